Source: an optimization exercise on an open RTL-to-GDS flow (aim: small area). Production flows keep margins and buffers that such runs may drop. Function was checked by simulation only, so behaviour that the tests miss may differ from the original. The runs stand in the order in which they began. Some may have run side by side, so a run need not build on the results above it, and the first need not be the original design. Not every run is shown, and edits may drop behaviour that the tests do not exercise. No activity file was given, so power comes from the tool's default toggle rates.

## run.sh

```bash
#!/bin/bash
# synth_recipe.tcl (not shown) runs the flow's synth.tcl, then flattens the netlist and writes it again
# the make line also repeats each setting of config.mk as NAME=value (left out here)
make -C /OpenROAD-flow-scripts/flow DESIGN_CONFIG=/design/flow/config.mk WORK_HOME=/design/flow/orfs CLKGATE_MAP_FILE= SYNTH_SCRIPT=/design/flow/synth_recipe.tcl finish
```

## config.mk

```make
export PLATFORM = sky130hd
export DESIGN_NAME = dot_product_top
export DESIGN_NICKNAME = dot_product_top
export VERILOG_FILES = /design/flow/design.v
export SDC_FILE = /design/flow/constraint.sdc
export NUM_CORES = 4
export LEC_CHECK = 0
export CAP_MARGIN = 20
export CORE_MARGIN = 2
export CORE_UTILIZATION = 40
export SLEW_MARGIN = 20
```

## constraint.sdc

```tcl
create_clock -name core_clock -period 10.0 [get_ports {clk1}]
set_input_delay 2.0000 -clock core_clock [delete_from_list [all_inputs] [get_ports {clk1}]]
set_output_delay 2.0000 -clock core_clock [all_outputs]
set_load 0.01 [all_outputs]
```

## design.v

```verilog
package dot_pkg;
	typedef enum logic [1:0] {
		phase_idle,
		phase_vec_a,
		phase_vec_b,
		phase_complete
	} entry_phase_e;
	typedef union packed {
		logic [16-1:0] value;
		logic [4-1:0][3:0] nibble;
	} hex_word_u;
	typedef struct packed {
		logic en;
		logic bank;  
		logic [3-1:0] addr;
		logic [16-1:0] data;
	} word_write_t;
	typedef struct packed {
		logic [16-1:0] a;
		logic [16-1:0] b;
	} operand_pair_t;
	typedef struct packed {
		hex_word_u word;
		entry_phase_e phase;
		logic [3-1:0] index;
	} entry_view_t;
	typedef struct packed {
		logic [8-1:0] digit3;
		logic [8-1:0] digit2;
		logic [8-1:0] digit1;
		logic [8-1:0] digit0;
	} seg_digits_t;
endpackage
module entry_collector (
	input  logic clk1,
	input  logic rst_n,
	input  logic key_valid,
	input  logic [3:0] key_code,
	output dot_pkg::word_write_t wr,
	output logic start,
	output dot_pkg::entry_view_t view
);
	localparam int nib_bits = $clog2(4);
	logic [nib_bits-1:0] nib_cnt;
	logic [3-1:0] elem_cnt;
	dot_pkg::entry_phase_e phase;
	dot_pkg::entry_phase_e key_phase;
	dot_pkg::hex_word_u word;
	dot_pkg::entry_phase_e view_phase;
	logic [3-1:0] view_index;
	logic accept;
	logic last_nibble;
	logic last_elem;
	logic last_write;
	assign accept = key_valid && (phase != dot_pkg::phase_complete);  
	assign last_nibble = (nib_cnt == (4 - 1));
	assign last_elem = (elem_cnt == (8 - 1));
	assign key_phase = (phase == dot_pkg::phase_idle) ? dot_pkg::phase_vec_a : phase;
	assign last_write = wr.en && wr.bank && (wr.addr == (8 - 1));
	always_ff @(posedge clk1 or negedge rst_n) begin
		if (!rst_n) begin
			nib_cnt <= '0;
			elem_cnt <= '0;
			phase <= dot_pkg::phase_idle;
			word <= '0;
			view_phase <= dot_pkg::phase_idle;
			view_index <= '0;
			wr <= '0;
			start <= 1'b0;
		end else begin
			wr.en <= 1'b0;
			start <= last_write;  
			if (accept) begin
				phase <= key_phase;
				view_phase <= key_phase;  
				view_index <= elem_cnt;
				nib_cnt <= nib_cnt + 1'b1;
				if (nib_cnt == '0) begin
					word.value <= {{(16 - 4){1'b0}}, key_code};
				end else begin
					word.nibble[nib_cnt] <= key_code;
				end
				if (last_nibble) begin
					wr.en <= 1'b1;
					wr.bank <= (key_phase == dot_pkg::phase_vec_b);
					wr.addr <= elem_cnt;
					wr.data <= {key_code, word.value[16-5:0]};
					elem_cnt <= elem_cnt + 1'b1;  
					if (last_elem) begin
						phase <= (key_phase == dot_pkg::phase_vec_a) ?
							dot_pkg::phase_vec_b : dot_pkg::phase_complete;
					end
				end
			end
		end
	end
	assign view.word = word;
	assign view.phase = view_phase;
	assign view.index = view_index;
endmodule
module vector_store (
	input  logic clk1,
	input  logic rst_n,
	input  dot_pkg::word_write_t wr,
	input  logic [3-1:0] rd_addr,
	output dot_pkg::operand_pair_t pair
);
	logic [16-1:0] mem [2][8];
	always_ff @(posedge clk1 or negedge rst_n) begin
		if (!rst_n) begin
			for (int b = 0; b < 2; b++) begin
				for (int i = 0; i < 8; i++) begin
					mem[b][i] <= '0;
				end
			end
		end else if (wr.en) begin
			mem[wr.bank][wr.addr] <= wr.data;
		end
	end
	assign pair.a = mem[0][rd_addr];
	assign pair.b = mem[1][rd_addr];
endmodule
module mac_engine (
	input  logic clk1,
	input  logic rst_n,
	input  logic start,
	output logic [3-1:0] rd_addr,
	input  dot_pkg::operand_pair_t pair,
	output logic [16-1:0] result,
	output logic done
);
	logic [3-1:0] addr_cnt;
	logic busy;
	logic last_addr;
	logic [16-1:0] product;
	logic [16-1:0] acc;
	assign last_addr = (addr_cnt == (8 - 1));
	assign product = pair.a * pair.b;
	always_ff @(posedge clk1 or negedge rst_n) begin
		if (!rst_n) begin
			addr_cnt <= '0;
			busy <= 1'b0;
			done <= 1'b0;
			acc <= '0;
		end else if (busy) begin
			acc <= acc + product;  
			addr_cnt <= addr_cnt + 1'b1;
			if (last_addr) begin
				busy <= 1'b0;
				done <= 1'b1;  
			end
		end else if (start && !done) begin
			busy <= 1'b1;
			addr_cnt <= '0;
			acc <= '0;
		end
	end
	assign rd_addr = addr_cnt;
	assign result = acc;
endmodule
module display_driver (
	input  dot_pkg::entry_view_t view,
	input  logic [16-1:0] result,
	input  logic done,
	output dot_pkg::seg_digits_t segments,
	output logic [8-1:0] tracker,
	output logic [3:0] status
);
	dot_pkg::hex_word_u shown;
	function automatic logic [8-1:0] seg_of(input logic [3:0] nib);
		logic [8-1:0] pat;
		case (nib)
			4'h0: pat = 8'hc0;
			4'h1: pat = 8'hf9;
			4'h2: pat = 8'ha4;
			4'h3: pat = 8'hb0;
			4'h4: pat = 8'h99;
			4'h5: pat = 8'h92;
			4'h6: pat = 8'h82;
			4'h7: pat = 8'hf8;
			4'h8: pat = 8'h80;
			4'h9: pat = 8'h98;
			4'ha: pat = 8'h88;
			4'hb: pat = 8'h83;
			4'hc: pat = 8'hc6;
			4'hd: pat = 8'ha1;
			4'he: pat = 8'h86;
			default: pat = 8'h8e;
		endcase
		seg_of = pat;
	endfunction
	always_comb begin
		shown.value = done ? result : view.word.value;
		segments.digit0 = seg_of(shown.nibble[0]);
		segments.digit1 = seg_of(shown.nibble[1]);
		segments.digit2 = seg_of(shown.nibble[2]);
		segments.digit3 = seg_of(shown.nibble[3]);
	end
	always_comb begin
		tracker = '1;
		status = 4'd1;
		if (done) begin
			status = 4'd4;
		end else begin
			case (view.phase)
				dot_pkg::phase_vec_a: begin
					tracker = ~(8'(1) << view.index);  
					status = 4'd2;
				end
				dot_pkg::phase_vec_b: begin
					tracker = ~(8'(1) << view.index);
					status = 4'd3;
				end
				dot_pkg::phase_complete: status = 4'd3;  
				default: status = 4'd1;
			endcase
		end
	end
endmodule
module dot_product_top (
	input  logic clk1,
	input  logic rst_n,
	input  logic key_valid,
	input  logic [3:0] key_code,
	output dot_pkg::seg_digits_t segments,
	output logic [8-1:0] tracker,
	output logic [3:0] status
);
	dot_pkg::word_write_t wr;
	dot_pkg::entry_view_t view;
	dot_pkg::operand_pair_t pair;
	logic start;
	logic [3-1:0] rd_addr;
	logic [16-1:0] result;
	logic done;
	entry_collector u_entry_collector (
		.clk1      (clk1),
		.rst_n     (rst_n),
		.key_valid (key_valid),
		.key_code  (key_code),
		.wr        (wr),
		.start     (start),
		.view      (view)
	);
	vector_store u_vector_store (
		.clk1    (clk1),
		.rst_n   (rst_n),
		.wr      (wr),
		.rd_addr (rd_addr),
		.pair    (pair)
	);
	mac_engine u_mac_engine (
		.clk1    (clk1),
		.rst_n   (rst_n),
		.start   (start),
		.rd_addr (rd_addr),
		.pair    (pair),
		.result  (result),
		.done    (done)
	);
	display_driver u_display_driver (
		.view     (view),
		.result   (result),
		.done     (done),
		.segments (segments),
		.tracker  (tracker),
		.status   (status)
	);
endmodule
```

==> reports/summary.log, run 1 <==
INFO  floorplanning  dieArea=0.0508sqmm
INFO  final_layout   final_cell_mix=sky130_fd_sc_hd__dfrtp_1 (327), sky130_fd_sc_hd__mux2_2 (293), sky130_fd_sc_hd__inv_1 (184)
INFO  worst_setup_path worst-path-max-fanout=20
INFO  timing         timing.fmax=0.126GHz
INFO  synth          yosys.area.top_type=sky130_fd_sc_hd__dfrtp_1
INFO  timing         period_share=79.2%
INFO  clock_tree     postCtsHoldBufs=0
INFO  route          detail_route.drc_violations=0
INFO  global_route   vias_in_the_first_global_route=13900
INFO  worst_setup_path setup.worst_path.class=reg2reg
INFO  clock_tree     post_cts.repair.setup_buffers=0
INFO  timing         max_slew_margin=27.2%
INFO  final_layout   final_common_cell=sky130_fd_sc_hd__dfrtp_1
INFO  final_layout   finalInstanceArea=0.0219sqmm
INFO  placement      portBuffers=45
INFO  floorplanning  initial_utilization=40.3%
INFO  hold_path      worst_hold_path_type=reg2reg
INFO  pwr            leakagePower=10.4nW
INFO  route          vias_per_cell=5.57
INFO  timing         drv_slew=0
INFO  final_layout   antenna_cells=0
INFO  global_route   pin_count_of_the_biggest_net_entering_global_routing=126
INFO  synth          yosys-top-cells-area=sky130_fd_sc_hd__dfrtp_1 (42%), sky130_fd_sc_hd__mux2_2 (17%), sky130_fd_sc_hd__fa_1 (9.6%), sky130_fd_sc_hd__ha_1 (5.5%), sky130_fd_sc_hd__inv_1 (3.5%)
INFO  floorplanning  placementRows=81
INFO  synth          seq_area_frac_synth=41.7%
INFO  global_route   grt_usage=20.1%
INFO  synth          synthCells=1711
INFO  route          drt-pass1-iter-count=9
INFO  synth          yosys_warnings=5
INFO  placement      placement_stage_cell_area=0.0207sqmm
INFO  route          detail_route.iter0.violations=1187
INFO  worst_setup_path setup.worst_path.start_class=flip-flop
INFO  global_route   grt_remaining_overflow=0
INFO  floorplanning  core_area=0.0486sqmm
INFO  synth          synth.ff_latch_count=327
INFO  clock_tree     cts_sinks=327
INFO  timing         setup-tns-final=0ns
INFO  pwr            cellPowerDensity=221mW/mm^2
INFO  job            max-cap-violations=0
INFO  clock_tree     cts.htree.levels=2
INFO  floorplanning  design.portCount=51
INFO  global_route   number_of_antenna_violations_at_the_first_check_in_global_routing=0
INFO  timing         fin_skew=0.0250ns
INFO  synth          postSynth.topFlopCell=sky130_fd_sc_hd__dfrtp_1
INFO  clock_tree     insertion_delay=0.54ns
INFO  clock_tree     tritoncts=done
INFO  synth          count_of_flip_flops_with_a_built_in_enable_after_synthesis=0
INFO  clock_tree     cts_resized=0
INFO  worst_setup_path cp.arrival=8.31ns
INFO  synth          yosysTopAreaCellShare=41.7%
INFO  timing         worst_tran_pin_value=1.09ns
INFO  worst_setup_path cp-end-kind=flip-flop
INFO  placement      gp_routability_congestion=0.846
INFO  final_layout   area_delta_synth_final=11.7%
INFO  timing         timing.final.ws_setup=2.08ns
INFO  timing         post-route-min-period=7.92ns
INFO  status         outcome=complete, no violations
INFO  pwr            ir_worst_vdd=0.112mV
INFO  final_layout   finish.net_count=1924
INFO  floorplanning  die_x=225microns
INFO  synth          synth_cell_types=60
INFO  final_layout   finish.utilization=45.0%
INFO  synth          synth_area=0.0196sqmm
INFO  synth          post_synth.cell_area_avg=11.5squm
INFO  timing         report.final.setup_viol=0
INFO  final_layout   final_layout_size_suffix_gt1_share=23.6%
INFO  worst_setup_path critical_path_required=10.39ns
INFO  route          drt_wl_total=50100microns
INFO  route          detail_routed_net_length_per_standard_cell=21.0microns
INFO  pwr            fin_total_pwr=4.85mW
INFO  global_route   grt_first_pass_wirelength=79700microns
INFO  route          final_antenna_net_count=0
INFO  clock_tree     clk_pin_slew=0.06ns
INFO  placement      place.detailed.hpwl=34900microns
INFO  placement      post_placement_worst_setup_slack=2.14ns
INFO  timing         grt_setup_unrepaired=false
INFO  route          dr_total_vias=13300
INFO  clock_tree     clock-root-buffer=sky130_fd_sc_hd__clkbuf_16
INFO  timing         final_hold_viol_count=0
INFO  synth          synth_async_sr_flop_share=100%
INFO  floorplanning  chipHeight=225microns
INFO  clock_tree     cts_max_path_buffers=3
INFO  clock_tree     cts_buffers=37
-- cell usage after synthesis (all sizes together) (5+ instances only) --
cell    count
nand3b      7
xnor2      28
inv       184
a32o        8
fa         94
nor3        7
ha         87
a221o       5
a22o       23
a22oi       9
xor2        7
o21ai      30
nor2b      22
nor2      119
a41o        5
a211oi      7
clkbuf     62
or2        13
a221oi      5
mux2i      24
nand2      94
mux2      293
nand3      11
o22ai       8
a222oi     59
dfrtp     327
nand2b     46
buf        41
a21oi      28
-- state kept, by name, indices dropped and copies added, names as in the netlist, named ones only --
signal,cells
u_entry_collector.nib_cnt,2
u_entry_collector.word,12
u_entry_collector.wr,21
u_mac_engine.busy,1
u_mac_engine.addr_cnt,3
u_mac_engine.acc,16
u_vector_store.mem,256
u_entry_collector.elem_cnt,3
u_entry_collector.view_phase,2
u_entry_collector.view_index,3
u_mac_engine.done,1
u_entry_collector.start,1
u_entry_collector.phase,2
-- per-layer routing --
metal  global-route usage [%]  wire length [microns]  up-vias
li1                         -                      -     5951
met4                     5.23                   1180        0
met2                     33.4                  23800      320
met3                     3.05                   2610       70
met5                        0                      0        -
met1                     27.6                  22600     6926
-- worst paths after layout --
path | startpoint | end | slack (ns) | cells after the start
min reg2reg | u_vector_store.mem[0][1] | u_vector_store.mem[0][1] | 0.50 | 1
min | u_vector_store.mem[0][1] | u_vector_store.mem[0][1] | 0.50 | 1
max | u_mac_engine.addr_cnt[1] | u_mac_engine.acc[15] | 2.08 | 24
min in group asynchronous | rst_n | u_vector_store.mem[8][9] | 1.57 | 1
max reg2reg | u_mac_engine.addr_cnt[1] | u_mac_engine.acc[15] | 2.08 | 24
max in group asynchronous | rst_n | u_entry_collector.elem_cnt[0] | 7.03 | 2
-- worst max-delay path: stages (launching register included) --
cell                       delay (ns)
sky130_fd_sc_hd__dfrtp_1         0.48
sky130_fd_sc_hd__inv_1           0.13
sky130_fd_sc_hd__ha_2            0.48
sky130_fd_sc_hd__buf_4           0.38
sky130_fd_sc_hd__nor2b_1         0.53
sky130_fd_sc_hd__a222oi_1        0.15
sky130_fd_sc_hd__a41o_1          0.50
sky130_fd_sc_hd__or2_2           0.38
sky130_fd_sc_hd__fa_1            0.41
sky130_fd_sc_hd__fa_1            0.55
sky130_fd_sc_hd__inv_1           0.05
sky130_fd_sc_hd__fa_1            0.46
sky130_fd_sc_hd__fa_1            0.55
sky130_fd_sc_hd__inv_1           0.06
sky130_fd_sc_hd__fa_1            0.51
sky130_fd_sc_hd__fa_1            0.45
sky130_fd_sc_hd__xnor2_1         0.15
sky130_fd_sc_hd__xnor2_1         0.19
sky130_fd_sc_hd__xnor2_1         0.16
sky130_fd_sc_hd__xnor2_1         0.16
sky130_fd_sc_hd__xnor2_1         0.14
sky130_fd_sc_hd__xnor3_1         0.42
sky130_fd_sc_hd__xnor3_1         0.23
sky130_fd_sc_hd__xor2_1          0.15
sky130_fd_sc_hd__o21ai_1         0.07
-- power by group --
part           leakage, nW  total, mW  internal [mW]  switching, mW
Sequential            4.45       1.95           1.59          0.353
Clock                0.584       1.32          0.774          0.544
Combinational         5.42       1.58          0.738          0.842
Total                 10.4       4.85           3.11           1.74
-- cells by family (layout without fill, tap and decap cells) --
group / count (synthesis) / in the layout / share of synthesized area, %
other cells: 2 / 5 / 0.0383
buf+inv: 287 / 333 / 5.93
fa+ha+maj: 181 / 181 / 15.1
simple gates: 329 / 329 / 7.78
xor+xnor: 39 / 39 / 2.06
mux: 317 / 317 / 18.0
flops: 327 / 327 / 41.7
compound gates: 229 / 229 / 9.29
-- cell type report --
type / count / area, sq um
Clock buffer: 54 / 1110
Clock inverter: 9 / 80.1
Fill cell: 4486 / 26700
Tap cell: 622 / 778
Timing Repair Buffer: 86 / 767
Inverter: 184 / 691
Sequential cell: 327 / 8180
Multi-Input combinational cell: 1100 / 10300
-- through the flow --
| step | std cells | hold WS (ns) |
|---|---|---|
| floorplan | 1714 | 0.467 |
| detailed placement | 2318 | 0.486 |
| global placement | 2317 | 0.478 |
| global route | 2382 | 0.515 |
| CTS | 2381 | 0.499 |
| finish | 2382 | 0.495 |
==> run 2: changes to the inputs <==
==> design.v (replaced) <==
package dot_pkg;
	typedef enum logic [1:0] {
		phase_idle,
		phase_vec_a,
		phase_vec_b,
		phase_complete
	} entry_phase_e;
	typedef union packed {
		logic [16-1:0] value;
		logic [4-1:0][3:0] nibble;
	} hex_word_u;
	typedef struct packed {
		logic en;
		logic bank;  
		logic [3-1:0] addr;
		logic [16-1:0] data;
	} word_write_t;
	typedef struct packed {
		logic [16-1:0] a;
		logic [16-1:0] b;
	} operand_pair_t;
	typedef struct packed {
		hex_word_u word;
		entry_phase_e phase;
		logic [3-1:0] index;
	} entry_view_t;
	typedef struct packed {
		logic [8-1:0] digit3;
		logic [8-1:0] digit2;
		logic [8-1:0] digit1;
		logic [8-1:0] digit0;
	} seg_digits_t;
endpackage
module dot_product_top (
	input  logic clk1,
	input  logic rst_n,
	input  logic key_valid,
	input  logic [3:0] key_code,
	output dot_pkg::seg_digits_t segments,
	output logic [8-1:0] tracker,
	output logic [3:0] status
);
	logic any;           
	logic [5:0] last;    
	logic [5:0] nxt;
	logic full;          
	logic accept;
	logic [1:0] nib;     
	logic [15:0] word;   
	logic [15:0] vec_a [8];
	logic [15:0] acc;
	logic [15:0] mcand;
	logic [3:0] mplier;
	logic [15:0] shown;
	assign nxt = last + 6'd1;
	assign full = any & (&last);
	assign accept = key_valid & ~full;
	assign nib = nxt[1:0];
	always_ff @(posedge clk1 or negedge rst_n) begin
		if (!rst_n) begin
			any <= 1'b0;
			last <= '1;
			acc <= '0;
		end else begin
			if (accept) begin
				any <= 1'b1;
				last <= nxt;
			end
			acc <= acc + 16'(mcand * mplier);
		end
	end
	assign mcand = vec_a[0] << {nib, 2'b00};
	assign mplier = key_code & {4{accept & nxt[5]}};
	always_ff @(posedge clk1) begin
		if (accept) word[nib*4 +: 4] <= key_code;
		if (accept && nib == 2'd3) begin
			for (int i = 0; i < 7; i++) vec_a[i] <= vec_a[i+1];
			vec_a[7] <= {key_code, word[11:0]};
		end
	end
	always_comb begin
		for (int p = 0; p < 4; p++)
			shown[p*4 +: 4] = full ? acc[p*4 +: 4] :
				(any && p <= last[1:0]) ? word[p*4 +: 4] : 4'h0;
	end
	function automatic logic [7:0] seg_of(input logic [3:0] n);
		case (n)
			4'h0: seg_of = 8'hc0;
			4'h1: seg_of = 8'hf9;
			4'h2: seg_of = 8'ha4;
			4'h3: seg_of = 8'hb0;
			4'h4: seg_of = 8'h99;
			4'h5: seg_of = 8'h92;
			4'h6: seg_of = 8'h82;
			4'h7: seg_of = 8'hf8;
			4'h8: seg_of = 8'h80;
			4'h9: seg_of = 8'h98;
			4'ha: seg_of = 8'h88;
			4'hb: seg_of = 8'h83;
			4'hc: seg_of = 8'hc6;
			4'hd: seg_of = 8'ha1;
			4'he: seg_of = 8'h86;
			default: seg_of = 8'h8e;
		endcase
	endfunction
	assign segments.digit0 = seg_of(shown[3:0]);
	assign segments.digit1 = seg_of(shown[7:4]);
	assign segments.digit2 = seg_of(shown[11:8]);
	assign segments.digit3 = seg_of(shown[15:12]);
	assign tracker = (any && !full) ? ~(8'd1 << last[4:2]) : 8'hff;
	assign status = !any ? 4'd1 : full ? 4'd4 :
		last[5] ? 4'd3 : 4'd2;
endmodule
--- a/config.mk
+++ b/config.mk
@@ -5,6 +5,7 @@
 export SDC_FILE = /design/flow/constraint.sdc
 export NUM_CORES = 4
 export LEC_CHECK = 0
+export ABC_AREA = 1
 export CAP_MARGIN = 20
 export CORE_MARGIN = 2
 export CORE_UTILIZATION = 40
==> run 2 against run 1 <==
Clock skew shrank 0.015 ns. Area after synthesis shrank 55%. Still clean. Power shrank 35%.
==> reports/summary.log, run 2 <==
INFO  route          vias_per_cell=4.98
INFO  final_layout   top_register=vec_a
INFO  route          final_antenna_net_count=0
INFO  worst_setup_path setup.worst_path.class=in2reg
INFO  placement      portBuffers=45
INFO  floorplanning  chipHeight=153microns
INFO  global_route   vias_in_the_first_global_route=5565
INFO  pwr            ir_worst_vdd=0.187mV
INFO  synth          synthCells=809
INFO  global_route   grt_remaining_overflow=0
INFO  timing         fin_skew=0.0104ns
INFO  pwr            leakagePower=4.23nW
INFO  clock_tree     clock-root-buffer=sky130_fd_sc_hd__clkbuf_16
INFO  clock_tree     clk_pin_slew=0.08ns
INFO  final_layout   final_layout_size_suffix_gt1_share=8.67%
INFO  worst_setup_path series_of_cell_instances_along_the_critical_path=clkdlybuf4s50_1 -> nand2_4 -> inv_4 -> nand3_1 -> nor2_1 -> fa_1 -> fa_1 -> inv_1 -> fa_1 -> inv_1 -> ha_1 -> a21oi_1 -> nand2_1 -> a21boi_0 -> o21ai_0 -> a21oi_1 -> o21ai_0 -> xor2_1
INFO  route          drt-pass1-iter-count=5
INFO  worst_setup_path critical-path-max-stage-delay=0.56ns
INFO  synth          yosys_warnings=2
INFO  pwr            fin_total_pwr=3.15mW
INFO  worst_setup_path cp.arrival=6.84ns
INFO  synth          synth.ff_latch_count=167
INFO  pwr            cellPowerDensity=307mW/mm^2
INFO  floorplanning  die_x=153microns
INFO  synth          synthMuxAreaShare=0%
INFO  floorplanning  design.portCount=51
INFO  timing         max_slew_margin=46.5%
INFO  final_layout   area_of_the_multi_input_gates=0.00334sqmm
INFO  placement      gp_routability_congestion=0.905
INFO  synth          synth_area=0.00889sqmm
INFO  synth          count_of_flip_flops_with_a_built_in_enable_after_synthesis=144
INFO  route          drt_wl_total=18100microns
INFO  clock_tree     cts_buffers=17
INFO  floorplanning  dieArea=0.0234sqmm
INFO  final_layout   nFillCells=2007
INFO  global_route   number_of_antenna_violations_at_the_first_check_in_global_routing=0
INFO  floorplanning  core_area=0.0218sqmm
INFO  synth          synth_commonest_cells=sky130_fd_sc_hd__edfxtp_1 (144), sky130_fd_sc_hd__inv_1 (139), sky130_fd_sc_hd__nand2_1 (109), sky130_fd_sc_hd__nor2_1 (86), sky130_fd_sc_hd__ha_1 (45)
INFO  timing         period_share=65.3%
INFO  hold_path      worst_hold_path_type=reg2reg
INFO  route          dr_total_vias=5760
INFO  timing         drv_slew=0
INFO  timing         setup-tns-final=0ns
INFO  timing         post-route-min-period=6.53ns
INFO  placement      placement_stage_cell_area=0.00964sqmm
INFO  floorplanning  initial_utilization=40.8%
INFO  final_layout   layout.area.seq=0.00491sqmm
INFO  clock_tree     insertion_delay=0.44ns
INFO  timing         final_hold_viol_count=0
INFO  worst_setup_path setup.worst_path.start_class=input port
INFO  worst_setup_path critical_path_required=10.31ns
INFO  synth          yosysTopAreaCellShare=48.6%
INFO  worst_setup_path timing.rr.start=last[0]
INFO  synth          yosys-top-cells-area=sky130_fd_sc_hd__edfxtp_1 (49%), sky130_fd_sc_hd__fa_1 (8.6%), sky130_fd_sc_hd__ha_1 (6.3%), sky130_fd_sc_hd__inv_1 (5.9%), sky130_fd_sc_hd__dfrtp_1 (4.8%)
INFO  clock_tree     tritoncts=done
INFO  synth          synth-compound-area-share=8.99%
INFO  synth          synth_async_sr_flop_share=13.8%
INFO  final_layout   final_common_cell=sky130_fd_sc_hd__edfxtp_1
INFO  worst_setup_path worst-path-max-fanout=23
INFO  route          detail_route.drc_violations=0
INFO  synth          yosys.area.top_type=sky130_fd_sc_hd__edfxtp_1
INFO  status         outcome=complete, no violations
INFO  global_route   grt_first_pass_wirelength=29700microns
INFO  synth          synth_simple_gate_area_share=11.7%
INFO  synth          postSynth.topFlopCell=sky130_fd_sc_hd__edfxtp_1
INFO  timing         timing.final.ws_setup=3.47ns
INFO  job            max-cap-violations=0
INFO  clock_tree     cts_sinks=167
INFO  placement      post_placement_worst_setup_slack=3.08ns
INFO  synth          yosysMostFrequentCell=sky130_fd_sc_hd__edfxtp_1
INFO  synth          seq_area_frac_synth=55.2%
INFO  final_layout   largest_reg_flops=128
INFO  clock_tree     cts_max_path_buffers=2
INFO  timing         grt_setup_unrepaired=false
INFO  route          detail_route.iter0.violations=484
INFO  worst_setup_path cp_common_cell=sky130_fd_sc_hd__fa_1
INFO  floorplanning  placementRows=54
INFO  final_layout   finish.net_count=954
INFO  final_layout   finalInstanceArea=0.0103sqmm
INFO  synth          yosys.area_share.adder=14.9%
INFO  synth          synth_xor_xnor_area_share=1.67%
INFO  final_layout   final_cell_mix=sky130_fd_sc_hd__edfxtp_1 (144), sky130_fd_sc_hd__inv_1 (139), sky130_fd_sc_hd__nand2_1 (109)
INFO  global_route   pin_count_of_the_biggest_net_entering_global_routing=66
INFO  global_route   grt_usage=16.1%
INFO  synth          post_synth.cell_area_avg=11.0squm
INFO  worst_setup_path worstSetupStartpoint=key_valid
INFO  final_layout   area_delta_synth_final=15.6%
INFO  timing         timing.fmax=0.153GHz
INFO  worst_setup_path reg2reg_slack=3.95ns
INFO  clock_tree     post_cts.repair.setup_buffers=0
INFO  route          detail_routed_net_length_per_standard_cell=15.6microns
INFO  final_layout   biggestRegsByFlops=vec_a x128, acc x16, word x16
INFO  clock_tree     cts.htree.levels=4
INFO  clock_tree     cts_resized=0
INFO  worst_setup_path cp-end-kind=flip-flop
INFO  synth          largest_family_of_logic_cells_by_synthesized_area=adder cells
INFO  timing         report.final.setup_viol=0
INFO  clock_tree     postCtsHoldBufs=0
INFO  placement      place.detailed.hpwl=13500microns
INFO  synth          synth_cell_types=44
INFO  timing         worst_tran_pin_value=0.803ns
INFO  hold_path      holdCritStartpoint=vec_a[2][4]
INFO  worst_setup_path critical_path.slowest_cell=sky130_fd_sc_hd__fa_1
INFO  final_layout   antenna_cells=0
run 2: cell types whose count changed after synthesis, sizes merged, moves of 46 or more:
cell | previous run | this run
a222oi | 59 | 0
dfrtp | 327 | 17
nand2b | 46 | 0
edfxtp | 0 | 144
fa | 94 | 38
mux2 | 293 | 0
clkbuf | 62 | 3
run 2: power by group:
group          leakage (nW)  internal, mW  switching, mW
sequential             1.59         0.976         0.0764
combinational          2.33         0.515          0.905
clock                 0.305         0.349          0.332
total                  4.23          1.84           1.31
run 2: area by class of cell:
type | count | area share (%)
multi-input cells | 477 | 32.5
inverters | 153 | 5.61
well taps | 280 | 3.41
clock buffers | 17 | 4.14
clock inverters | 15 | 2.02
repair buffers | 48 | 4.60
flip-flops and latches | 167 | 47.7
run 2: through the flow:
step	cells	util [%]	hold slack, ns
2_1_floorplan	812	-	0.400
3_3_place_gp	1125	44.2	0.400
3_5_place_dp	1125	44.2	0.405
4_1_cts	1157	47.1	0.421
5_1_grt	1157	47.1	0.423
6_report	1157	47.1	0.415
run 2: cells by family (layout without fill, tap and decap cells):
family / count (synthesis) / in the layout
fa+ha+maj: 83 / 83
compound gates: 126 / 126
other cells: 2 / 5
flops: 167 / 167
xor+xnor: 17 / 17
buf+inv: 168 / 233
simple gates: 246 / 246
run 2: metal layers:
layer	part of all wire, %	track usage (%)	vias to the layer above
li1	-	-	2795
met1	47	22.6	2736
met2	46	25.5	201
met3	5.6	3.26	28
met4	1.8	5.07	0
met5	0	0	-
run 2: worst max-delay path, delay by kind of cell:
kind            cells  cell delay, ns
compound gates      5            1.00
xor+xnor            1            0.15
fa+ha+maj           4            1.87
buf+inv             4            0.88
simple gates        4            0.94
run 2: worst paths after layout:
| path | end | cells after the start |
|---|---|---|
| max | acc[11] | 18 |
| min | vec_a[1][4] | 0 |
| max reg2reg | acc[11] | 20 |
| min reg2reg | vec_a[1][4] | 0 |
| max in group asynchronous | last[4] | 2 |
| min in group asynchronous | acc[11] | 2 |
==> run 3: changes to the inputs <==
--- a/design.v
+++ b/design.v
@@ -66,11 +66,50 @@
 				any <= 1'b1;
 				last <= nxt;
 			end
-			acc <= acc + 16'(mcand * mplier);
+			acc <= acc_next;
 		end
 	end
 	assign mcand = vec_a[0] << {nib, 2'b00};
 	assign mplier = key_code & {4{accept & nxt[5]}};
+	logic prev;
+	logic [2:0] t0, t1;
+	logic [15:0] pp0, pp1;
+	logic neg0, neg1;
+	logic [15:0] s1, c1, acc_next;
+	assign prev = accept & nxt[5] & (nib != 2'd0) & word[{nib, 2'b00} - 4'd1];
+	assign t0 = {mplier[1:0], prev};
+	assign t1 = mplier[3:1];
+	function automatic logic [16:0] booth_pp(input logic [15:0] m, input logic [2:0] t);
+		logic [15:0] mag;
+		logic neg;
+		case (t)
+			3'b001, 3'b010: mag = m;
+			3'b101, 3'b110: mag = m;
+			3'b011, 3'b100: mag = {m[14:0], 1'b0};
+			default: mag = '0;
+		endcase
+		neg = t[2] & ~(t[1] & t[0]);
+		booth_pp = {neg, mag ^ {16{neg}}};
+	endfunction
+	assign {neg0, pp0} = booth_pp(mcand, t0);
+	assign {neg1, pp1} = booth_pp(mcand, t1);
+	logic [15:0] opb, rb;
+	logic [16:0] rc;
+	assign opb = {pp1[13:0], neg1, neg0};
+	always_comb begin
+		for (int b = 0; b < 16; b++) begin
+			s1[b] = acc[b] ^ pp0[b] ^ opb[b];
+			c1[b] = (acc[b] & pp0[b]) | (acc[b] & opb[b]) | (pp0[b] & opb[b]);
+		end
+	end
+	assign rb = {c1[14:0], neg1};
+	always_comb begin
+		rc[0] = neg1;
+		for (int b = 0; b < 16; b++) begin
+			acc_next[b] = s1[b] ^ rb[b] ^ rc[b];
+			rc[b+1] = (s1[b] & rb[b]) | (s1[b] & rc[b]) | (rb[b] & rc[b]);
+		end
+	end
 	always_ff @(posedge clk1) begin
 		if (accept) word[nib*4 +: 4] <= key_code;
 		if (accept && nib == 2'd3) begin
--- a/config.mk
+++ b/config.mk
@@ -8,5 +8,6 @@
 export ABC_AREA = 1
 export CAP_MARGIN = 20
 export CORE_MARGIN = 2
-export CORE_UTILIZATION = 40
+export CORE_UTILIZATION = 60
+export CTS_BUF_LIST = sky130_fd_sc_hd__clkbuf_8
 export SLEW_MARGIN = 20
==> run 3 against run 2 <==
Still clean. Fmax is 30% lower. Critical path depth is 12 higher. Via count is 8.5% lower. Core utilization is 23 points higher. Die area is 37% lower. Area after synthesis is 6.8% lower. Wire length is 7.3% lower. Register-to-register slack worse by 2.6 ns. Clock skew is 0.0059 ns higher. First-iteration DRC count is 25% higher. Sequential cell count stayed put. Largest cell class unchanged.
==> reports/summary.log, run 3 <==
INFO  status         outcome=complete, no violations
INFO  global_route   vias_in_the_first_global_route=5107
INFO  timing         setup-tns-final=0ns
INFO  global_route   grt_usage=24.3%
INFO  worst_setup_path worst-path-max-fanout=5
INFO  worst_setup_path setup.worst_path.class=in2reg
INFO  worst_setup_path critical_path_required=10.37ns
INFO  worst_setup_path reg2reg_slack=1.32ns
INFO  synth          yosys.area.top_type=sky130_fd_sc_hd__edfxtp_1
INFO  route          drt_wl_total=16800microns
INFO  pwr            internal_power=1.76mW
INFO  floorplanning  core_area=0.0133sqmm
INFO  worst_setup_path cp-end-kind=flip-flop
INFO  clock_tree     clock-root-buffer=sky130_fd_sc_hd__clkbuf_8
INFO  clock_tree     tritoncts=done
INFO  pwr            power.clock.fraction=15.8%
INFO  floorplanning  chipHeight=122microns
INFO  pwr            leakagePower=3.76nW
INFO  synth          yosys_warnings=2
INFO  pwr            power_switching_share=41.4%
INFO  worst_setup_path worst_setup_path_endpoint=acc[15]
INFO  synth          yosys.area_share.adder=10.8%
INFO  synth          synth_async_sr_flop_share=13.8%
INFO  timing         report.final.setup_viol=0
INFO  final_layout   area_delta_synth_final=12.5%
INFO  pwr            ir_worst_vdd=0.231mV
INFO  final_layout   finish.net_count=796
INFO  clock_tree     cts_max_path_buffers=2
INFO  clock_tree     postCtsHoldBufs=0
INFO  floorplanning  die_x=122microns
INFO  synth          largest_family_of_logic_cells_by_synthesized_area=adder cells
INFO  pwr            cellPowerDensity=321mW/mm^2
INFO  pwr            seqPwrFrac=36.4%
INFO  route          detail_route.iter0.violations=607
INFO  route          final_antenna_net_count=0
INFO  placement      place.detailed.hpwl=12200microns
INFO  floorplanning  dieArea=0.0148sqmm
INFO  floorplanning  placementRows=42
INFO  worst_setup_path timing.rr.end=acc[15]
INFO  hold_path      worst_hold_path_type=reg2reg
INFO  synth          synth_commonest_cells=sky130_fd_sc_hd__edfxtp_1 (144), sky130_fd_sc_hd__nand2_1 (98), sky130_fd_sc_hd__inv_1 (77), sky130_fd_sc_hd__o21ai_0 (43), sky130_fd_sc_hd__o22ai_1 (34)
INFO  synth          yosysMostFrequentCell=sky130_fd_sc_hd__edfxtp_1
INFO  final_layout   top_register=vec_a
INFO  route          vias_per_cell=5.71
INFO  worst_setup_path critical_path.slowest_cell=sky130_fd_sc_hd__clkdlybuf4s50_1
INFO  final_layout   final_cell_mix=sky130_fd_sc_hd__edfxtp_1 (144), sky130_fd_sc_hd__nand2_1 (98), sky130_fd_sc_hd__inv_1 (77)
INFO  pwr            fin_total_pwr=3.00mW
INFO  final_layout   antenna_cells=0
INFO  clock_tree     cts_sinks=167
INFO  worst_setup_path worstPathBufferInverterCount=5
INFO  synth          synth_cell_types=45
INFO  synth          synth_xor_xnor_area_share=3.38%
INFO  final_layout   nFillCells=929
INFO  route          detail_route.drc_violations=0
INFO  final_layout   finish.utilization=69.9%
INFO  clock_tree     cts_buffers=17
INFO  placement      placement_stage_cell_area=0.00894sqmm
INFO  job            max-cap-violations=0
INFO  final_layout   final_common_cell=sky130_fd_sc_hd__edfxtp_1
INFO  timing         post-route-min-period=9.37ns
INFO  synth          synth_simple_gate_area_share=10.1%
INFO  synth          count_of_flip_flops_with_a_built_in_enable_after_synthesis=144
INFO  synth          synthMuxAreaShare=0.121%
INFO  final_layout   final_layout_size_suffix_gt1_share=13.0%
INFO  global_route   grt_first_pass_wirelength=26600microns
INFO  global_route   pin_count_of_the_biggest_net_entering_global_routing=87
INFO  synth          seq_area_frac_synth=59.2%
INFO  global_route   grt_remaining_overflow=0
INFO  clock_tree     cts.htree.levels=4
INFO  clock_tree     clk_pin_slew=0.10ns
INFO  synth          post_synth.cell_area_avg=12.3squm
INFO  timing         final_hold_viol_count=0
INFO  worst_setup_path critical_path_cell_count=30
INFO  placement      portBuffers=45
INFO  worst_setup_path cp_common_cell=sky130_fd_sc_hd__fa_1
INFO  final_layout   largest_reg_flops=128
INFO  global_route   number_of_antenna_violations_at_the_first_check_in_global_routing=0
INFO  timing         fin_skew=0.0163ns
INFO  synth          synthCells=674
INFO  timing         max_slew_margin=31.6%
INFO  worst_setup_path cp.arrival=9.75ns
INFO  worst_setup_path reg2reg_depth=30
INFO  timing         timing.fmax=0.107GHz
INFO  synth          postSynth.topFlopCell=sky130_fd_sc_hd__edfxtp_1
INFO  worst_setup_path timing.rr.start=last[1]
INFO  synth          yosysTopAreaCellShare=52.2%
INFO  worst_setup_path setup.worst_path.start_class=input port
INFO  floorplanning  initial_utilization=62.1%
INFO  pwr            netSwitchingPower=1.24mW
INFO  floorplanning  design.portCount=51
INFO  synth          synth-compound-area-share=10.7%
INFO  route          detail_routed_net_length_per_standard_cell=18.2microns
INFO  placement      gp_routability_congestion=0.974
INFO  worst_setup_path critPathTopFamily=adder cells
INFO  synth          yosys-top-cells-area=sky130_fd_sc_hd__edfxtp_1 (52%), sky130_fd_sc_hd__fa_1 (6.8%), sky130_fd_sc_hd__dfrtp_1 (5.1%), sky130_fd_sc_hd__nand2_1 (4.4%), sky130_fd_sc_hd__ha_1 (4.1%)
INFO  timing         grt_setup_unrepaired=false
INFO  final_layout   biggestRegsByFlops=vec_a x128, acc x16, word x16
INFO  route          drt-pass1-iter-count=5
INFO  worst_setup_path worstSetupStartpoint=key_code[0]
INFO  timing         worst_tran_pin_value=1.03ns
INFO  clock_tree     post_cts.repair.setup_buffers=0
INFO  worst_setup_path critical-path-max-stage-delay=0.52ns
INFO  synth          synth.ff_latch_count=167
INFO  timing         period_share=93.7%
INFO  final_layout   finalInstanceArea=0.00933sqmm
INFO  clock_tree     cts_resized=0
INFO  route          dr_total_vias=5269
INFO  clock_tree     insertion_delay=0.47ns
INFO  timing         drv_slew=0
INFO  pwr            part_of_the_total_power_dissipated_in_combinational_logic=47.8%
INFO  synth          synth_area=0.00829sqmm
-- run 3: logic make-up after synthesis --
group / count (synthesis)
AOI/OAI and AO/OA: 129
muxes: 1
buffers and inverters: 109
adders and majority gates: 55
xor gates and xnor gates: 32
other: 2
DFF: 167
and+or+nand+nor: 179
-- run 3: worst min-delay path by stage --
stage / from / endpoint / slack (ns) / cells after the start
floorplan: vec_a[1][0] / vec_a[0][0] / 0.40 / 0
global placement: vec_a[5][6] / vec_a[4][6] / 0.40 / 0
detailed placement: vec_a[2][3] / vec_a[1][3] / 0.40 / 0
CTS: vec_a[4][8] / vec_a[3][8] / 0.42 / 0
global route: vec_a[4][8] / vec_a[3][8] / 0.43 / 0
finish: vec_a[6][3] / vec_a[5][3] / 0.42 / 0
-- run 3: layout make-up --
cell class / count / area, sq um / area share, %
inverters: 91 / 344 / 3.69
repair buffers: 56 / 528 / 5.66
clock buffers: 17 / 234 / 2.51
clock inverters: 15 / 159 / 1.70
well taps: 176 / 220 / 2.36
flip-flops and latches: 167 / 4910 / 52.6
multi-input cells: 401 / 2940 / 31.5
-- run 3: metal layers --
layer	track usage [%]	part of all wire, %	vias up
met2	38.7	49	202
li1	-	-	2465
met5	0	0	-
met4	8.91	1.8	0
met3	5.10	5.9	32
met1	33.6	43	2570
-- run 3: power by group through the flow --
stage	logic (mW)	registers (mW)	clock network, mW
floorplan	0.935	1.07	0
global placement	1.36	1.10	0
finish	1.43	1.09	0.473
detailed placement	1.41	1.10	0
CTS	1.43	1.09	0.482
global route	1.60	1.11	0.507
-- run 3: per-stage QoR --
stage / hold WS, ns / setup WS (ns) / cells
2_1_floorplan: 0.400 / 0.976 / 677
3_3_place_gp: 0.400 / 0.436 / 891
3_5_place_dp: 0.405 / 0.253 / 891
4_1_cts: 0.420 / 0.690 / 923
5_1_grt: 0.426 / 0.220 / 923
6_report: 0.418 / 0.627 / 923
==> run 4: changes to the inputs <==
==> flow/run.sh (new file) <==
#!/bin/bash
# Own layout flow: the standard synthesis, then its combinational logic
# re-mapped by ABC for area (registers and full adders kept as they are),
# then the standard layout with small port buffers and a clock tree without
# dummy loads.
set -euo pipefail
W=$PWD
F=$W/flow
LIB=$FLOW_HOME/platforms/$FLOW_PLATFORM/lib/sky130_fd_sc_hd__tt_025C_1v80.lib
R=orfs/results/$FLOW_PLATFORM/dot_product_top/base

# 1. Standard synthesis.
bash standard.sh synth > $W/std_synth.log 2>&1
cp $R/1_2_yosys.v $W/std.v
mv orfs orfs_std

# 2. Re-map the combinational logic. Flip-flops and full adders stay as
# instances with their names.
KEEP=$(grep -oE '^\s*sky130_fd_sc_hd__(df|edf|sdf|dl|fa_)\w*' $W/std.v | sort -u | tr -d ' ' | tr '\n' ' ')
DU=""
for c in sky130_fd_sc_hd__probe_p_8 sky130_fd_sc_hd__probec_p_8 'sky130_fd_sc_hd__lpflow_*'; do DU="$DU -dont_use $c"; done
yosys -l $W/reopt.log -p "
read_liberty -ignore_miss_func $LIB
read_verilog $W/std.v
hierarchy -top $FLOW_TOP
setattr -mod -set keep_hierarchy 1 $KEEP
flatten
blackbox $KEEP
opt -purge
abc -liberty $LIB $DU -script $F/reopt.abc
opt_clean -purge
hilomap -singleton -hicell sky130_fd_sc_hd__conb_1 HI -locell sky130_fd_sc_hd__conb_1 LO
opt_clean -purge
stat -liberty $LIB
write_verilog -noattr -noexpr -nohex -nodec $W/opt.v
" > /dev/null

# 3. Layout of the re-mapped netlist.
cat >> config.mk <<EOC
export BUFFER_PORTS_ARGS = -buffer_cell sky130_fd_sc_hd__buf_1
export CTS_ARGS = -sink_clustering_enable -repair_clock_nets -dont_use_dummy_load -buf_list sky130_fd_sc_hd__clkbuf_8
EOC
bash standard.sh SYNTH_NETLIST_FILES=$W/opt.v finish > $W/layout.log 2>&1
==> flow/reopt.abc (new file) <==
strash
&get -n
&deepsyn -T 60
&put
dch -f
amap
topo
==> standard.sh (new file) <==
#!/bin/bash
# synth_recipe.tcl (not shown) runs the flow's synth.tcl, then flattens the netlist and writes it again
# the make line also repeats each setting of config.mk as NAME=value (left out here)
make -C /OpenROAD-flow-scripts/flow DESIGN_CONFIG=/design/flow/config.mk WORK_HOME=/design/flow/orfs CLKGATE_MAP_FILE= SYNTH_SCRIPT=/design/flow/synth_recipe.tcl "${@:-finish}"
--- a/config.mk
+++ b/config.mk
@@ -9,5 +9,6 @@
 export CAP_MARGIN = 20
 export CORE_MARGIN = 2
 export CORE_UTILIZATION = 60
-export CTS_BUF_LIST = sky130_fd_sc_hd__clkbuf_8
 export SLEW_MARGIN = 20
+export BUFFER_PORTS_ARGS = -buffer_cell sky130_fd_sc_hd__buf_1
+export CTS_ARGS = -sink_clustering_enable -repair_clock_nets -dont_use_dummy_load -buf_list sky130_fd_sc_hd__clkbuf_8
removed: run.sh
==> run 4 against run 3 <==
Largest cell class unchanged. Sequential power about the same. Still clean. Critical endpoint unchanged. Worst setup slack gained 0.013 ns. Combinational power down 27%.
==> reports/summary.log, run 4 <==
INFO  synth          synth_area=0.00730sqmm
INFO  final_layout   area_of_the_multi_input_gates=0.00222sqmm
INFO  global_route   number_of_antenna_violations_at_the_first_check_in_global_routing=0
INFO  route          drt-pass1-iter-count=7
INFO  final_layout   biggestRegsByFlops=vec_a x128, acc x16, word x16
INFO  timing         report.final.setup_viol=0
INFO  timing         timing.fmax=0.107GHz
INFO  clock_tree     clk_pin_slew=0.07ns
INFO  worst_setup_path critical_path.slowest_cell=sky130_fd_sc_hd__fa_1
INFO  timing         fin_skew=0.0289ns
INFO  final_layout   layout.area.seq=0.00491sqmm
INFO  global_route   grt_remaining_overflow=0
INFO  global_route   global_route.usage.met3=6.09%
INFO  route          detail_route.iter0.violations=522
INFO  final_layout   layout.cells.non_filler=801
INFO  global_route   gr-usage-met1=35.6%
INFO  floorplanning  placementRows=40
INFO  timing         post-route-min-period=9.36ns
INFO  worst_setup_path critPathTopFamily=adder cells
INFO  clock_tree     cts_buffers=17
INFO  final_layout   antenna_cells=0
INFO  floorplanning  initial_utilization=61.1%
INFO  timing         grt_setup_unrepaired=false
INFO  floorplanning  chipHeight=114microns
INFO  clock_tree     cts_sinks=167
INFO  clock_tree     cts_resized=0
INFO  route          drt_wl_total=15300microns
INFO  global_route   grt_first_pass_wirelength=24100microns
INFO  placement      place.detailed.hpwl=10700microns
INFO  placement      gp_routability_congestion=0.918
INFO  floorplanning  core_area=0.0120sqmm
INFO  pwr            ir_worst_vdd=0.198mV
INFO  final_layout   final_cell_mix=sky130_fd_sc_hd__edfxtp_1 (144), sky130_fd_sc_hd__nor2_1 (104), sky130_fd_sc_hd__clkinv_1 (53)
INFO  synth          post_synth.cell_area_avg=12.8squm
INFO  pwr            internal_power=1.48mW
INFO  clock_tree     post_cts.repair.setup_buffers=0
INFO  worst_setup_path setup.worst_path.start_class=input port
INFO  pwr            cellPowerDensity=305mW/mm^2
INFO  final_layout   finish.net_count=691
INFO  job            max-cap-violations=0
INFO  timing         period_share=93.6%
INFO  clock_tree     cts_max_path_buffers=2
INFO  global_route   pin_count_of_the_biggest_net_entering_global_routing=74
INFO  final_layout   nFillCells=876
INFO  floorplanning  die_x=114microns
INFO  worst_setup_path cp-end-kind=flip-flop
INFO  pwr            leakagePower=2.74nW
INFO  pwr            power.clock.fraction=14.2%
INFO  final_layout   area_delta_synth_final=10.1%
INFO  worst_setup_path worst-path-max-fanout=4
INFO  worst_setup_path setup.worst_path.class=in2reg
INFO  timing         max_slew_margin=42.5%
INFO  clock_tree     insertion_delay=0.46ns
INFO  clock_tree     clock-root-buffer=sky130_fd_sc_hd__clkbuf_8
INFO  worst_setup_path worstPathBufferInverterCount=3
INFO  route          vias_per_cell=5.96
INFO  worst_setup_path cp_common_cell=sky130_fd_sc_hd__fa_1
INFO  floorplanning  design.portCount=51
INFO  pwr            power_switching_share=39.7%
INFO  route          detail_route.drc_violations=0
INFO  clock_tree     cts.htree.levels=4
INFO  hold_path      worst_hold_path_type=reg2reg
INFO  clock_tree     tritoncts=done
INFO  global_route   busiest_grt_layer=met2
INFO  status         outcome=complete, no violations
INFO  route          dr_total_vias=4771
INFO  placement      portBuffers=45
INFO  final_layout   top_register=vec_a
INFO  pwr            seqPwrFrac=43.2%
INFO  timing         final_hold_viol_count=0
INFO  worst_setup_path cp.arrival=9.67ns
INFO  final_layout   final_common_cell=sky130_fd_sc_hd__edfxtp_1
INFO  worst_setup_path critical-path-max-stage-delay=0.46ns
INFO  global_route   grt_usage=25.0%
INFO  worst_setup_path critical_path_required=10.31ns
INFO  timing         worst_tran_pin_value=0.863ns
INFO  synth          yosys_warnings=0
INFO  global_route   vias_in_the_first_global_route=4530
INFO  final_layout   final_layout_size_suffix_gt1_share=6.42%
INFO  floorplanning  dieArea=0.0131sqmm
INFO  timing         drv_slew=0
INFO  final_layout   largest_reg_flops=128
INFO  pwr            part_of_the_total_power_dissipated_in_combinational_logic=42.6%
INFO  timing         setup-tns-final=0ns
INFO  route          detail_routed_net_length_per_standard_cell=19.1microns
INFO  placement      numPlacedInstances=784
INFO  synth          synthCells=572
INFO  clock_tree     postCtsHoldBufs=0
INFO  pwr            netSwitchingPower=974uW
INFO  global_route   global_route.usage.met2=39.6%
INFO  route          final_antenna_net_count=0
[run 4: final cells by class]
cell class | count | share of cell area (%)
sequential | 167 | 61.0
inverter | 53 | 2.47
tap | 147 | 2.29
timing repair buffer | 62 | 3.69
multi-input combinational | 355 | 27.6
clock buffer | 17 | 2.91
[run 4: worst paths after layout]
check / from / to / slack, ns / depth (start not counted)
min in group asynchronous: rst_n / acc[8] / 1.54 / 2
setup reg to reg: last[1] / acc[15] / 0.69 / 30
max in group asynchronous: rst_n / last[2] / 8.16 / 2
setup / recovery: key_valid / acc[15] / 0.64 / 27
hold reg to reg: vec_a[4][3] / vec_a[3][3] / 0.42 / 0
hold / removal: vec_a[4][3] / vec_a[3][3] / 0.42 / 0
[run 4: power by group through the flow]
stage	Sequential (mW)	Combinational (mW)	Clock (mW)
2_1_floorplan	1.05	0.719	0
3_3_place_gp	1.07	0.973	0
3_5_place_dp	1.07	1.02	0
4_1_cts	1.06	1.04	0.360
5_1_grt	1.08	1.18	0.384
6_report	1.06	1.04	0.348
[run 4: through the flow]
step / setup WS (ns) / utilization (%) / area, sq um / hold slack, ns / power, mW
floorplan: 0.161 / - / 7310 / 0.400 / 1.77
global placement: 0.520 / 65.2 / 7800 / 0.400 / 2.04
detailed placement: 0.284 / 65.2 / 7800 / 0.405 / 2.09
CTS: 0.533 / 67.2 / 8040 / 0.419 / 2.46
global route: 0.0960 / 67.2 / 8040 / 0.424 / 2.64
finish: 0.639 / 67.2 / 8040 / 0.416 / 2.45
[run 4: per-layer routing]
metal / vias to the layer above / wire length, microns
met5: - / 0
met4: 0 / 204
met3: 23 / 772
met2: 177 / 7330
met1: 2305 / 7010
li1: 2266 / -
==> run 5: changes to the inputs <==
--- a/design.v
+++ b/design.v
@@ -45,10 +45,12 @@
 	logic [5:0] nxt;
 	logic full;          
 	logic accept;
+	logic mac;           
 	logic [1:0] nib;     
-	logic [15:0] word;   
-	logic [15:0] vec_a [8];
+	logic [3:0] word [4];    
+	logic [15:0] vec_a [7];  
 	logic [15:0] acc;
+	logic [15:0] acc_next;
 	logic [15:0] mcand;
 	logic [3:0] mplier;
 	logic [15:0] shown;
@@ -56,6 +58,7 @@
 	assign full = any & (&last);
 	assign accept = key_valid & ~full;
 	assign nib = nxt[1:0];
+	assign mac = accept & nxt[5];
 	always_ff @(posedge clk1 or negedge rst_n) begin
 		if (!rst_n) begin
 			any <= 1'b0;
@@ -69,22 +72,45 @@
 			acc <= acc_next;
 		end
 	end
-	assign mcand = vec_a[0] << {nib, 2'b00};
-	assign mplier = key_code & {4{accept & nxt[5]}};
+	always_ff @(posedge clk1) begin
+		if (accept) begin
+			if (nib == 2'd0) begin
+				for (int i = 0; i < 6; i++) vec_a[i] <= vec_a[i+1];
+				vec_a[6] <= {word[3], word[2], word[1], word[0]};
+				word[0] <= key_code;
+				for (int p = 1; p < 4; p++) word[p] <= vec_a[0][(p-1)*4 +: 4];
+			end else begin
+				for (int p = 1; p < 4; p++) begin
+					if (p == nib) word[p] <= key_code;
+					else if (p > nib) word[p] <= word[p-1];
+				end
+			end
+		end
+	end
+	always_comb begin
+		for (int p = 0; p < 4; p++)
+			mcand[p*4 +: 4] = (nib == 2'd0) ? vec_a[0][p*4 +: 4] :
+				(p >= nib) ? word[p] : 4'h0;
+	end
+	assign mplier = key_code & {4{mac}};
 	logic prev;
 	logic [2:0] t0, t1;
 	logic [15:0] pp0, pp1;
 	logic neg0, neg1;
-	logic [15:0] s1, c1, acc_next;
-	assign prev = accept & nxt[5] & (nib != 2'd0) & word[{nib, 2'b00} - 4'd1];
+	logic [15:0] s1, c1;
+	always_comb begin
+		prev = 1'b0;
+		for (int p = 1; p < 4; p++)
+			if (nib == 2'(p)) prev = word[p-1][3];
+		prev = prev & mac;
+	end
 	assign t0 = {mplier[1:0], prev};
 	assign t1 = mplier[3:1];
 	function automatic logic [16:0] booth_pp(input logic [15:0] m, input logic [2:0] t);
 		logic [15:0] mag;
 		logic neg;
 		case (t)
-			3'b001, 3'b010: mag = m;
-			3'b101, 3'b110: mag = m;
+			3'b001, 3'b010, 3'b101, 3'b110: mag = m;
 			3'b011, 3'b100: mag = {m[14:0], 1'b0};
 			default: mag = '0;
 		endcase
@@ -110,17 +136,10 @@
 			rc[b+1] = (s1[b] & rb[b]) | (s1[b] & rc[b]) | (rb[b] & rc[b]);
 		end
 	end
-	always_ff @(posedge clk1) begin
-		if (accept) word[nib*4 +: 4] <= key_code;
-		if (accept && nib == 2'd3) begin
-			for (int i = 0; i < 7; i++) vec_a[i] <= vec_a[i+1];
-			vec_a[7] <= {key_code, word[11:0]};
-		end
-	end
 	always_comb begin
 		for (int p = 0; p < 4; p++)
 			shown[p*4 +: 4] = full ? acc[p*4 +: 4] :
-				(any && p <= last[1:0]) ? word[p*4 +: 4] : 4'h0;
+				(any && p <= last[1:0]) ? word[p] : 4'h0;
 	end
 	function automatic logic [7:0] seg_of(input logic [3:0] n);
 		case (n)
==> run 5 against run 4 <==
Final area shrank 6.5%. Via count shrank 6.3%. Fmax shrank 1.6%. Clock power shrank 5%. First-iteration DRC count shrank 16%. Core utilization grew 1.8 points. Wire length shrank 14%. Synthesized cell count shrank 7.9%. Sequential share of layout area shrank 2.1 points. Critical path depth grew 3. Die area shrank 7.6%. Hold slack lost 0.014 ns. Highest routed layer unchanged.
==> reports/summary.log, run 5 <==
INFO  timing         drv_slew=0
INFO  synth          yosys_warnings=0
INFO  hold_path      min_delay_path_depth=0
INFO  placement      portBuffers=45
INFO  clock_tree     cts_resized=0
INFO  hold_path      holdCritStartpoint=vec_a[6][2]
INFO  global_route   number_of_antenna_violations_at_the_first_check_in_global_routing=0
INFO  route          detail_route.iter0.violations=441
INFO  timing         post-route-min-period=9.52ns
INFO  worst_setup_path worst-path-max-fanout=14
INFO  final_layout   area_of_the_multi_input_gates=0.00218sqmm
INFO  clock_tree     post_cts.repair.setup_buffers=0
INFO  clock_tree     cts.htree.levels=4
INFO  synth          synthCells=527
INFO  floorplanning  placementRows=38
INFO  pwr            fin_total_pwr=2.27mW
INFO  timing         timing.final.ws_setup=0.484ns
INFO  timing         worst_tran_pin_value=0.993ns
INFO  clock_tree     cts_sinks=151
INFO  global_route   grt_usage=23.2%
INFO  route          drt-pass1-iter-count=9
INFO  job            max-cap-violations=0
INFO  pwr            internal_power=1.38mW
INFO  clock_tree     postCtsHoldBufs=0
INFO  timing         fin_skew=0.0252ns
INFO  final_layout   final_cell_mix=sky130_fd_sc_hd__edfxtp_1 (128), sky130_fd_sc_hd__nor2_1 (86), sky130_fd_sc_hd__clkinv_1 (52)
INFO  pwr            ir_worst_vdd=0.212mV
INFO  timing         final_hold_viol_count=0
INFO  final_layout   biggestRegsByFlops=vec_a x112, acc x16, word x16
INFO  route          dr_total_vias=4471
INFO  final_layout   final_common_cell=sky130_fd_sc_hd__edfxtp_1
INFO  worst_setup_path reg2reg_slack=0.64ns
INFO  floorplanning  initial_utilization=61.8%
INFO  worst_setup_path setup.worst_path.start_class=input port
INFO  pwr            power_switching_share=39.1%
INFO  final_layout   nFillCells=732
INFO  hold_path      hold_worst_path_end=vec_a[5][2]
INFO  worst_setup_path critical_path.slowest_cell=sky130_fd_sc_hd__fa_1
INFO  pwr            part_of_the_total_power_dissipated_in_combinational_logic=41.7%
INFO  final_layout   finish.net_count=647
INFO  global_route   grt_remaining_overflow=0
INFO  clock_tree     tritoncts=done
INFO  worst_setup_path setup.worst_path.class=in2reg
INFO  worst_setup_path cp-end-kind=flip-flop
INFO  clock_tree     clock-root-buffer=sky130_fd_sc_hd__clkbuf_8
INFO  worst_setup_path critical-path-max-stage-delay=0.57ns
INFO  worst_setup_path cp_common_cell=sky130_fd_sc_hd__fa_1
INFO  final_layout   largest_reg_flops=112
INFO  floorplanning  chipHeight=110microns
INFO  synth          post_synth.cell_area_avg=12.8squm
INFO  clock_tree     clk_pin_slew=0.07ns
INFO  worst_setup_path timing.rr.start=last[1]
INFO  pwr            power.clock.fraction=14.6%
INFO  final_layout   final_layout_size_suffix_gt1_share=8.20%
INFO  clock_tree     cts_buffers=17
INFO  placement      numPlacedInstances=733
INFO  pwr            netSwitchingPower=888uW
INFO  synth          synth_area=0.00673sqmm
INFO  worst_setup_path timing.rr.end=acc[15]
INFO  route          detail_routed_net_length_per_standard_cell=17.5microns
INFO  final_layout   antenna_cells=0
INFO  placement      place.detailed.hpwl=9340microns
INFO  hold_path      worst_hold_path_type=reg2reg
INFO  route          final_antenna_net_count=0
INFO  global_route   grt_first_pass_wirelength=20400microns
INFO  route          detail_route.drc_violations=0
INFO  final_layout   layout.cells.non_filler=750
INFO  route          drt_wl_total=13100microns
INFO  timing         max_slew_margin=33.8%
INFO  timing         grt_setup_unrepaired=false
INFO  floorplanning  dieArea=0.0121sqmm
INFO  final_layout   layout.area.seq=0.00443sqmm
INFO  global_route   pin_count_of_the_biggest_net_entering_global_routing=84
INFO  timing         report.final.setup_viol=0
INFO  floorplanning  core_area=0.0109sqmm
INFO  pwr            seqPwrFrac=43.7%
INFO  global_route   vias_in_the_first_global_route=4041
INFO  final_layout   area_delta_synth_final=11.8%
INFO  final_layout   top_register=vec_a
INFO  route          vias_per_cell=5.96
INFO  timing         period_share=95.2%
INFO  worst_setup_path critical_path_required=10.31ns
INFO  placement      gp_routability_congestion=0.964
INFO  clock_tree     insertion_delay=0.45ns
INFO  pwr            cellPowerDensity=302mW/mm^2
INFO  placement      post_placement_worst_setup_slack=-0.0990ns
INFO  timing         timing.fmax=0.105GHz
INFO  status         outcome=complete, no violations
INFO  worst_setup_path cp.arrival=9.82ns
INFO  worst_setup_path reg2reg_depth=37
INFO  clock_tree     cts_max_path_buffers=2
INFO  pwr            leakagePower=2.56nW
INFO  floorplanning  design.portCount=51
INFO  floorplanning  die_x=110microns
-- run 5: cell count changes in the layout (fill, tap and decap cells not counted), moves of 4 or more --
cell	before	now
sky130_fd_sc_hd__a21oi_1	49	40
sky130_fd_sc_hd__a22oi_1	9	13
sky130_fd_sc_hd__edfxtp_1	144	128
sky130_fd_sc_hd__nand2_1	35	31
sky130_fd_sc_hd__nor2_1	104	86
sky130_fd_sc_hd__o21ai_0	31	23
sky130_fd_sc_hd__o221ai_1	6	10
sky130_fd_sc_hd__o22ai_1	38	34
sky130_fd_sc_hd__or2_0	6	1
-- run 5: power by group through the flow --
stage	combinational (mW)	sequential, mW	clock [mW]
after global routing	1.08	1.01	0.363
final	0.947	0.994	0.331
after CTS	0.933	0.994	0.339
after detailed placement	0.920	1.00	0
after floorplan	0.669	0.984	0
after global placement	0.899	0.999	0
-- run 5: cell type report --
class	instances	share of cell area, %
sequential	151	58.9
multi-input combinational	327	29.1
timing repair buffer	63	4.04
clock buffer	17	3.11
inverter	52	2.60
tap	140	2.33
-- run 5: routing by layer --
metal | track usage [%] | routed length (microns) | share of wire (%) | up-vias
met5 | 0 | 0 | 0 | -
met4 | 7.32 | 158 | 1.2 | 0
met3 | 6.70 | 829 | 6.3 | 20
met1 | 33.8 | 6150 | 47 | 2164
li1 | - | - | - | 2127
met2 | 34.0 | 5980 | 46 | 160
-- run 5: how the worst max path moves through the flow --
stage / from / endpoint / depth (start not counted)
3_3_place_gp: key_valid / acc[15] / 33
6_report: key_code[0] / acc[15] / 30
4_1_cts: key_valid / acc[15] / 33
2_1_floorplan: key_valid / acc[15] / 33
5_1_grt: key_valid / acc[15] / 33
3_5_place_dp: key_valid / acc[15] / 33
-- run 5: critical path, delay by kind of cell --
kind            cells  cell delay [ns]
fa+ha+maj          14             5.52
simple gates        4             0.46
buf+inv             4             0.63
compound gates      8             1.21
-- run 5: through the flow --
| stage | hold slack [ns] | TNS (ns) | util (%) | area, sq um |
|---|---|---|---|---|
| 5_1_grt | 0.419 | 0 | 69.1 | 7520 |
| 6_report | 0.402 | 0 | 69.1 | 7520 |
| 2_1_floorplan | 0.400 | 0 | - | 6770 |
| 4_1_cts | 0.399 | 0 | 68.8 | 7490 |
| 3_3_place_gp | 0.401 | 0 | 66.7 | 7260 |
| 3_5_place_dp | 0.405 | -0.0990 | 66.7 | 7260 |
==> run 6: changes to the inputs <==
--- a/flow/run.sh
+++ b/flow/run.sh
@@ -38,6 +38,6 @@
 # 3. Layout of the re-mapped netlist.
 cat >> config.mk <<EOC
 export BUFFER_PORTS_ARGS = -buffer_cell sky130_fd_sc_hd__buf_1
-export CTS_ARGS = -sink_clustering_enable -repair_clock_nets -dont_use_dummy_load -buf_list sky130_fd_sc_hd__clkbuf_8
+export CTS_ARGS = -sink_clustering_enable -repair_clock_nets -dont_use_dummy_load -buf_list sky130_fd_sc_hd__clkbuf_8 -sink_clustering_size 30 -sink_clustering_max_diameter 80
 EOC
 bash standard.sh SYNTH_NETLIST_FILES=$W/opt.v finish > $W/layout.log 2>&1
==> config.mk (replaced) <==
export PLATFORM = sky130hd
export DESIGN_NAME = dot_product_top
export DESIGN_NICKNAME = dot_product_top
export VERILOG_FILES = /design/flow/design.v
export SDC_FILE = /design/flow/constraint.sdc
export NUM_CORES = 4
export LEC_CHECK = 0
export ABC_AREA = 1
export CAP_MARGIN = 0
export CORE_MARGIN = 2
export CORE_UTILIZATION = 70
export SLEW_MARGIN = 0
export BUFFER_PORTS_ARGS = -buffer_cell sky130_fd_sc_hd__buf_1
export CTS_ARGS = -sink_clustering_enable -repair_clock_nets -dont_use_dummy_load -buf_list sky130_fd_sc_hd__clkbuf_8 -sink_clustering_size 30 -sink_clustering_max_diameter 80
==> run 6 against run 5 <==
Global-route usage increased by 5.7 points. Clock power about the same. Sequential power barely moved. Non-clock buffer count is 4 higher.
==> reports/summary.log, run 6 <==
INFO  status         outcome=complete, no violations
INFO  floorplanning  die_x=102microns
INFO  final_layout   layout.area.seq=0.00443sqmm
INFO  global_route   number_of_antenna_violations_at_the_first_check_in_global_routing=0
INFO  final_layout   final_layout_size_suffix_gt1_share=9.28%
INFO  worst_setup_path cp.arrival=9.96ns
INFO  pwr            part_of_the_total_power_dissipated_in_combinational_logic=42.6%
INFO  clock_tree     insertion_delay=0.44ns
INFO  route          detail_route.drc_violations=0
INFO  floorplanning  initial_utilization=72.5%
INFO  worst_setup_path setup.worst_path.class=in2reg
INFO  clock_tree     tritoncts=done
INFO  timing         setup-tns-final=0ns
INFO  global_route   vias_in_the_first_global_route=4353
INFO  final_layout   biggestRegsByFlops=vec_a x112, acc x16, word x16
INFO  floorplanning  chipHeight=102microns
INFO  worst_setup_path critical_path.slowest_cell=sky130_fd_sc_hd__fa_1
INFO  timing         max_slew_margin=36.0%
INFO  clock_tree     cts_sinks=151
INFO  pwr            ir_worst_vdd=0.226mV
INFO  placement      numPlacedInstances=724
INFO  placement      gp_routability_congestion=0.902
INFO  worst_setup_path cp-end-kind=flip-flop
INFO  pwr            internal_power=1.40mW
INFO  timing         drv_slew=0
INFO  timing         final_hold_viol_count=0
INFO  synth          synthCells=527
INFO  final_layout   antenna_cells=0
INFO  clock_tree     clock-root-buffer=sky130_fd_sc_hd__clkbuf_8
INFO  global_route   grt_remaining_overflow=0
INFO  clock_tree     clk_pin_slew=0.09ns
INFO  clock_tree     cts.htree.levels=4
INFO  pwr            netSwitchingPower=909uW
INFO  final_layout   layout.cells.non_filler=743
INFO  global_route   grt_usage=29.0%
INFO  timing         post-route-min-period=9.67ns
INFO  synth          post_synth.cell_area_avg=12.8squm
INFO  timing         timing.fmax=0.103GHz
INFO  route          detail_route.iter0.violations=732
INFO  placement      place.detailed.hpwl=9640microns
INFO  route          detail_routed_net_length_per_standard_cell=18.4microns
INFO  pwr            seqPwrFrac=43.1%
INFO  timing         period_share=96.7%
INFO  global_route   pin_count_of_the_biggest_net_entering_global_routing=85
INFO  floorplanning  core_area=0.00928sqmm
INFO  floorplanning  placementRows=35
INFO  clock_tree     cts_max_path_buffers=2
INFO  placement      portBuffers=45
INFO  floorplanning  dieArea=0.0104sqmm
INFO  global_route   grt_first_pass_wirelength=22000microns
INFO  clock_tree     cts_buffers=17
INFO  worst_setup_path setup.worst_path.start_class=input port
INFO  hold_path      worst_hold_path_type=reg2reg
INFO  worst_setup_path critical_path_required=10.29ns
INFO  timing         worst_tran_pin_value=0.960ns
INFO  final_layout   nFillCells=510
INFO  final_layout   area_delta_synth_final=12.1%
INFO  timing         fin_skew=0.0329ns
INFO  route          drt_wl_total=13700microns
INFO  pwr            power.clock.fraction=14.2%
INFO  route          vias_per_cell=6.24
INFO  final_layout   final_cell_mix=sky130_fd_sc_hd__edfxtp_1 (128), sky130_fd_sc_hd__nor2_1 (86), sky130_fd_sc_hd__clkinv_1 (52)
INFO  route          dr_total_vias=4640
INFO  job            max-cap-violations=0
INFO  synth          synth_area=0.00673sqmm
INFO  pwr            fin_total_pwr=2.31mW
INFO  placement      post_placement_worst_setup_slack=-0.189ns
INFO  floorplanning  design.portCount=51
INFO  synth          yosys_warnings=0
INFO  final_layout   final_common_cell=sky130_fd_sc_hd__edfxtp_1
INFO  final_layout   largest_reg_flops=112
INFO  route          final_antenna_net_count=0
INFO  worst_setup_path critical-path-max-stage-delay=0.60ns
INFO  final_layout   finalInstanceArea=0.00754sqmm
INFO  pwr            leakagePower=2.58nW
INFO  worst_setup_path cp_common_cell=sky130_fd_sc_hd__fa_1
INFO  placement      placement_stage_cell_area=0.00726sqmm
INFO  pwr            cellPowerDensity=306mW/mm^2
INFO  final_layout   area_of_the_multi_input_gates=0.00219sqmm
INFO  final_layout   finish.net_count=651
INFO  pwr            power_switching_share=39.4%
INFO  route          drt-pass1-iter-count=7
INFO  timing         timing.final.ws_setup=0.330ns
INFO  final_layout   top_register=vec_a
INFO  timing         report.final.setup_viol=0
INFO  worst_setup_path worst-path-max-fanout=4
## run 6: changes by cell type in the layout (fill, tap and decap cells not counted), moves of 2 or more
cell | previous run | this run
sky130_fd_sc_hd__a21oi_1 | 40 | 38
sky130_fd_sc_hd__fa_1 | 28 | 26
sky130_fd_sc_hd__buf_4 | 18 | 22
sky130_fd_sc_hd__fa_2 | 0 | 2
sky130_fd_sc_hd__a21oi_2 | 0 | 2
## run 6: power groups by stage
stage          Combinational (mW)  Clock (mW)  Sequential (mW)
2_1_floorplan               0.669           0            0.984
3_3_place_gp                0.891           0            0.996
3_5_place_dp                0.943           0             1.00
4_1_cts                     0.955       0.336            0.995
5_1_grt                      1.11       0.361             1.01
6_report                    0.985       0.328            0.995
## run 6: timing repair
action / 4_1_cts / 5_1_grt
hold endpoints to repair: 0 / 0
setup buffers: 0 / 2
endpoints found under the setup margin: 0 / 1
gates resized for setup: 0 / 11
hold buffers: 0 / 0
## run 6: through the flow
stage                     util (%)  hold slack [ns]
after global routing          81.2            0.378
final                         81.2            0.380
after CTS                     80.7            0.379
after floorplan                  -            0.400
after detailed placement      78.2            0.405
after global placement        78.2            0.401
## run 6: final cells by class
cell class	count	share of cell area, %
clock buffer	17	3.10
inverter	52	2.59
multi-input combinational	327	29.0
sequential	151	58.7
tap	129	2.14
timing repair buffer	67	4.43
## run 6: per-layer routing
layer	part of all wire [%]	GRT usage, %
met1	41	42.1
met2	47	44.5
met3	9.2	5.75
met4	2.6	11.0
met5	0	0
## run 6: critical path, delay by kind of cell
kind	cells	cell delay [ns]
adder cells (fa/ha/maj)	14	5.56
buffers and inverters	6	0.69
AO/OA/AOI/OAI	9	1.36
AND/OR/NAND/NOR	4	0.34
## run 6: path summary, 6_finish.rpt
kind                               end         from  cells past startpoint  slack (ns)
hold / removal             vec_a[5][4]  vec_a[6][4]                      0        0.38
setup / recovery               acc[15]    key_valid                     33        0.33
min in group asynchronous      acc[13]        rst_n                      2        1.56
setup reg to reg               acc[15]      last[1]                     39        0.52
hold reg to reg            vec_a[5][4]  vec_a[6][4]                      0        0.38
max in group asynchronous      last[1]        rst_n                      2        8.14

## afterwards: timing with drivers on the ports
Ports are ideal in the flow. The routed layouts listed here were re-timed in OpenROAD. Step 1 sets driving cells, clkbuf_16 on the clock port and buf_2 on the other inputs (assumed; they add their load-dependent delay and slew). Step 2 adds t to the input delays and takes it off the output delays; t is the mean of the earliest and latest rising clock arrival at the registers after step 1. Input paths then give back, and output paths get back, about the clock's delay inside the block. Three values: no drivers, after step 1, after step 2; two values: the first two.
| run | t (ns) | setup slack, ns | worst setup path at the end | slew at the worst register clock pin (ns) | cell pins on the clock port's net |
|---|---|---|---|---|---|
| run 1 | 0.581 | 2.076 / 2.076 / 2.076 | register to register | 0.06 / 0.06 | 1 |
| run 2 | 0.471 | 3.470 / 3.491 / 3.020 | input to register | 0.08 / 0.08 | 1 |
| run 3 | 0.502 | 0.627 / 0.640 / 0.138 | input to register | 0.10 / 0.10 | 1 |
| run 4 | 0.479 | 0.639 / 0.652 / 0.174 | input to register | 0.09 / 0.09 | 1 |
| run 5 | 0.473 | 0.484 / 0.495 / 0.023 | input to register | 0.08 / 0.08 | 1 |
| run 6 | 0.457 | 0.330 / 0.340 / -0.116 | input to register | 0.09 / 0.09 | 1 |
Met with ideal ports but missed after step 2: setup timing in run 6. The setup slack of run 3, which loses most, moves by +0.013 ns with the drivers and by -0.489 ns with both steps.
